From an optimization exercise on the open Yosys and OpenROAD flow, aimed at small area; shortcuts taken in it are not production practice.
In this exercise RTL edits were held to simulation tests only and were not proved equivalent to the original.
Order is by start time. A run may have started before the one above it ended, and the first run may already hold edits.
Not every run is shown, and edits may drop behaviour that the tests do not exercise.
Power is estimated from default activity; no workload was simulated.

--- run.sh ---
#!/bin/bash
# synth_recipe.tcl (not shown) runs the flow's synth.tcl, then flattens the netlist and writes it again
# the make line also repeats each setting of config.mk as NAME=value (left out here)
make -C /OpenROAD-flow-scripts/flow DESIGN_CONFIG=/design/flow/config.mk WORK_HOME=/design/flow/orfs CLKGATE_MAP_FILE= SYNTH_SCRIPT=/design/flow/synth_recipe.tcl finish
--- config.mk ---
export PLATFORM = sky130hd
export DESIGN_NAME = colorMapper
export DESIGN_NICKNAME = colorMapper
export VERILOG_FILES = /design/flow/design.v
export SDC_FILE = /design/flow/constraint.sdc
export NUM_CORES = 4
export LEC_CHECK = 0
export CAP_MARGIN = 20
export CORE_MARGIN = 2
export CORE_UTILIZATION = 40
export SLEW_MARGIN = 20
--- constraint.sdc ---
create_clock -name core_clock -period 5.5 [get_ports {Clk}]
set_input_delay 1.1000 -clock core_clock [delete_from_list [all_inputs] [get_ports {Clk}]]
set_output_delay 1.1000 -clock core_clock [all_outputs]
set_load 0.01 [all_outputs]
--- design.v ---
package pixelPkg;
	localparam int coordWidth     = 10;
	localparam int tileSize       = 32;
	localparam int tileShift      = 5;   
	localparam int mapCols        = 20;
	localparam int mapRows        = 15;
	localparam int mapSize        = mapCols * mapRows;
	localparam int tileIndexWidth = 9;
	localparam int playerWidth  = 20;
	localparam int playerHeight = 27;
	localparam int bombWidth    = 15;
	localparam int bombHeight   = 18;
	typedef enum logic [2:0] {
		tileEmpty   = 3'd0,
		tileWall    = 3'd1,
		tileBrick   = 3'd2,
		tileSpeedUp = 3'd3,
		tileBombUp  = 3'd4
	} tileKindT;
	typedef enum logic {
		statePlay  = 1'b0,
		statePause = 1'b1
	} gameStateT;
	typedef struct packed {
		logic [coordWidth-1:0] x;
		logic [coordWidth-1:0] y;
	} pixelPosT;
	typedef struct packed {
		logic [7:0] red;
		logic [7:0] green;
		logic [7:0] blue;
	} rgbT;
	typedef struct packed {
		logic                      valid;
		logic [tileIndexWidth-1:0] index;
		tileKindT                  kind;
	} mapWriteT;
	typedef struct packed {
		tileKindT             kind;
		logic [tileShift-1:0] offX;
		logic [tileShift-1:0] offY;
	} tileLookupT;
	typedef struct packed {
		rgbT  color;
		logic solid;   
	} tileColorT;
	typedef struct packed {
		logic player1;
		logic player2;
		logic bomb;
	} spriteHitsT;
	localparam rgbT colorBlack    = {8'h00, 8'h00, 8'h00};
	localparam rgbT colorSky      = {8'h00, 8'ha2, 8'he8};
	localparam rgbT colorWallFace = {8'hb0, 8'hb0, 8'hb0};
	localparam rgbT colorWallEdge = {8'h40, 8'h40, 8'h40};
	localparam rgbT colorBrick    = {8'hb5, 8'h31, 8'h20};
	localparam rgbT colorMortar   = {8'hff, 8'hcc, 8'hc5};
	localparam rgbT colorSpeedUp  = {8'hf8, 8'h28, 8'h00};
	localparam rgbT colorBombUp   = {8'hf8, 8'h78, 8'h00};
	localparam rgbT colorPlayer1  = {8'he8, 8'h20, 8'h50};
	localparam rgbT colorPlayer2  = {8'he0, 8'h18, 8'h98};
	localparam rgbT colorBomb     = {8'h20, 8'h40, 8'h58};
endpackage
`timescale 1ns/1ps
module tileMap (
	input  logic                   Clk,
	input  logic                   reset,
	input  pixelPkg::pixelPosT     drawPos,
	input  pixelPkg::mapWriteT     mapWrite,
	output pixelPkg::tileLookupT   lookup
);
	pixelPkg::tileKindT tiles [0:pixelPkg::mapSize-1];
	logic [pixelPkg::coordWidth-pixelPkg::tileShift-1:0] tileRow;
	logic [pixelPkg::coordWidth-pixelPkg::tileShift-1:0] tileCol;
	logic [pixelPkg::coordWidth-1:0]           tileIndex;   
	pixelPkg::tileKindT                        kindNow;
	assign tileRow   = drawPos.y[pixelPkg::coordWidth-1:pixelPkg::tileShift];
	assign tileCol   = drawPos.x[pixelPkg::coordWidth-1:pixelPkg::tileShift];
	assign tileIndex = pixelPkg::coordWidth'(tileRow) * pixelPkg::coordWidth'(pixelPkg::mapCols) + pixelPkg::coordWidth'(tileCol);
	assign kindNow = (tileIndex < pixelPkg::coordWidth'(pixelPkg::mapSize)) ?
		tiles[tileIndex[pixelPkg::tileIndexWidth-1:0]] : pixelPkg::tileEmpty;
	always_ff @(posedge Clk) begin
		if (reset) begin
			for (int i = 0; i < pixelPkg::mapSize; i++) begin
				tiles[i] <= pixelPkg::tileEmpty;
			end
		end else if (mapWrite.valid && mapWrite.index < pixelPkg::tileIndexWidth'(pixelPkg::mapSize)) begin
			tiles[mapWrite.index] <= mapWrite.kind;
		end
	end
	always_ff @(posedge Clk) begin
		lookup.kind <= kindNow;
		lookup.offX <= drawPos.x[pixelPkg::tileShift-1:0];
		lookup.offY <= drawPos.y[pixelPkg::tileShift-1:0];
	end
endmodule
`timescale 1ns/1ps
module tileShader (
	input  pixelPkg::tileLookupT lookup,
	output pixelPkg::tileColorT  tileColor
);
	localparam logic [pixelPkg::tileShift-1:0] lastOff = pixelPkg::tileShift'(pixelPkg::tileSize - 1);
	logic onEdge;
	logic onMortar;
	assign onEdge = (lookup.offX == '0) || (lookup.offX == lastOff) ||
		(lookup.offY == '0) || (lookup.offY == lastOff);
	assign onMortar = (lookup.offY[2:0] == 3'd0);
	always_comb begin
		tileColor.solid = 1'b0;
		tileColor.color = pixelPkg::colorSky;
		case (lookup.kind)
			pixelPkg::tileWall: begin
				tileColor.solid = 1'b1;
				if (onEdge) begin
					tileColor.color = pixelPkg::colorWallEdge;
				end else begin
					tileColor.color = pixelPkg::colorWallFace;
				end
			end
			pixelPkg::tileBrick: begin
				tileColor.solid = 1'b1;
				if (onMortar) begin
					tileColor.color = pixelPkg::colorMortar;
				end else begin
					tileColor.color = pixelPkg::colorBrick;
				end
			end
			pixelPkg::tileSpeedUp: begin
				tileColor.color = pixelPkg::colorSpeedUp;
			end
			pixelPkg::tileBombUp: begin
				tileColor.color = pixelPkg::colorBombUp;
			end
			default: begin
				tileColor.color = pixelPkg::colorSky;   
			end
		endcase
	end
endmodule
`timescale 1ns/1ps
module spriteHit (
	input  logic                 Clk,
	input  logic                 reset,
	input  pixelPkg::pixelPosT   drawPos,
	input  pixelPkg::pixelPosT   player1Pos,
	input  pixelPkg::pixelPosT   player2Pos,
	input  pixelPkg::pixelPosT   bombPos,
	input  logic                 bombArmed,
	output pixelPkg::spriteHitsT hits
);
	function automatic logic boxHit(
		input pixelPkg::pixelPosT              pix,
		input pixelPkg::pixelPosT              obj,
		input logic [pixelPkg::coordWidth-1:0] boxW,
		input logic [pixelPkg::coordWidth-1:0] boxH
	);
		logic [pixelPkg::coordWidth-1:0] distX;
		logic [pixelPkg::coordWidth-1:0] distY;
		distX = pix.x - obj.x;
		distY = pix.y - obj.y;
		boxHit = (distX < boxW) && (distY < boxH);
	endfunction
	pixelPkg::spriteHitsT hitsNext;
	always_comb begin
		hitsNext.player1 = boxHit(drawPos, player1Pos,
			pixelPkg::coordWidth'(pixelPkg::playerWidth), pixelPkg::coordWidth'(pixelPkg::playerHeight));
		hitsNext.player2 = boxHit(drawPos, player2Pos,
			pixelPkg::coordWidth'(pixelPkg::playerWidth), pixelPkg::coordWidth'(pixelPkg::playerHeight));
		hitsNext.bomb    = bombArmed && boxHit(drawPos, bombPos,
			pixelPkg::coordWidth'(pixelPkg::bombWidth), pixelPkg::coordWidth'(pixelPkg::bombHeight));
	end
	always_ff @(posedge Clk) begin
		if (reset) begin
			hits <= '0;
		end else begin
			hits <= hitsNext;   
		end
	end
endmodule
`timescale 1ns/1ps
module pixelMixer (
	input  logic                 Clk,
	input  logic                 reset,
	input  logic                 blank,
	input  pixelPkg::gameStateT  gameState,
	input  pixelPkg::tileColorT  tileColor,
	input  pixelPkg::spriteHitsT hits,
	output pixelPkg::rgbT        rgb
);
	logic      blankQ;
	pixelPkg::gameStateT stateQ;
	pixelPkg::rgbT       colorNext;
	always_ff @(posedge Clk) begin
		if (reset) begin
			blankQ <= 1'b0;   
			stateQ <= pixelPkg::statePlay;
		end else begin
			blankQ <= blank;
			stateQ <= gameState;
		end
	end
	always_comb begin
		if (!blankQ || stateQ == pixelPkg::statePause) begin
			colorNext = pixelPkg::colorBlack;
		end else if (tileColor.solid) begin
			colorNext = tileColor.color;   
		end else if (hits.player1) begin
			colorNext = pixelPkg::colorPlayer1;
		end else if (hits.player2) begin
			colorNext = pixelPkg::colorPlayer2;
		end else if (hits.bomb) begin
			colorNext = pixelPkg::colorBomb;
		end else begin
			colorNext = tileColor.color;
		end
	end
	always_ff @(posedge Clk) begin
		if (reset) begin
			rgb <= pixelPkg::colorBlack;
		end else begin
			rgb <= colorNext;
		end
	end
endmodule
`timescale 1ns/1ps
module colorMapper (
	input  logic                Clk,
	input  logic                reset,
	input  logic                blank,
	input  pixelPkg::pixelPosT  drawPos,
	input  pixelPkg::gameStateT gameState,
	input  pixelPkg::pixelPosT  player1Pos,
	input  pixelPkg::pixelPosT  player2Pos,
	input  pixelPkg::pixelPosT  bombPos,
	input  logic                bombArmed,
	input  pixelPkg::mapWriteT  mapWrite,
	output pixelPkg::rgbT       rgb
);
	pixelPkg::tileLookupT lookup;
	pixelPkg::tileColorT  tileColor;
	pixelPkg::spriteHitsT hits;
	tileMap tileMap_inst (
		.Clk      (Clk),
		.reset    (reset),
		.drawPos  (drawPos),
		.mapWrite (mapWrite),
		.lookup   (lookup)
	);
	tileShader tileShader_inst (
		.lookup    (lookup),
		.tileColor (tileColor)
	);
	spriteHit spriteHit_inst (
		.Clk        (Clk),
		.reset      (reset),
		.drawPos    (drawPos),
		.player1Pos (player1Pos),
		.player2Pos (player2Pos),
		.bombPos    (bombPos),
		.bombArmed  (bombArmed),
		.hits       (hits)
	);
	pixelMixer pixelMixer_inst (
		.Clk       (Clk),
		.reset     (reset),
		.blank     (blank),
		.gameState (gameState),
		.tileColor (tileColor),
		.hits      (hits),
		.rgb       (rgb)
	);
endmodule
==> flow_metrics.env, run 1 <==
export IMPL_status="timing/DRC/antenna clean"
export IMPL_drtIter0Drc=4172
export IMPL_initial_core_util_pct=40.2
export IMPL_synthTopCellsByArea="edfxtp_1, mux4_2, nor2_1, o21bai_1, clkbuf_1"
export IMPL_coreArea_um2=118000
export IMPL_fin_worst_skew_ns=0.0365
export IMPL_mostFrequentLayoutCell="nor2_1"
export IMPL_power_mw=18.1
export IMPL_portBuffers=120
export IMPL_dieArea_um2=121000
export IMPL_num_nets_final=3829
export IMPL_synth_async_reset_ratio_pct=0
export IMPL_route_detailed_drc=0
export IMPL_ioPinCount=122
export IMPL_hpwl_mm=102
export IMPL_synth_edf_count=944
export IMPL_cts_setup_buffers=0
export IMPL_critical_path_arrival_ns=4.83
export IMPL_cts_resized=0
export IMPL_area_delta_synth_final_pct=13.2
export IMPL_antenna_found_initial=10
export IMPL_cts_sinks=981
export IMPL_stdcell_count=5287
export IMPL_vias_per_cell=5.87
export IMPL_htree_levels=3
export IMPL_ys_warnings_count=4
export IMPL_cts_tree="done"
export IMPL_cts_buffers_inserted=101
export IMPL_final_max_slew_viol_count=0
export IMPL_setup_violations=0
export IMPL_cts_root_buf="clkbuf_16"
export IMPL_power_density_nw_per_um2=337
export IMPL_whs_ns=0.679
export IMPL_cts_buffer_depth=3
export IMPL_syn_inst=3604
export IMPL_mostFrequentLayoutCells="nor2_1, edfxtp_1, o21bai_1"
export IMPL_grt_pass1_wl_mm=219
export IMPL_yosys_area_top_type="edfxtp_1"
export IMPL_fmax_ghz=0.238
export IMPL_overflow=0
export IMPL_hold_viol_final=0
export IMPL_drt_wl_total_mm=154
export IMPL_ys_seq_area_share_pct=61.5
export IMPL_hp_class="reg2reg"
export IMPL_die_w_um=348
export IMPL_drv_cap=0
export IMPL_synthFlopType="edfxtp_1"
export IMPL_peakVddDrop_v=0.000246
export IMPL_crit_fanout=7
export IMPL_worstSetupPathType="in2reg"
export IMPL_critical_path_required_ns=6.12
export IMPL_grt_pass1_vias=30430
export IMPL_fin_crit_sh_pct=76.5
export IMPL_worst_skew_pair_late_latency_ns=0.70
export IMPL_firstDrtPassIters=6
export IMPL_worstMarginPinSlew_ns=1.19
export IMPL_end_kind="register"
export IMPL_wl_per_cell_um=29.2
export IMPL_avgSynthCellArea_um2=13.1
export IMPL_clkTransAtPathRegs_ns=0.07
export IMPL_antenna_left=0
export IMPL_syn_area_um2=47300
export IMPL_worstSetupStartpointType="input port"
export IMPL_die_h_um=348
export IMPL_placementRows=126
export IMPL_routed_via_count=31040
export IMPL_grt_max_degree=197
export IMPL_hold_buffers=0
export IMPL_ys_types=78
export IMPL_p_leak_nw=17.0
export IMPL_rsz0062_at_grt="no"
export IMPL_fin_util_pct=45.5
export IMPL_synth_top_area_share_pct=60.0
export IMPL_drive_gt1_share_pct=13.7
export IMPL_gp_congestion=0.959
export IMPL_fin_tns_setup_ns=0
export IMPL_ys_ff_latch=981
export IMPL_grt_total_usage_pct=25.3
export IMPL_place_inst=5098
export IMPL_period_minus_slack_ns=4.21
export IMPL_slew_headroom_pct=20.7
-- synthesized netlist by cell type (all sizes together) (21+ instances only) --
cell    count
edfxtp    944
clkbuf    260
mux2i      50
ha         60
nor3       37
inv        76
nand2     121
nand3      36
nor2b      21
a21oi      75
o21bai    303
buf        68
o21ai      46
nor2      966
a22oi      30
mux4      235
dfxtp      37
-- layer usage --
layer,GRT usage [%],vias to the layer above,share of wire [%]
met5,0,-,0.017
met4,11.5,4,4.8
met3,4.95,315,9.6
met2,41.2,1586,48
met1,32.8,15685,38
li1,-,13450,-
-- kinds of logic after synthesis --
logic type                 synth area share, %
other                                  0.00793
adders and majority gates                 1.84
AOI/OAI and AO/OA                         8.82
DFF                                       61.5
and+or+nand+nor                           10.7
xor gates and xnor gates                 0.609
buffers and inverters                     3.93
muxes                                     12.6
-- final cells by class --
cell class | instances | area, um^2
clock buffers | 118 | 2610
well taps | 1536 | 1920
fillers | 10459 | 64100
clock inverters | 70 | 726
multi-input cells | 2262 | 16600
repair buffers | 242 | 2280
diodes | 1 | 2.50
flip-flops and latches | 981 | 29100
inverters | 77 | 289
-- state kept, by name, indices dropped and copies added (netlist names) --
signal,flops
pixelMixer_inst.stateQ,1
pixelMixer_inst.rgb,19
tileMap_inst.lookup,13
pixelMixer_inst.blankQ,1
spriteHit_inst.hits,3
tileMap_inst.tiles,944
-- per-stage QoR --
stage                     instance area (um^2)  setup WS (ns)
after detailed placement                 50200          0.635
after global placement                   50200          0.590
after CTS                                53500           1.34
after global routing                     53500           1.09
final                                    53500           1.29
after floorplan                          47400           1.71
-- where the power goes --
part	total [mW]	internal (mW)	leakage (nW)	switching, mW
sequential	8.73	8.57	9.28	0.163
combinational	2.33	0.872	6.09	1.45
clock	7.00	4.05	1.62	2.95
total	18.1	13.5	17.0	4.57
-- final timing paths --
path | endpoint | startpoint | depth (start not counted) | slack (ns)
min reg2reg | pixelMixer_inst.rgb[13] | spriteHit_inst.hits[2] | 2 | 0.68
min | pixelMixer_inst.rgb[13] | spriteHit_inst.hits[2] | 2 | 0.68
max | tileMap_inst.lookup[12] | drawPos[6] | 12 | 1.29
max reg2reg | pixelMixer_inst.rgb[22] | tileMap_inst.lookup[1] | 8 | 2.92
-- critical path, cell delays in order --
cell and delay, ns:
clkdlybuf4s50_1 0.67, ha_1 0.30, ha_1 0.22, fa_1 0.64, nand2_1 0.13, a21oi_2 0.29, o211ai_1 0.15, o211ai_1 0.13
a31oi_1 0.14, or4_1 0.58, a2111oi_0 0.32, or3_1 0.17
==> run 2, diff against run 1 <==
==> design.v (replaced) <==
package pixelPkg;
	localparam int coordWidth     = 10;
	localparam int tileSize       = 32;
	localparam int tileShift      = 5;   
	localparam int mapCols        = 20;
	localparam int mapRows        = 15;
	localparam int mapSize        = mapCols * mapRows;
	localparam int tileIndexWidth = 9;
	localparam int playerWidth  = 20;
	localparam int playerHeight = 27;
	localparam int bombWidth    = 15;
	localparam int bombHeight   = 18;
	typedef enum logic [2:0] {
		tileEmpty   = 3'd0,
		tileWall    = 3'd1,
		tileBrick   = 3'd2,
		tileSpeedUp = 3'd3,
		tileBombUp  = 3'd4
	} tileKindT;
	typedef enum logic {
		statePlay  = 1'b0,
		statePause = 1'b1
	} gameStateT;
	typedef struct packed {
		logic [coordWidth-1:0] x;
		logic [coordWidth-1:0] y;
	} pixelPosT;
	typedef struct packed {
		logic [7:0] red;
		logic [7:0] green;
		logic [7:0] blue;
	} rgbT;
	typedef struct packed {
		logic                      valid;
		logic [tileIndexWidth-1:0] index;
		tileKindT                  kind;
	} mapWriteT;
	typedef struct packed {
		tileKindT             kind;
		logic [tileShift-1:0] offX;
		logic [tileShift-1:0] offY;
	} tileLookupT;
	typedef struct packed {
		rgbT  color;
		logic solid;   
	} tileColorT;
	typedef struct packed {
		logic player1;
		logic player2;
		logic bomb;
	} spriteHitsT;
	localparam rgbT colorBlack    = {8'h00, 8'h00, 8'h00};
	localparam rgbT colorSky      = {8'h00, 8'ha2, 8'he8};
	localparam rgbT colorWallFace = {8'hb0, 8'hb0, 8'hb0};
	localparam rgbT colorWallEdge = {8'h40, 8'h40, 8'h40};
	localparam rgbT colorBrick    = {8'hb5, 8'h31, 8'h20};
	localparam rgbT colorMortar   = {8'hff, 8'hcc, 8'hc5};
	localparam rgbT colorSpeedUp  = {8'hf8, 8'h28, 8'h00};
	localparam rgbT colorBombUp   = {8'hf8, 8'h78, 8'h00};
	localparam rgbT colorPlayer1  = {8'he8, 8'h20, 8'h50};
	localparam rgbT colorPlayer2  = {8'he0, 8'h18, 8'h98};
	localparam rgbT colorBomb     = {8'h20, 8'h40, 8'h58};
	localparam logic [3:0] codeBlack    = 4'd0;
	localparam logic [3:0] codeSky      = 4'd1;
	localparam logic [3:0] codeWallFace = 4'd2;
	localparam logic [3:0] codeWallEdge = 4'd3;
	localparam logic [3:0] codeBrick    = 4'd4;
	localparam logic [3:0] codeMortar   = 4'd5;
	localparam logic [3:0] codeSpeedUp  = 4'd6;
	localparam logic [3:0] codeBombUp   = 4'd7;
	localparam logic [3:0] codePlayer1  = 4'd8;
	localparam logic [3:0] codePlayer2  = 4'd9;
	localparam logic [3:0] codeBomb     = 4'd10;
	function automatic rgbT codeColor(input logic [3:0] code);
		codeColor = ({24{code == codeSky}}      & colorSky)      |
		            ({24{code == codeWallFace}} & colorWallFace) |
		            ({24{code == codeWallEdge}} & colorWallEdge) |
		            ({24{code == codeBrick}}    & colorBrick)    |
		            ({24{code == codeMortar}}   & colorMortar)   |
		            ({24{code == codeSpeedUp}}  & colorSpeedUp)  |
		            ({24{code == codeBombUp}}   & colorBombUp)   |
		            ({24{code == codePlayer1}}  & colorPlayer1)  |
		            ({24{code == codePlayer2}}  & colorPlayer2)  |
		            ({24{code == codeBomb}}     & colorBomb);
	endfunction
endpackage
`timescale 1ns/1ps
module tileMap (
	input  logic               Clk,
	input  logic               reset,
	input  pixelPkg::pixelPosT drawPos,
	input  pixelPkg::mapWriteT mapWrite,
	output logic [2:0]         kindNow    
);
	logic [2:0] tiles [0:pixelPkg::mapSize-1];
	logic [18:0] selHi;
	logic [15:0] selLo;
	logic [2:0]  wrKind;
	always_comb begin
		for (int h = 0; h < 19; h++) selHi[h] = reset | (mapWrite.valid && mapWrite.index[8:4] == 5'(h));
		for (int l = 0; l < 16; l++) selLo[l] = reset | (mapWrite.index[3:0] == 4'(l));
		wrKind = (reset || mapWrite.kind > 3'd4) ? 3'd0 : mapWrite.kind;
	end
	always_ff @(posedge Clk) begin
		for (int i = 0; i < pixelPkg::mapSize; i++) begin
			if (selHi[i / 16] && selLo[i % 16]) tiles[i] <= wrKind;
		end
	end
	logic [4:0] row;
	logic [4:0] col;
	logic       wrap;
	logic [5:0] rowEff;
	logic [4:0] colEff;
	assign row    = drawPos.y[9:5];
	assign col    = drawPos.x[9:5];
	assign wrap   = (col >= 5'd20);
	assign rowEff = 6'(row) + 6'(wrap);
	assign colEff = wrap ? col - 5'd20 : col;
	logic [19:0] colHot;
	logic [14:0] rowHot;
	logic [2:0]  rowTiles [0:14];
	always_comb begin
		for (int c = 0; c < 20; c++) colHot[c] = (colEff == 5'(c));
		for (int r = 0; r < 15; r++) rowHot[r] = (rowEff == 6'(r));
		for (int r = 0; r < 15; r++) begin
			rowTiles[r] = 3'd0;
			for (int c = 0; c < 20; c++) rowTiles[r] = rowTiles[r] | ({3{colHot[c]}} & tiles[r * 20 + c]);
		end
		kindNow = 3'd0;
		for (int r = 0; r < 15; r++) kindNow = kindNow | ({3{rowHot[r]}} & rowTiles[r]);
	end
endmodule
`timescale 1ns/1ps
module tileShader (
	input  logic [2:0] kind,
	input  logic [4:0] offX,
	input  logic [4:0] offY,
	output logic [3:0] code,
	output logic       solid
);
	logic onEdge;
	logic onMortar;
	assign onEdge   = (offX == 5'd0) || (offX == 5'd31) || (offY == 5'd0) || (offY == 5'd31);
	assign onMortar = (offY[2:0] == 3'd0);
	always_comb begin
		solid = 1'b0;
		code  = pixelPkg::codeSky;
		case (kind)
			3'd1: begin solid = 1'b1; code = onEdge ? pixelPkg::codeWallEdge : pixelPkg::codeWallFace; end
			3'd2: begin solid = 1'b1; code = onMortar ? pixelPkg::codeMortar : pixelPkg::codeBrick; end
			3'd3: code = pixelPkg::codeSpeedUp;
			3'd4: code = pixelPkg::codeBombUp;
			default: code = pixelPkg::codeSky;
		endcase
	end
endmodule
`timescale 1ns/1ps
module spriteHit (
	input  pixelPkg::pixelPosT   drawPos,
	input  pixelPkg::pixelPosT   player1Pos,
	input  pixelPkg::pixelPosT   player2Pos,
	input  pixelPkg::pixelPosT   bombPos,
	input  logic                 bombArmed,
	output pixelPkg::spriteHitsT hits
);
	function automatic logic boxHit(
		input pixelPkg::pixelPosT pix,
		input pixelPkg::pixelPosT obj,
		input logic [9:0]         boxW,
		input logic [9:0]         boxH
	);
		logic [9:0] distX;
		logic [9:0] distY;
		distX = pix.x - obj.x;
		distY = pix.y - obj.y;
		boxHit = (distX < boxW) && (distY < boxH);
	endfunction
	always_comb begin
		hits.player1 = boxHit(drawPos, player1Pos, 10'(pixelPkg::playerWidth), 10'(pixelPkg::playerHeight));
		hits.player2 = boxHit(drawPos, player2Pos, 10'(pixelPkg::playerWidth), 10'(pixelPkg::playerHeight));
		hits.bomb    = bombArmed && boxHit(drawPos, bombPos, 10'(pixelPkg::bombWidth), 10'(pixelPkg::bombHeight));
	end
endmodule
`timescale 1ns/1ps
module pixelMixer (
	input  logic                 reset,
	input  logic                 blank,
	input  pixelPkg::gameStateT  gameState,
	input  logic [3:0]           tileCode,
	input  logic                 tileSolid,
	input  pixelPkg::spriteHitsT hits,
	output logic [3:0]           codeNext
);
	always_comb begin
		if (reset || !blank || gameState == pixelPkg::statePause) codeNext = pixelPkg::codeBlack;
		else if (tileSolid)    codeNext = tileCode;
		else if (hits.player1) codeNext = pixelPkg::codePlayer1;
		else if (hits.player2) codeNext = pixelPkg::codePlayer2;
		else if (hits.bomb)    codeNext = pixelPkg::codeBomb;
		else                   codeNext = tileCode;
	end
endmodule
`timescale 1ns/1ps
module colorMapper (
	input  logic                Clk,
	input  logic                reset,
	input  logic                blank,
	input  pixelPkg::pixelPosT  drawPos,
	input  pixelPkg::gameStateT gameState,
	input  pixelPkg::pixelPosT  player1Pos,
	input  pixelPkg::pixelPosT  player2Pos,
	input  pixelPkg::pixelPosT  bombPos,
	input  logic                bombArmed,
	input  pixelPkg::mapWriteT  mapWrite,
	output pixelPkg::rgbT       rgb
);
	logic [2:0]           kind;
	logic [3:0]           tileCode;
	logic                 tileSolid;
	pixelPkg::spriteHitsT hits;
	logic [3:0]           codeNext;
	logic [3:0]           codeQ1;
	logic [3:0]           codeQ2;
	tileMap tileMap_inst (
		.Clk      (Clk),
		.reset    (reset),
		.drawPos  (drawPos),
		.mapWrite (mapWrite),
		.kindNow  (kind)
	);
	tileShader tileShader_inst (
		.kind  (kind),
		.offX  (drawPos.x[4:0]),
		.offY  (drawPos.y[4:0]),
		.code  (tileCode),
		.solid (tileSolid)
	);
	spriteHit spriteHit_inst (
		.drawPos    (drawPos),
		.player1Pos (player1Pos),
		.player2Pos (player2Pos),
		.bombPos    (bombPos),
		.bombArmed  (bombArmed),
		.hits       (hits)
	);
	pixelMixer pixelMixer_inst (
		.reset     (reset),
		.blank     (blank),
		.gameState (gameState),
		.tileCode  (tileCode),
		.tileSolid (tileSolid),
		.hits      (hits),
		.codeNext  (codeNext)
	);
	always_ff @(posedge Clk) begin
		codeQ1 <= codeNext;   
		codeQ2 <= reset ? pixelPkg::codeBlack : codeQ1;
	end
	assign rgb = pixelPkg::codeColor(codeQ2);
endmodule
--- a/config.mk
+++ b/config.mk
@@ -7,5 +7,5 @@
 export LEC_CHECK = 0
 export CAP_MARGIN = 20
 export CORE_MARGIN = 2
-export CORE_UTILIZATION = 40
+export CORE_UTILIZATION = 60
 export SLEW_MARGIN = 20
==> run 2 against run 1 <==
  * Sequential power decreased by 4.8%
  * Synthesized area down 19%
  * Sequential share of layout area rose by 6.8 points
  * Worst setup slack worse by 0.85 ns
  * Cell count shrank 29%
  * Total power down 10%
  * Routed wire length down 17%
  * Worst hold slack lost 0.11 ns
  * First-iteration DRC count rose by 21%
  * Clock-buffer cell count shrank 2
  * Critical path type unchanged
  * Highest routed layer is now met4
==> flow_metrics.env, run 2 <==
export IMPL_vias_per_cell=7.10
export IMPL_drv_cap=0
export IMPL_worstSetupStartpointType="input port"
export IMPL_whs_path_depth=1
export IMPL_fmax_ghz=0.198
export IMPL_placementRows=92
export IMPL_ys_warnings_count=7
export IMPL_p_leak_nw=14.3
export IMPL_drtIter0Drc=5055
export IMPL_largest_reg_flops=900
export IMPL_peakVddDrop_v=0.000295
export IMPL_hold_buffers=0
export IMPL_final_max_slew_viol_count=0
export IMPL_yosys_area_top_type="edfxtp_1"
export IMPL_routed_via_count=26597
export IMPL_setup_violations=0
export IMPL_synth_async_reset_ratio_pct=0
export IMPL_cts_sinks=908
export IMPL_pwr_share_comb_pct=10.2
export IMPL_synth_common_cells="edfxtp_1, nor2_1, a22oi_1, clkbuf_1, a21oi_1"
export IMPL_cts_buffers_inserted=91
export IMPL_top_register="tileMap_inst.tiles"
export IMPL_dpl_worst_slack_ns=-0.148
export IMPL_overflow=0
export IMPL_critPathMaxStageDelay_ns=0.54
export IMPL_grt_pass1_wl_mm=182
export IMPL_reg_top3="tileMap_inst.tiles (900), codeQ1 (4), codeQ2 (4)"
export IMPL_area_delta_synth_final_pct=16.7
export IMPL_initial_core_util_pct=60.5
export IMPL_die_h_um=256
export IMPL_dieArea_um2=65500
export IMPL_p_int_mw=12.3
export IMPL_fin_crit_sh_pct=92.0
export IMPL_stdcell_count=3747
export IMPL_ys_types=95
export IMPL_cp_slowest_cell="a31oi_1"
export IMPL_yosysMostFrequentCell="edfxtp_1"
export IMPL_end_kind="register"
export IMPL_power_switching_mw=3.95
export IMPL_period_minus_slack_ns=5.06
export IMPL_worst_skew_pair_late_latency_ns=0.66
export IMPL_synthFlopType="edfxtp_1"
export IMPL_portBuffers=120
export IMPL_place_inst=3576
export IMPL_ys_ff_latch=908
export IMPL_wl_per_cell_um=34.0
export IMPL_cts_root_buf="clkbuf_16"
export IMPL_mostFrequentLayoutCell="edfxtp_1"
export IMPL_cts_buffer_depth=3
export IMPL_gp_congestion=0.997
export IMPL_worstMarginPinSlew_ns=1.22
export IMPL_cts_setup_buffers=0
export IMPL_synth_edf_count=900
export IMPL_grt_total_usage_pct=38.8
export IMPL_avgSynthCellArea_um2=14.5
export IMPL_p_sw_share_pct=24.4
export IMPL_cts_resized=0
export IMPL_worst_path_stages=20
export IMPL_seq_power_share_pct=51.2
export IMPL_fin_util_pct=70.6
export IMPL_htree_levels=3
export IMPL_num_nets_final=2980
export IMPL_crit_chain="clkdlybuf4s50_1, inv_1, ha_1, nor3b_2, nor3_1, nor2_1, ha_1, ha_1, a31oi_1, a41o_1, nor2b_1, and2_1, nand2_1, a31oi_1, nor4_2, and4_1, buf_4, o21ai_0, a31o_1, a21oi_2"
export IMPL_antenna_found_initial=2
export IMPL_synth_top_area_share_pct=71.0
export IMPL_cts_tree="done"
export IMPL_worstSetupPathType="in2reg"
export IMPL_critical_path_required_ns=6.05
export IMPL_power_frac_clock_pct=38.6
export IMPL_grt_pass1_vias=26040
export IMPL_ioPinCount=122
export IMPL_path_common_cell="ha_1"
export IMPL_synthTopCellsByArea="edfxtp_1, nor2_1, a22oi_1, ha_1, a222oi_1"
export IMPL_hpwl_mm=82.5
export IMPL_ys_seq_area_share_pct=71.4
export IMPL_route_detailed_drc=0
export IMPL_status="timing/DRC/antenna clean"
export IMPL_setup_slack_ns=0.443
export IMPL_drt_wl_total_mm=127
export IMPL_slew_headroom_pct=18.6
export IMPL_hp_class="reg2reg"
export IMPL_antenna_left=0
export IMPL_critical_path_arrival_ns=5.60
export IMPL_grt_max_degree=231
export IMPL_path_delay_family="simple AND/OR/NAND/NOR gates"
export IMPL_syn_area_um2=38100
export IMPL_fin_worst_skew_ns=0.0239
export IMPL_die_w_um=256
export IMPL_coreArea_um2=63000
export IMPL_cp_num_buf_inv=3
export IMPL_drive_gt1_share_pct=13.3
export IMPL_rsz0062_at_grt="no"
export IMPL_fillers=4286
export IMPL_syn_inst=2618
export IMPL_firstDrtPassIters=7
export IMPL_power_density_nw_per_um2=365
export IMPL_mostFrequentLayoutCells="edfxtp_1, nor2_1, a22oi_1"
export IMPL_hold_viol_final=0
export IMPL_crit_fanout=5
export IMPL_reg2reg_depth=13
export IMPL_clkTransAtPathRegs_ns=0.06
run 2: changes by cell type in the layout (fill, tap and decap cells not counted), sizes merged, moves of 53 or more:
cell / change
mux4: -231
o21bai: -300
a22o: +57
nand2: -53
a22oi: +142
nor2: -594
a222oi: +63
run 2: cell families (layout without fill, tap and decap cells):
logic type               count (synthesis)  in the layout  synth area share, %
other                                    1              2              0.00985
adder cells (fa/ha/maj)                 59             59                 2.02
XOR/XNOR                                24             24                0.552
AO/OA/AOI/OAI                          689            689                 13.8
flip-flops                             908            908                 71.4
buffers and inverters                  239            521                 2.73
multiplexers                            44             44                 1.32
AND/OR/NAND/NOR                        654            654                 8.18
run 2: path summary, 6_finish.rpt:
check | startpoint | slack (ns) | to
worst max-delay path | drawPos[18] | 0.44 | codeQ1[1]
worst max register to register | tileMap_inst.tiles[58][0] | 2.17 | codeQ1[0]
worst min-delay path | codeQ1[3] | 0.57 | codeQ2[3]
worst min register to register | codeQ1[3] | 0.57 | codeQ2[3]
run 2: power by group through the flow:
stage               logic (mW)  registers (mW)  clock network [mW]
floorplan                0.866            8.38                   0
global placement          1.58            8.43                   0
detailed placement        1.60            8.44                   0
CTS                       1.61            8.30                6.27
global route              1.73            8.34                6.53
finish                    1.65            8.31                6.26
run 2: through the flow:
stage	total power [mW]	setup TNS [ns]	hold slack, ns	cell area (um^2)
2_1_floorplan	9.25	-1276.25	0.414	38100
3_3_place_gp	10.0	-0.202	0.558	41400
3_5_place_dp	10.0	-0.394	0.537	41400
4_1_cts	16.2	0	0.555	44400
5_1_grt	16.6	0	0.553	44400
6_report	16.2	0	0.567	44400
run 2: layer usage:
layer	share of wire, %	global-route usage, %
met1	36	54.0
met3	13	8.09
met2	45	59.5
met4	5.2	17.8
met5	0	0
run 2: cell type report:
| class | instances | area (um^2) | share of cell area [%] |
|---|---|---|---|
| Multi-Input combinational cell | 1471 | 10200 | 23.0 |
| Tap cell | 846 | 1060 | 2.38 |
| Sequential cell | 908 | 27200 | 61.2 |
| Clock inverter | 54 | 602 | 1.35 |
| Inverter | 72 | 270 | 0.608 |
| Timing Repair Buffer | 279 | 2690 | 6.06 |
| Clock buffer | 116 | 2390 | 5.38 |
| Antenna cell | 1 | 2.50 | 0.00563 |
==> run 3, diff against run 2 <==
--- a/config.mk
+++ b/config.mk
@@ -8,4 +8,7 @@
 export CAP_MARGIN = 20
 export CORE_MARGIN = 2
 export CORE_UTILIZATION = 60
+export CTS_BUF_LIST = sky130_fd_sc_hd__clkbuf_16
+export CTS_CLUSTER_DIAMETER = 60
+export CTS_CLUSTER_SIZE = 30
 export SLEW_MARGIN = 20
==> run 3 against run 2 <==
  * Highest routed layer is now met5
  * Total power decreased by 9.5%
  * Largest cell class unchanged
  * Sequential share of layout area increased by 1.4 points
  * Clock skew increased by 0.027 ns
  * Global-route usage decreased by 0.38 points
  * Synthesized cell count stayed put
==> flow_metrics.env, run 3 <==
export IMPL_cts_buffer_depth=3
export IMPL_seq_area_um2=27200
export IMPL_final_max_slew_viol_count=0
export IMPL_grt_pass1_wl_mm=180
export IMPL_wl_per_cell_um=34.4
export IMPL_power_density_nw_per_um2=338
export IMPL_stdcell_count=3674
export IMPL_gp_congestion=0.997
export IMPL_cts_resized=0
export IMPL_grt_pass1_vias=25648
export IMPL_power_mw=14.7
export IMPL_area_delta_synth_final_pct=14.0
export IMPL_ys_types=95
export IMPL_setup_violations=0
export IMPL_placementRows=92
export IMPL_critical_path_arrival_ns=5.60
export IMPL_num_nets_final=2941
export IMPL_yosysMostFrequentCell="edfxtp_1"
export IMPL_synthTopCellsByArea="edfxtp_1, nor2_1, a22oi_1, ha_1, a222oi_1"
export IMPL_synthFlopType="edfxtp_1"
export IMPL_ioPinCount=122
export IMPL_die_h_um=256
export IMPL_crit_fanout=5
export IMPL_fin_worst_skew_ns=0.0513
export IMPL_r2r_start="tileMap_inst.tiles[58][0]"
export IMPL_routed_via_count=26211
export IMPL_whs_path_depth=1
export IMPL_grt_total_usage_pct=38.4
export IMPL_firstDrtPassIters=10
export IMPL_drtIter0Drc=4781
export IMPL_cts_tree="done"
export IMPL_period_minus_slack_ns=5.06
export IMPL_place_inst=3576
export IMPL_reg2reg_to="codeQ1[0]"
export IMPL_reg2reg_slack_ns=2.16
export IMPL_synth_async_reset_ratio_pct=0
export IMPL_drt_wl_total_mm=126
export IMPL_hp_class="reg2reg"
export IMPL_status="timing/DRC/antenna clean"
export IMPL_overflow=0
export IMPL_syn_inst=2618
export IMPL_cts_setup_buffers=0
export IMPL_coreArea_um2=63000
export IMPL_hold_viol_final=0
export IMPL_grt_max_degree=231
export IMPL_worstMarginPinSlew_ns=1.19
export IMPL_reg2reg_depth=13
export IMPL_peakVddDrop_v=0.000394
export IMPL_initial_core_util_pct=60.5
export IMPL_p_leak_nw=13.8
export IMPL_dieArea_um2=65500
export IMPL_portBuffers=120
export IMPL_setup_slack_ns=0.442
export IMPL_drv_cap=0
export IMPL_worstHoldEndpoint="codeQ2[3]"
export IMPL_vias_per_cell=7.13
export IMPL_rsz0062_at_grt="no"
export IMPL_hpwl_mm=82.5
export IMPL_fin_util_pct=69.0
export IMPL_slew_headroom_pct=20.5
export IMPL_end_kind="register"
export IMPL_fillers=4415
export IMPL_mostFrequentLayoutCell="edfxtp_1"
export IMPL_yosys_area_top_type="edfxtp_1"
export IMPL_die_w_um=256
export IMPL_multi_input_area_um2=10200
export IMPL_clkTransAtPathRegs_ns=0.10
export IMPL_cts_buffers_inserted=52
export IMPL_avgSynthCellArea_um2=14.5
export IMPL_antenna_found_initial=4
export IMPL_cts_sinks=908
export IMPL_syn_area_um2=38100
export IMPL_dpl_worst_slack_ns=-0.148
export IMPL_hold_buffers=0
export IMPL_worstSetupPathType="in2reg"
export IMPL_reg_top3="tileMap_inst.tiles (900), codeQ1 (4), codeQ2 (4)"
export IMPL_cts_root_buf="clkbuf_16"
export IMPL_holdCritStartpoint="codeQ1[3]"
export IMPL_route_detailed_drc=0
export IMPL_synth_edf_count=900
export IMPL_largest_reg_flops=900
export IMPL_worstSetupStartpointType="input port"
export IMPL_critical_path_required_ns=6.04
export IMPL_top_register="tileMap_inst.tiles"
export IMPL_fmax_ghz=0.198
export IMPL_fin_crit_sh_pct=92.0
export IMPL_antenna_left=0
export IMPL_synth_top_area_share_pct=71.0
export IMPL_mostFrequentLayoutCells="edfxtp_1, nor2_1, a22oi_1"
export IMPL_synth_common_cells="edfxtp_1, nor2_1, a22oi_1, clkbuf_1, a21oi_1"
export IMPL_ys_warnings_count=7
export IMPL_ys_seq_area_share_pct=71.4
export IMPL_ys_ff_latch=908
export IMPL_htree_levels=2
export IMPL_drive_gt1_share_pct=12.2
export IMPL_worst_skew_pair_late_latency_ns=0.69
## run 3: cell counts after synthesis
No cell type changed its count.
## run 3: final cells by class
class / instances / share of cell area, %
clock buffers: 54 / 3.11
clock inverters: 43 / 1.42
multi-input cells: 1471 / 23.6
repair buffers: 279 / 6.20
flip-flops and latches: 908 / 62.6
inverters: 72 / 0.622
well taps: 846 / 2.44
diodes: 1 / 0.00576
## run 3: cell families after synthesis
| kind of cell | count (synthesis) | share of synthesized area [%] |
|---|---|---|
| flip-flops | 908 | 71.4 |
| other | 1 | 0.00985 |
| AND/OR/NAND/NOR | 654 | 8.18 |
| adder cells (fa/ha/maj) | 59 | 2.02 |
| AO/OA/AOI/OAI | 689 | 13.8 |
| buffers and inverters | 239 | 2.73 |
| multiplexers | 44 | 1.32 |
| XOR/XNOR | 24 | 0.552 |
## run 3: how the worst max path moves through the flow
stage,endpoint,from,cells past startpoint,slack (ns)
2_1_floorplan,tileMap_inst.tiles[0][2],reset,3,-2.28
3_3_place_gp,codeQ1[0],drawPos[18],20,-0.10
3_5_place_dp,codeQ1[1],drawPos[18],20,-0.15
4_1_cts,codeQ1[1],drawPos[18],20,0.51
5_1_grt,codeQ1[0],drawPos[18],20,0.19
6_report,codeQ1[1],drawPos[18],20,0.44
## run 3: metal layers
metal  track usage, %  wire length [um]  part of all wire [%]  vias up
met2             58.9             57200                    45     2013
met1             53.4             46100                    36    13084
li1                 -                 -                     -    10757
met4             17.5              6600                   5.2        4
met3             8.06             16500                    13      353
met5                0                31                 0.025        -
## run 3: report_power, final
group	total (mW)	switching, mW	internal [mW]	leakage (nW)
clock network	4.73	2.55	2.18	0.943
logic	1.65	1.11	0.546	5.16
registers	8.30	0.166	8.13	7.69
total	14.7	3.82	10.9	13.8
## run 3: through the flow
stage	setup TNS (ns)	hold slack, ns	area [um^2]
floorplan	-1276.25	0.414	38100
global placement	-0.202	0.558	41400
detailed placement	-0.394	0.537	41400
CTS	0	0.557	43400
global route	0	0.560	43400
finish	0	0.551	43400
## run 3: worst max-delay path, cell delays in order
cell and delay [ns]:
clkdlybuf4s50_1 0.50, inv_1 0.08, ha_1 0.22, nor3b_2 0.17, nor3_1 0.41, nor2_1 0.17
ha_1 0.26, ha_1 0.22, a31oi_1 0.18, a41o_1 0.17, nor2b_1 0.19, and2_1 0.21
nor2b_1 0.47, o31a_1 0.32, nor4_2 0.10, and4_1 0.28, buf_4 0.15, o21ai_0 0.16
a31o_1 0.18, a21oi_2 0.05
==> run 4, diff against run 3 <==
==> flow/run.sh (new file) <==
#!/bin/bash
# Layout flow: the standard synthesis, tried with several ABC mapping scripts (the
# standard speed script and area-recovering &nf scripts); the netlist with the smallest
# standard-cell area goes on through the standard layout, with plain buf_1 port buffers.
set -uo pipefail
here=$PWD
mk() { make -C "$FLOW_HOME" DESIGN_CONFIG="$FLOW_CONFIG" CLKGATE_MAP_FILE= SYNTH_SCRIPT="$here/synth_recipe.tcl" "$@"; }

# Synthesis tries, run side by side
tries="speed nf nf2 nf5"
for t in $tries; do
  mkdir -p "$here/try_$t"
  cp -r "$FLOW_HOME/scripts" "$here/try_$t/scripts"
  if [[ $t != speed ]]; then cp "$here/flow/abc_$t.script" "$here/try_$t/scripts/abc_speed.script"; fi
  ( mk WORK_HOME="$here/try_$t/orfs" SCRIPTS_DIR="$here/try_$t/scripts" synth > "$here/synth_$t.log" 2>&1 ) &
done
wait

best=""; bestArea=""
for t in $tries; do
  stat="$here/try_$t/orfs/reports/$FLOW_PLATFORM/colorMapper/base/synth_stat.txt"
  [[ -f "$here/try_$t/orfs/results/$FLOW_PLATFORM/colorMapper/base/1_synth.odb" && -f $stat ]] || continue
  a=$(grep "Chip area for top module" "$stat" | awk '{print $NF}')
  [[ -n $a ]] || a=$(grep "Chip area for module" "$stat" | awk '{print $NF}' | tail -1)
  echo "synthesis try $t: area $a" | tee -a "$here/synth_choice.log"
  if [[ -z $best ]] || awk -v a="$a" -v b="$bestArea" 'BEGIN{exit !(a<b)}'; then best=$t; bestArea=$a; fi
done
[[ -n $best ]] || { echo "no synthesis try succeeded"; exit 1; }
echo "chosen: $best ($bestArea)" | tee -a "$here/synth_choice.log"

mkdir -p "$here/orfs"
cp -a "$here/try_$best/orfs/." "$here/orfs/"

# The rest of the standard layout, with CTS told not to add dummy loads
cts="-sink_clustering_enable -repair_clock_nets -dont_use_dummy_load"
cfg() { sed -n "s/^export $1 = //p" "$FLOW_CONFIG" | tail -1; }
v=$(cfg CTS_CLUSTER_SIZE); [[ -n $v ]] && cts="$cts -sink_clustering_size $v"
v=$(cfg CTS_CLUSTER_DIAMETER); [[ -n $v ]] && cts="$cts -sink_clustering_max_diameter $v"
v=$(cfg CTS_BUF_LIST); [[ -n $v ]] && cts="$cts -buf_list {$v}"
echo "CTS_ARGS: $cts" > "$here/cts_args.log"
bash standard.sh BUFFER_PORTS_ARGS="-buffer_cell sky130_fd_sc_hd__buf_1" CTS_ARGS="$cts" finish > "$here/layout.log" 2>&1
==> flow/abc_nf.script (new file) <==
strash
&get -n
&fraig -x
&put
scorr
dc2
dretime
strash
&get -n
&dch -f
&nf
&put
==> flow/abc_nf2.script (new file) <==
strash
&get -n
&dch -f
&nf -p
&put
==> flow/abc_nf5.script (new file) <==
strash
ifraig
scorr
dc2
strash
&get -n
&dch -f
&nf
&put
&get -n
&dch -f
&nf
&put
==> standard.sh (new file) <==
#!/bin/bash
# synth_recipe.tcl (not shown) runs the flow's synth.tcl, then flattens the netlist and writes it again
# the make line also repeats each setting of config.mk as NAME=value (left out here)
make -C /OpenROAD-flow-scripts/flow DESIGN_CONFIG=/design/flow/config.mk WORK_HOME=/design/flow/orfs CLKGATE_MAP_FILE= SYNTH_SCRIPT=/design/flow/synth_recipe.tcl "${@:-finish}"
--- a/config.mk
+++ b/config.mk
@@ -8,7 +8,8 @@
 export CAP_MARGIN = 20
 export CORE_MARGIN = 2
 export CORE_UTILIZATION = 60
-export CTS_BUF_LIST = sky130_fd_sc_hd__clkbuf_16
-export CTS_CLUSTER_DIAMETER = 60
-export CTS_CLUSTER_SIZE = 30
+export CTS_BUF_LIST = sky130_fd_sc_hd__clkbuf_8
+export CTS_CLUSTER_DIAMETER = 50
+export CTS_CLUSTER_SIZE = 16
+export SETUP_SLACK_MARGIN = 0.1
 export SLEW_MARGIN = 20
removed: run.sh
==> run 4 against run 3 <==
  * Flip-flop and latch count did not move
  * Core utilization is 0.079 points higher
  * Critical path depth did not move
  * Clock power shrank about 30%
  * Total power down 11%
  * Combinational power fell by 16%
  * Cell count shrank 5.2%
  * Highest routed layer is now met4
  * Die area shrank 5.5%
  * Still clean
  * Register-to-register slack worse by 0.28 ns
==> flow_metrics.env, run 4 <==
export IMPL_status="timing/DRC/antenna clean"
export IMPL_rsz0062_at_grt="no"
export IMPL_gp_congestion=0.917
export IMPL_cp_slowest_cell="or3b_1"
export IMPL_initial_core_util_pct=60.8
export IMPL_coreArea_um2=59100
export IMPL_critical_path_arrival_ns=5.79
export IMPL_dieArea_um2=61900
export IMPL_synth_common_cells="edfxtp_1, nor2_1, a22oi_1, a222oi_1, nand2_1"
export IMPL_clkTransAtPathRegs_ns=0.07
export IMPL_peakVddDrop_v=0.000282
export IMPL_firstDrtPassIters=28
export IMPL_worstMarginPinSlew_ns=1.14
export IMPL_ioPinCount=122
export IMPL_critPathMaxStageDelay_ns=0.46
export IMPL_portBuffers=120
export IMPL_grt_max_degree=202
export IMPL_synth_edf_count=900
export IMPL_cts_sinks=908
export IMPL_cts_buffers_inserted=77
export IMPL_path_common_cell="buf_4"
export IMPL_cts_buffer_depth=3
export IMPL_die_h_um=249
export IMPL_seq_area_um2=27200
export IMPL_fmax_ghz=0.190
export IMPL_mostFrequentLayoutCell="edfxtp_1"
export IMPL_place_inst=3405
export IMPL_slew_headroom_pct=23.8
export IMPL_critical_path_required_ns=6.02
export IMPL_stdcell_count=3484
export IMPL_synth_async_reset_ratio_pct=0
export IMPL_grt_pass1_vias=23797
export IMPL_route_detailed_drc=0
export IMPL_period_minus_slack_ns=5.27
export IMPL_top_register="tileMap_inst.tiles"
export IMPL_htree_levels=3
export IMPL_die_w_um=249
export IMPL_synthFlopType="edfxtp_1"
export IMPL_worstSetupPathType="in2reg"
export IMPL_crit_fanout=13
export IMPL_antenna_found_initial=3
export IMPL_drtIter0Drc=4214
export IMPL_ys_ff_latch=908
export IMPL_yosys_area_top_type="edfxtp_1"
export IMPL_num_nets_final=2870
export IMPL_final_max_slew_viol_count=0
export IMPL_worstSetupStartpointType="input port"
export IMPL_worst_skew_pair_late_latency_ns=0.72
export IMPL_drive_gt1_share_pct=12.1
export IMPL_overflow=0
export IMPL_fillers=4076
export IMPL_antenna_cells=0
export IMPL_fin_crit_sh_pct=95.9
export IMPL_routed_via_count=24492
export IMPL_synthTopCellsByArea="edfxtp_1, a22oi_1, a222oi_1, nor2_1, ha_1"
export IMPL_crit_chain="buf_1, clkinv_1, ha_1, or3b_1, a211o_1, and4_1, and2_2, buf_4, a222oi_1, and4_1, nand3_1, o21ai_0, buf_4, nand4_1, nor4b_2, buf_4, nor2b_1, nor3_1, o21ai_0, a21oi_1"
export IMPL_cts_tree="done"
export IMPL_hold_viol_final=0
export IMPL_cts_root_buf="clkbuf_8"
export IMPL_power_mw=13.0
export IMPL_hpwl_mm=71.3
export IMPL_hold_buffers=0
export IMPL_multi_input_area_um2=8800
export IMPL_p_leak_nw=12.8
export IMPL_end_kind="register"
export IMPL_syn_inst=2320
export IMPL_reg_top3="tileMap_inst.tiles (900), codeQ1 (4), codeQ2 (4)"
export IMPL_synth_top_area_share_pct=75.2
export IMPL_fin_worst_skew_ns=0.0822
export IMPL_wl_per_cell_um=32.1
export IMPL_ys_seq_area_share_pct=75.7
export IMPL_drt_wl_total_mm=112
export IMPL_grt_total_usage_pct=36.2
export IMPL_power_density_nw_per_um2=319
export IMPL_ys_types=57
export IMPL_drv_cap=0
export IMPL_ys_warnings_count=7
export IMPL_placementRows=89
export IMPL_grt_pass1_wl_mm=162
export IMPL_largest_reg_flops=900
export IMPL_avgSynthCellArea_um2=15.5
export IMPL_setup_violations=0
export IMPL_syn_area_um2=35900
export IMPL_mostFrequentLayoutCells="edfxtp_1, nor2_1, a22oi_1"
export IMPL_hp_class="reg2reg"
export IMPL_area_delta_synth_final_pct=13.6
export IMPL_antenna_left=0
export IMPL_yosysMostFrequentCell="edfxtp_1"
export IMPL_vias_per_cell=7.03
-- run 4: cell count changes in the layout (fill, tap and decap cells not counted), moves of 30 or more --
cell,previous run,this run
mux2i_1,31,1
clkbuf_16,54,0
nand4_1,21,52
a221oi_1,49,7
nand2_1,68,108
clkdlybuf4s50_1,117,0
a222oi_1,64,144
clkbuf_8,0,77
buf_1,0,119
clkinv_1,2,78
a22o_1,61,5
inv_1,74,0
-- run 4: cells by family after synthesis --
family / Yosys count / synth area share (%)
flip-flops: 908 / 75.7
AND/OR/NAND/NOR: 694 / 8.78
AO/OA/AOI/OAI: 544 / 11.7
buffers and inverters: 83 / 0.919
adder cells (fa/ha/maj): 59 / 2.14
XOR/XNOR: 29 / 0.707
multiplexers: 2 / 0.0592
other: 1 / 0.0104
-- run 4: timing repair --
action                                  4_1_cts  5_1_grt
gates resized for setup                       3        3
endpoints found under the setup margin        4        3
pin swaps                                     0        0
setup buffers                                 0        1
-- run 4: final timing paths --
kind / startpoint / end / slack, ns / cells past startpoint
worst min register to register: codeQ1[1] / codeQ2[1] / 0.44 / 1
worst max register to register: tileMap_inst.tiles[228][2] / codeQ1[0] / 1.88 / 14
worst max-delay path: drawPos[18] / codeQ1[0] / 0.23 / 20
worst min-delay path: codeQ1[1] / codeQ2[1] / 0.44 / 1
-- run 4: metal layers --
metal | GRT usage [%] | vias to the layer above | wire length, um
met2 | 56.9 | 1867 | 52000
li1 | - | 10244 | -
met4 | 11.6 | 0 | 3840
met5 | 0 | - | 0
met3 | 9.10 | 235 | 14900
met1 | 50.4 | 12146 | 41000
-- run 4: stage by stage --
step                hold WS, ns  cell area [um^2]  worst slack (ns)   TNS, ns  util, %
global placement          0.451             39700            -0.912     -3.20     67.1
CTS                       0.441             40800             0.233         0     68.9
floorplan                 0.414             36000             -1.98  -1025.75        -
global route              0.466             40800            0.0671         0     69.0
detailed placement        0.424             39700            -0.896     -3.32     67.1
finish                    0.442             40800             0.227         0     69.0
-- run 4: cell type report --
type,count,share of cell area [%]
tap,773,2.37
inverter,78,0.717
clock buffer,77,2.60
multi-input combinational,1329,21.5
timing repair buffer,319,6.16
sequential,908,66.6
-- run 4: critical path: cells and delay by family --
family,cells,cell delay [ns]
AO/OA/AOI/OAI,5,1.36
AND/OR/NAND/NOR,9,2.29
buffers and inverters,5,0.89
adder cells (fa/ha/maj),1,0.13
-- run 4: where the power goes --
group	leakage [nW]	total [mW]	internal, mW	switching (mW)
clock	0.554	3.31	1.25	2.06
combinational	4.60	1.39	0.449	0.940
sequential	7.69	8.30	8.14	0.165
==> run 5, diff against run 4 <==
--- a/design.v
+++ b/design.v
@@ -92,56 +92,137 @@
 	input  pixelPkg::mapWriteT mapWrite,
 	output logic [2:0]         kindNow    
 );
-	logic [2:0] tiles [0:pixelPkg::mapSize-1];
-	logic [18:0] selHi;
-	logic [15:0] selLo;
-	logic [2:0]  wrKind;
-	always_comb begin
-		for (int h = 0; h < 19; h++) selHi[h] = reset | (mapWrite.valid && mapWrite.index[8:4] == 5'(h));
-		for (int l = 0; l < 16; l++) selLo[l] = reset | (mapWrite.index[3:0] == 4'(l));
-		wrKind = (reset || mapWrite.kind > 3'd4) ? 3'd0 : mapWrite.kind;
+	localparam int groupRows = 5;    
+	localparam int cols      = 20;
+	logic [6:0] groups [0:groupRows-1][0:cols-1];
+	function automatic logic [2:0] groupTile(input logic [6:0] code, input logic [2:0] h);
+		logic       isX;
+		logic [1:0] val;
+		if (!code[6]) begin
+			isX = 1'b0;
+			val = ({2{h[0]}} & code[1:0]) | ({2{h[1]}} & code[3:2]) | ({2{h[2]}} & code[5:4]);
+		end else if (code[5:4] != 2'd3) begin
+			isX = (h[0] & code[5:4] == 2'd0) | (h[1] & code[5:4] == 2'd1) | (h[2] & code[5:4] == 2'd2);
+			val = (h[0] | (h[1] & code[5:4] == 2'd0)) ? code[1:0] : code[3:2];
+		end else begin
+			isX = !((h[0] & code[3:2] == 2'd0) | (h[1] & code[3:2] == 2'd1) | (h[2] & code[3:2] == 2'd2));
+			val = code[1:0];
+		end
+		groupTile = {isX, isX ? 2'd0 : val};
+	endfunction
+	function automatic logic [6:0] groupCode(input logic [2:0] t0, input logic [2:0] t1, input logic [2:0] t2);
+		case ({t2[2], t1[2], t0[2]})
+			3'b000: groupCode = {1'b0, t2[1:0], t1[1:0], t0[1:0]};
+			3'b001: groupCode = {1'b1, 2'd0, t2[1:0], t1[1:0]};
+			3'b010: groupCode = {1'b1, 2'd1, t2[1:0], t0[1:0]};
+			3'b100: groupCode = {1'b1, 2'd2, t1[1:0], t0[1:0]};
+			3'b110: groupCode = {1'b1, 2'd3, 2'd0, t0[1:0]};
+			3'b101: groupCode = {1'b1, 2'd3, 2'd1, t1[1:0]};
+			3'b011: groupCode = {1'b1, 2'd3, 2'd2, t2[1:0]};
+			default: groupCode = {1'b1, 2'd3, 2'd3, 2'd0};
+		endcase
+	endfunction
+	logic [4:0]  wrQuadHot;      
+	logic [1:0]  wrColLow;       
+	logic [4:0]  wrGroupHot;     
+	logic [2:0]  wrTileHot;      
+	logic        heldValid;
+	logic [4:0]  heldQuadHot;
+	logic [1:0]  heldColLow;
+	logic [4:0]  heldGroupHot;
+	logic [2:0]  heldTileHot;
+	logic [2:0]  heldClass;
+	logic [19:0] heldColHot;
+	logic [6:0]  wrRowCodes [0:groupRows-1];
+	logic [6:0]  wrOld;
+	logic [2:0]  wrT0, wrT1, wrT2;
+	logic [6:0]  wrCode;
+	logic [4:0]  enRow;
+	logic [19:0] enCol;
+	always_comb begin
+		wrQuadHot  = '0;
+		wrGroupHot = '0;
+		wrTileHot  = '0;
+		for (int r = 0; r < 15; r++) begin
+			for (int j = 0; j < 5; j++) begin
+				if (mapWrite.index[8:2] == 7'(5 * r + j)) begin
+					wrQuadHot[j]      = 1'b1;
+					wrGroupHot[r / 3] = 1'b1;
+					wrTileHot[r % 3]  = 1'b1;
+				end
+			end
+		end
+		wrColLow = mapWrite.index[1:0];
 	end
 	always_ff @(posedge Clk) begin
-		for (int i = 0; i < pixelPkg::mapSize; i++) begin
-			if (selHi[i / 16] && selLo[i % 16]) tiles[i] <= wrKind;
+		heldValid    <= !reset && mapWrite.valid;
+		heldQuadHot  <= wrQuadHot;
+		heldColLow   <= wrColLow;
+		heldGroupHot <= wrGroupHot;
+		heldTileHot  <= wrTileHot;
+		heldClass    <= (mapWrite.kind[2] && mapWrite.kind[1:0] != 2'd0) ? 3'd0 : mapWrite.kind;
+	end
+	always_comb begin
+		for (int c = 0; c < cols; c++) heldColHot[c] = heldQuadHot[c / 4] && (heldColLow == 2'(c % 4));
+		for (int g = 0; g < groupRows; g++) begin
+			wrRowCodes[g] = 7'd0;
+			for (int c = 0; c < cols; c++) wrRowCodes[g] = wrRowCodes[g] | ({7{heldColHot[c]}} & groups[g][c]);
 		end
+		wrOld = 7'd0;
+		for (int g = 0; g < groupRows; g++) wrOld = wrOld | ({7{heldGroupHot[g]}} & wrRowCodes[g]);
+		wrT0 = heldTileHot[0] ? heldClass : groupTile(wrOld, 3'b001);
+		wrT1 = heldTileHot[1] ? heldClass : groupTile(wrOld, 3'b010);
+		wrT2 = heldTileHot[2] ? heldClass : groupTile(wrOld, 3'b100);
+		wrCode = reset ? 7'd0 : groupCode(wrT0, wrT1, wrT2);
+		for (int g = 0; g < groupRows; g++) enRow[g] = reset | (heldValid & heldGroupHot[g]);
+		for (int c = 0; c < cols; c++) enCol[c] = reset | heldColHot[c];
 	end
-	logic [4:0] row;
-	logic [4:0] col;
-	logic       wrap;
-	logic [5:0] rowEff;
-	logic [4:0] colEff;
-	assign row    = drawPos.y[9:5];
-	assign col    = drawPos.x[9:5];
-	assign wrap   = (col >= 5'd20);
-	assign rowEff = 6'(row) + 6'(wrap);
-	assign colEff = wrap ? col - 5'd20 : col;
+	always_ff @(posedge Clk) begin
+		for (int g = 0; g < groupRows; g++)
+			for (int c = 0; c < cols; c++)
+				if (enRow[g] && enCol[c]) groups[g][c] <= wrCode;
+	end
+	logic [4:0]  row;
+	logic [4:0]  col;
+	logic        wrap;
 	logic [19:0] colHot;
-	logic [14:0] rowHot;
-	logic [2:0]  rowTiles [0:14];
+	logic [4:0]  groupHot;
+	logic [2:0]  tileHot;
+	logic [6:0]  rdRowCodes [0:groupRows-1];
+	logic [6:0]  rdCode;
+	logic        heldHit;
+	assign row = drawPos.y[9:5];
+	assign col = drawPos.x[9:5];
 	always_comb begin
-		for (int c = 0; c < 20; c++) colHot[c] = (colEff == 5'(c));
-		for (int r = 0; r < 15; r++) rowHot[r] = (rowEff == 6'(r));
+		wrap = 1'b0;
+		for (int c = 20; c < 32; c++) if (col == 5'(c)) wrap = 1'b1;
+		for (int c = 0; c < cols; c++) colHot[c] = (col == 5'(c)) || (c < 12 && col == 5'(c + 20));
+		groupHot = '0;
+		tileHot  = '0;
 		for (int r = 0; r < 15; r++) begin
-			rowTiles[r] = 3'd0;
-			for (int c = 0; c < 20; c++) rowTiles[r] = rowTiles[r] | ({3{colHot[c]}} & tiles[r * 20 + c]);
+			if ((!wrap && row == 5'(r)) || (wrap && r > 0 && row == 5'(r - 1))) begin
+				groupHot[r / 3] = 1'b1;
+				tileHot[r % 3]  = 1'b1;
+			end
+		end
+		for (int g = 0; g < groupRows; g++) begin
+			rdRowCodes[g] = 7'd0;
+			for (int c = 0; c < cols; c++) rdRowCodes[g] = rdRowCodes[g] | ({7{colHot[c]}} & groups[g][c]);
 		end
-		kindNow = 3'd0;
-		for (int r = 0; r < 15; r++) kindNow = kindNow | ({3{rowHot[r]}} & rowTiles[r]);
+		rdCode = 7'd0;
+		for (int g = 0; g < groupRows; g++) rdCode = rdCode | ({7{groupHot[g]}} & rdRowCodes[g]);
+		heldHit = heldValid && (|(groupHot & heldGroupHot)) && (|(colHot & heldColHot)) && (|(tileHot & heldTileHot));
+		kindNow = heldHit ? heldClass : groupTile(rdCode, tileHot);
 	end
 endmodule
 `timescale 1ns/1ps
 module tileShader (
 	input  logic [2:0] kind,
-	input  logic [4:0] offX,
-	input  logic [4:0] offY,
+	input  logic       onEdge,     
+	input  logic       onMortar,   
 	output logic [3:0] code,
 	output logic       solid
 );
-	logic onEdge;
-	logic onMortar;
-	assign onEdge   = (offX == 5'd0) || (offX == 5'd31) || (offY == 5'd0) || (offY == 5'd31);
-	assign onMortar = (offY[2:0] == 3'd0);
 	always_comb begin
 		solid = 1'b0;
 		code  = pixelPkg::codeSky;
@@ -163,41 +244,42 @@
 	input  logic                 bombArmed,
 	output pixelPkg::spriteHitsT hits
 );
+	function automatic logic inSpan(input logic [9:0] p, input logic [9:0] o, input int size);
+		logic [5:0] lo;
+		logic [4:0] hiNext;
+		lo = {1'b0, p[4:0]} - {1'b0, o[4:0]};
+		hiNext = o[9:5] + 5'(lo[5]);
+		inSpan = (p[9:5] == hiNext) && (lo[4:0] < 5'(size));
+	endfunction
 	function automatic logic boxHit(
 		input pixelPkg::pixelPosT pix,
 		input pixelPkg::pixelPosT obj,
-		input logic [9:0]         boxW,
-		input logic [9:0]         boxH
+		input int                 boxW,
+		input int                 boxH
 	);
-		logic [9:0] distX;
-		logic [9:0] distY;
-		distX = pix.x - obj.x;
-		distY = pix.y - obj.y;
-		boxHit = (distX < boxW) && (distY < boxH);
+		boxHit = inSpan(pix.x, obj.x, boxW) && inSpan(pix.y, obj.y, boxH);
 	endfunction
 	always_comb begin
-		hits.player1 = boxHit(drawPos, player1Pos, 10'(pixelPkg::playerWidth), 10'(pixelPkg::playerHeight));
-		hits.player2 = boxHit(drawPos, player2Pos, 10'(pixelPkg::playerWidth), 10'(pixelPkg::playerHeight));
-		hits.bomb    = bombArmed && boxHit(drawPos, bombPos, 10'(pixelPkg::bombWidth), 10'(pixelPkg::bombHeight));
+		hits.player1 = boxHit(drawPos, player1Pos, pixelPkg::playerWidth, pixelPkg::playerHeight);
+		hits.player2 = boxHit(drawPos, player2Pos, pixelPkg::playerWidth, pixelPkg::playerHeight);
+		hits.bomb    = bombArmed && boxHit(drawPos, bombPos, pixelPkg::bombWidth, pixelPkg::bombHeight);
 	end
 endmodule
 `timescale 1ns/1ps
 module pixelMixer (
-	input  logic                 reset,
-	input  logic                 blank,
-	input  pixelPkg::gameStateT  gameState,
-	input  logic [3:0]           tileCode,
-	input  logic                 tileSolid,
-	input  pixelPkg::spriteHitsT hits,
-	output logic [3:0]           codeNext
+	input  logic       black,      
+	input  logic [3:0] tileCode,
+	input  logic       tileSolid,
+	input  logic [1:0] sprite,     
+	output logic [3:0] codeNext
 );
 	always_comb begin
-		if (reset || !blank || gameState == pixelPkg::statePause) codeNext = pixelPkg::codeBlack;
-		else if (tileSolid)    codeNext = tileCode;
-		else if (hits.player1) codeNext = pixelPkg::codePlayer1;
-		else if (hits.player2) codeNext = pixelPkg::codePlayer2;
-		else if (hits.bomb)    codeNext = pixelPkg::codeBomb;
-		else                   codeNext = tileCode;
+		if (black)               codeNext = pixelPkg::codeBlack;
+		else if (tileSolid)      codeNext = tileCode;   
+		else if (sprite == 2'd1) codeNext = pixelPkg::codePlayer1;
+		else if (sprite == 2'd2) codeNext = pixelPkg::codePlayer2;
+		else if (sprite == 2'd3) codeNext = pixelPkg::codeBomb;
+		else                     codeNext = tileCode;   
 	end
 endmodule
 `timescale 1ns/1ps
@@ -215,12 +297,18 @@
 	output pixelPkg::rgbT       rgb
 );
 	logic [2:0]           kind;
-	logic [3:0]           tileCode;
-	logic                 tileSolid;
 	pixelPkg::spriteHitsT hits;
-	logic [3:0]           codeNext;
-	logic [3:0]           codeQ1;
-	logic [3:0]           codeQ2;
+	logic [4:0]           offX;
+	logic [4:0]           offY;
+	logic [2:0] kindQ;
+	logic       edgeQ;
+	logic       mortarQ;
+	logic [1:0] spriteQ;
+	logic       blackQ;
+	logic [3:0] tileCode;
+	logic       tileSolid;
+	logic [3:0] codeNext;
+	logic [3:0] codeQ;
 	tileMap tileMap_inst (
 		.Clk      (Clk),
 		.reset    (reset),
@@ -228,13 +316,6 @@
 		.mapWrite (mapWrite),
 		.kindNow  (kind)
 	);
-	tileShader tileShader_inst (
-		.kind  (kind),
-		.offX  (drawPos.x[4:0]),
-		.offY  (drawPos.y[4:0]),
-		.code  (tileCode),
-		.solid (tileSolid)
-	);
 	spriteHit spriteHit_inst (
 		.drawPos    (drawPos),
 		.player1Pos (player1Pos),
@@ -243,18 +324,31 @@
 		.bombArmed  (bombArmed),
 		.hits       (hits)
 	);
+	assign offX = drawPos.x[4:0];
+	assign offY = drawPos.y[4:0];
+	always_ff @(posedge Clk) begin
+		kindQ   <= kind;
+		edgeQ   <= (offX == 5'd0) || (offX == 5'd31) || (offY == 5'd0) || (offY == 5'd31);
+		mortarQ <= (offY[2:0] == 3'd0);
+		spriteQ <= hits.player1 ? 2'd1 : (hits.player2 ? 2'd2 : (hits.bomb ? 2'd3 : 2'd0));
+		blackQ  <= reset || !blank || gameState == pixelPkg::statePause;   
+	end
+	tileShader tileShader_inst (
+		.kind     (kindQ),
+		.onEdge   (edgeQ),
+		.onMortar (mortarQ),
+		.code     (tileCode),
+		.solid    (tileSolid)
+	);
 	pixelMixer pixelMixer_inst (
-		.reset     (reset),
-		.blank     (blank),
-		.gameState (gameState),
+		.black     (blackQ),
 		.tileCode  (tileCode),
 		.tileSolid (tileSolid),
-		.hits      (hits),
+		.sprite    (spriteQ),
 		.codeNext  (codeNext)
 	);
 	always_ff @(posedge Clk) begin
-		codeQ1 <= codeNext;   
-		codeQ2 <= reset ? pixelPkg::codeBlack : codeQ1;
+		codeQ <= reset ? pixelPkg::codeBlack : codeNext;
 	end
-	assign rgb = pixelPkg::codeColor(codeQ2);
+	assign rgb = pixelPkg::codeColor(codeQ);
 endmodule
--- a/config.mk
+++ b/config.mk
@@ -6,10 +6,11 @@
 export NUM_CORES = 4
 export LEC_CHECK = 0
 export CAP_MARGIN = 20
+export CELL_PAD_IN_SITES_DETAIL_PLACEMENT = 1
 export CORE_MARGIN = 2
-export CORE_UTILIZATION = 60
+export CORE_UTILIZATION = 55
 export CTS_BUF_LIST = sky130_fd_sc_hd__clkbuf_8
 export CTS_CLUSTER_DIAMETER = 50
 export CTS_CLUSTER_SIZE = 16
-export SETUP_SLACK_MARGIN = 0.1
+export SETUP_SLACK_MARGIN = 0.35
 export SLEW_MARGIN = 20
==> run 5 against run 4 <==
  * Still clean on timing, DRC and antenna
  * Largest power group unchanged
  * Critical endpoint is now tileMap_inst.groups[0][6]
  * Worst hold slack improved by 0.058 ns
  * Highest routed layer is now met5
  * Clock skew up 0.012 ns
  * Critical path depth is 7 lower
  * Via count is 25% higher
  * Global-route usage is 16 points higher
==> flow_metrics.env, run 5 <==
export IMPL_synth_edf_count=700
export IMPL_cts_tree="done"
export IMPL_overflow=0
export IMPL_reg2reg_depth=13
export IMPL_period_minus_slack_ns=5.22
export IMPL_top_register="tileMap_inst.groups"
export IMPL_multi_input_area_um2=11400
export IMPL_placementRows=89
export IMPL_antenna_found_initial=10
export IMPL_worstSetupStartpointType="register"
export IMPL_ys_types=62
export IMPL_coreArea_um2=58900
export IMPL_crit_chain="and3_2, buf_4, a222oi_1, nand4_1, o31a_1, a2111oi_2, buf_4, or3b_1, a31oi_2, o21a_1, nor2b_2, nor2_4, buf_12"
export IMPL_hpwl_mm=106
export IMPL_fmax_ghz=0.192
export IMPL_slew_headroom_pct=13.6
export IMPL_ioPinCount=122
export IMPL_end_kind="register"
export IMPL_firstDrtPassIters=17
export IMPL_vias_per_cell=8.81
export IMPL_whs_path_depth=1
export IMPL_cp_num_buf_inv=3
export IMPL_synth_async_reset_ratio_pct=0
export IMPL_critical_path_arrival_ns=5.59
export IMPL_synthTopCellsByArea="edfxtp_1, a222oi_1, a22oi_1, nor2_1, dfxtp_1"
export IMPL_worstSetupPathType="reg2reg"
export IMPL_dpl_worst_slack_ns=0.118
export IMPL_ys_warnings_count=8
export IMPL_area_delta_synth_final_pct=15.3
export IMPL_fin_crit_sh_pct=94.9
export IMPL_yosysMostFrequentCell="edfxtp_1"
export IMPL_grt_max_degree=61
export IMPL_route_detailed_drc=0
export IMPL_wl_per_cell_um=46.7
export IMPL_crit_fanout=38
export IMPL_final_max_slew_viol_count=0
export IMPL_mostFrequentLayoutCell="edfxtp_1"
export IMPL_worst_skew_pair_late_latency_ns=0.74
export IMPL_rsz0062_at_grt="yes"
export IMPL_grt_pass1_vias=30088
export IMPL_syn_inst=2311
export IMPL_grt_pass1_wl_mm=222
export IMPL_critPathMaxStageDelay_ns=0.57
export IMPL_portBuffers=120
export IMPL_routed_via_count=30616
export IMPL_syn_area_um2=32700
export IMPL_cts_sinks=731
export IMPL_ys_ff_latch=731
export IMPL_drt_wl_total_mm=162
export IMPL_reg2reg_slack_ns=0.28
export IMPL_fin_tns_setup_ns=0
export IMPL_die_w_um=248
export IMPL_hp_class="in2reg"
export IMPL_drtIter0Drc=9847
export IMPL_critical_path_required_ns=5.87
export IMPL_p_leak_nw=12.6
export IMPL_drv_cap=0
export IMPL_gp_congestion=1.06
export IMPL_fin_worst_skew_ns=0.0945
export IMPL_largest_reg_flops=700
export IMPL_cts_root_buf="clkbuf_8"
export IMPL_hold_viol_final=0
export IMPL_worstHoldEndpoint="tileMap_inst.heldColLow[0]"
export IMPL_peakVddDrop_v=0.000310
export IMPL_seq_area_um2=21600
export IMPL_cp_slowest_cell="and3_2"
export IMPL_antenna_left=0
export IMPL_cts_buffers_inserted=71
export IMPL_grt_total_usage_pct=52.2
export IMPL_reg_top3="tileMap_inst.groups (700), tileMap_inst.heldGroupHot (5), tileMap_inst.heldQuadHot (5)"
export IMPL_initial_core_util_pct=55.6
export IMPL_die_h_um=248
export IMPL_avgSynthCellArea_um2=14.2
export IMPL_dieArea_um2=61500
export IMPL_whs_ns=0.500
export IMPL_setup_violations=0
export IMPL_synth_common_cells="edfxtp_1, a222oi_1, nor2_1, a22oi_1, nand2_1"
export IMPL_yosys_area_top_type="edfxtp_1"
export IMPL_worstMarginPinSlew_ns=1.29
export IMPL_path_common_cell="buf_4"
export IMPL_cts_buffer_depth=3
export IMPL_htree_levels=3
export IMPL_mostFrequentLayoutCells="edfxtp_1, a222oi_1, nor2_1"
export IMPL_r2r_start="tileMap_inst.heldColLow[0]"
export IMPL_status="timing/DRC/antenna clean"
export IMPL_clkTransAtPathRegs_ns=0.05
export IMPL_holdCritStartpoint="mapWrite[3]"
export IMPL_num_nets_final=2839
export IMPL_reg2reg_to="tileMap_inst.groups[0][6]"
export IMPL_synth_top_area_share_pct=64.2
export IMPL_fillers=5570
export IMPL_ys_seq_area_share_pct=66.1
export IMPL_power_density_nw_per_um2=320
export IMPL_drive_gt1_share_pct=13.3
export IMPL_setup_slack_ns=0.280
export IMPL_path_delay_family="simple AND/OR/NAND/NOR gates"
export IMPL_synthFlopType="edfxtp_1"
## run 5: what timing repair did
action	in CTS	in global routing
gates resized for setup	5	16
pin swaps	0	3
setup buffers	0	4
setup endpoints to repair	292	647
hold buffers	0	0
cloned	0	1
## run 5: final cells by class
type	instances	share of cell area [%]
Clock buffer	71	2.59
Tap cell	773	2.56
Timing Repair Buffer	318	6.71
Multi-Input combinational cell	1528	30.3
Inverter	48	0.477
Sequential cell	731	57.4
Antenna cell	5	0.0332
## run 5: cells by family (layout without fill, tap and decap cells)
group	Yosys count	in the layout	share of synthesized area [%]
muxes	16	16	0.489
DFF	731	731	66.1
other	1	6	0.0115
AOI/OAI and AO/OA	746	746	19.3
adders and majority gates	43	43	1.73
xor gates and xnor gates	54	54	1.44
buffers and inverters	53	437	0.665
and+or+nand+nor	667	668	10.3
## run 5: how the worst max path moves through the flow
stage | from | end | slack [ns] | depth (start not counted)
after floorplan | tileMap_inst.heldColLow[1] | tileMap_inst.groups[0][6] | 0.41 | 10
after global placement | drawPos[18] | kindQ[0] | 0.35 | 16
after detailed placement | drawPos[18] | kindQ[0] | 0.12 | 16
after CTS | tileMap_inst.heldColLow[0] | tileMap_inst.groups[53][3] | 0.37 | 14
after global routing | tileMap_inst.heldColLow[0] | tileMap_inst.groups[0][6] | 0.34 | 14
final | tileMap_inst.heldColLow[0] | tileMap_inst.groups[0][6] | 0.28 | 13
## run 5: through the flow
step / instances / power, mW / utilization, % / cell area (um^2)
final: 3474 / 12.1 / 64.1 / 37700
after global routing: 3472 / 12.2 / 64.1 / 37700
after CTS: 3461 / 11.8 / 63.7 / 37500
after detailed placement: 3390 / 9.00 / 62.0 / 36500
after global placement: 3388 / 8.90 / 61.9 / 36500
after floorplan: 2311 / 7.93 / - / 32900
## run 5: metal layers
metal,share of wire (%),vias to the layer above,track usage (%)
met5,0.089,-,0.159
met4,10,8,39.7
met3,19,1259,25.7
met2,40,3910,71.9
met1,31,14409,62.6
li1,-,11030,-
## run 5: worst reg2reg max path, cell delays in order (launching register included)
cell and delay, ns:
dfxtp_4 0.44, and3_2 0.58, buf_4 0.45, a222oi_1 0.47, nand4_1 0.15, o31a_1 0.40
a2111oi_2 0.34, buf_4 0.24, or3b_1 0.37, a31oi_2 0.26, o21a_1 0.27, nor2b_2 0.44
nor2_4 0.22, buf_12 0.24
## run 5: power by group
group | internal (mW) | switching [mW] | total (mW) | leakage [nW]
combinational | 0.551 | 1.35 | 1.90 | 5.02
clock | 1.15 | 1.83 | 2.99 | 0.511
sequential | 6.83 | 0.375 | 7.20 | 7.06
total | 8.53 | 3.56 | 12.1 | 12.6

## separate check: timing with driven ports
The results above use ideal ports. As a check the final layouts listed here were re-extracted and re-timed, cells and wires unchanged.
Step 1 assumes that a clkbuf_16 drives the clock port and a buf_2 every other input.
Step 2 adds t to the input delays and takes it off the output delays; t is the mean of the earliest and latest rising clock arrival at the registers after step 1. Input paths then give back, and output paths get back, about the clock's delay inside the block.
a / b / c = ideal ports / drivers / drivers and shift; a / b = the first two.
| run | shift t [ns] | slack for setup (ns) | hold WS [ns] | worst register clock-pin slew, ns | pins driven straight from the clock port |
|---|---|---|---|---|---|
| run 1 | 0.750 | 1.291 / 1.333 / 0.582 | 0.679 / 0.679 / 0.679 | 0.07 / 0.07 | 1 |
| run 2 | 0.711 | 0.443 / 0.481 / -0.230 | 0.567 / 0.567 / 0.567 | 0.07 / 0.07 | 1 |
| run 3 | 0.721 | 0.442 / 0.481 / -0.239 | 0.551 / 0.551 / 0.551 | 0.12 / 0.12 | 1 |
| run 4 | 0.722 | 0.227 / 0.265 / -0.456 | 0.442 / 0.442 / 0.442 | 0.10 / 0.10 | 1 |
| run 5 | 0.756 | 0.280 / 0.280 / -0.385 | 0.500 / 0.489 / 0.515 | 0.11 / 0.11 | 1 |
Met with ideal ports but missed after step 2: setup timing in run 2, run 3, run 4 and run 5. The setup slack of run 1, which loses most, moves by +0.042 ns with the drivers and by -0.709 ns with both steps.
